Context: an optimization exercise on an open-source flow, tuned for small area, a short achievable clock period and few clock cycles. The choices shown serve that exercise and are no tape-out recipe.
Where RTL was checked, it was by simulation tests only, not by an equivalence proof against the original.
Order is by start time. A run may have started before the one above it ended, and the first run may already hold edits.
The series may have gaps, and a smaller design here may also do less where the tests do not look.
Only the layout flow was run in runs 2 and 3; the RTL was not checked for function there.
Power figures rest on the tool's default switching activity, not on a simulated workload.

===== run.sh =====
#!/bin/bash
# synth_recipe.tcl (not shown) runs the flow's synth.tcl, then flattens the netlist and writes it again
# the make line also repeats each setting of config.mk as NAME=value (left out here)
make -C /OpenROAD-flow-scripts/flow DESIGN_CONFIG=/design/flow/config.mk WORK_HOME=/design/flow/orfs CLKGATE_MAP_FILE= SYNTH_SCRIPT=/design/flow/synth_recipe.tcl finish

===== config.mk =====
export PLATFORM = sky130hd
export DESIGN_NAME = indexed_array_insert_remove
export DESIGN_NICKNAME = indexed_array_insert_remove
export VERILOG_FILES = /design/flow/design.v
export SDC_FILE = /design/flow/constraint.sdc
export NUM_CORES = 4
export LEC_CHECK = 0
export CAP_MARGIN = 20
export CORE_MARGIN = 2
export CORE_UTILIZATION = 40
export PLACE_DENSITY = 0.6
export SLEW_MARGIN = 20

===== constraint.sdc =====
create_clock -name core_clock -period 5.0 [get_ports {clk_i}]
set_input_delay 1.0000 -clock core_clock [delete_from_list [all_inputs] [get_ports {clk_i}]]
set_output_delay 1.0000 -clock core_clock [all_outputs]
set_load 0.01 [all_outputs]

===== design.v =====
`timescale 1ns / 1ps
package iair_pkg;
  localparam int unsigned OpW    = 3;
  localparam int unsigned IdxW   = 7;
  localparam int unsigned CntW   = 7;
  localparam int unsigned DataW  = 32;
  localparam int unsigned StatW  = 2;
  localparam logic [OpW-1:0] OP_INS_AT  = 3'd0;
  localparam logic [OpW-1:0] OP_INS_FRT = 3'd1;
  localparam logic [OpW-1:0] OP_INS_BCK = 3'd2;
  localparam logic [OpW-1:0] OP_REMOVE  = 3'd3;
  localparam logic [OpW-1:0] OP_READ    = 3'd4;
  localparam logic [StatW-1:0] ST_OK      = 2'd0;
  localparam logic [StatW-1:0] ST_BAD_IDX = 2'd1;
  localparam logic [StatW-1:0] ST_FULL    = 2'd2;
  localparam logic [StatW-1:0] ST_BAD_LEN = 2'd3;
  typedef struct packed {
    logic [OpW-1:0]          op;
    logic [IdxW-1:0]         index;
    logic [IdxW-1:0]         length;
    logic signed [DataW-1:0] value;
  } req_t;
  typedef struct packed {
    logic [StatW-1:0]        status;
    logic [CntW-1:0]         count;
    logic signed [DataW-1:0] read_value;
  } rsp_t;
endpackage
`timescale 1ns / 1ps
module iair_mem #(
  parameter int unsigned DEPTH = 64,
  parameter int unsigned AW    = $clog2(DEPTH)
) (
  input  logic                            clk_i,
  input  logic                            we_i,
  input  logic [AW-1:0]                   waddr_i,
  input  logic [iair_pkg::DataW-1:0]      wdata_i,
  input  logic                            re_i,
  input  logic [AW-1:0]                   raddr_i,
  output logic [iair_pkg::DataW-1:0]      rdata_o
);
  logic [iair_pkg::DataW-1:0] mem_q [DEPTH];
  logic [iair_pkg::DataW-1:0] rdata_q;
  always_ff @(posedge clk_i) begin
    if (we_i) begin
      mem_q[waddr_i] <= wdata_i;
    end
  end
  always_ff @(posedge clk_i) begin
    if (re_i) begin
      rdata_q <= mem_q[raddr_i];
    end
  end
  assign rdata_o = rdata_q;
endmodule
`timescale 1ns / 1ps
module iair_ctrl #(
  parameter int unsigned DEPTH = 64,
  parameter int unsigned AW    = $clog2(DEPTH)
) (
  input  logic                            clk_i,
  input  logic                            rst_ni,
  input  logic                            req_valid_i,
  output logic                            req_ready_o,
  input  iair_pkg::req_t                  req_data_i,
  output logic                            rsp_valid_o,
  input  logic                            rsp_ready_i,
  output iair_pkg::rsp_t                  rsp_data_o,
  output logic                            mem_we_o,
  output logic [AW-1:0]                   mem_waddr_o,
  output logic [iair_pkg::DataW-1:0]      mem_wdata_o,
  output logic                            mem_re_o,
  output logic [AW-1:0]                   mem_raddr_o,
  input  logic [iair_pkg::DataW-1:0]      mem_rdata_i
);
  localparam int unsigned CW = $clog2(DEPTH + 1);
  localparam int unsigned XW = (CW > iair_pkg::IdxW) ? CW : iair_pkg::IdxW;
  localparam logic [XW-1:0] DepthX = XW'(DEPTH);
  typedef enum logic [2:0] {
    S_IDLE,
    S_MOVE,
    S_PUT,
    S_READ,
    S_RDATA,
    S_RESP
  } state_e;
  state_e           state_q;
  logic [CW-1:0]    count_q;
  logic [CW-1:0]    left_q;
  logic [AW-1:0]    rd_addr_q;
  logic [AW-1:0]    wr_addr_q;
  logic             vld_q;
  logic             dn_q;
  logic             ins_q;
  logic [iair_pkg::DataW-1:0] val_q;
  logic [iair_pkg::StatW-1:0] status_q;
  logic [iair_pkg::DataW-1:0] rdval_q;
  logic             rsp_valid_q;
  iair_pkg::rsp_t             rsp_q;
  logic             accept;
  logic [XW-1:0]    cnt_x;
  logic [XW-1:0]    idx_x;
  logic [XW-1:0]    len_x;
  logic [XW-1:0]    pos_x;
  logic [XW:0]      end_x;
  assign req_ready_o = (state_q == S_IDLE);
  assign accept      = req_valid_i && req_ready_o;
  assign rsp_valid_o = rsp_valid_q;
  assign rsp_data_o  = rsp_q;
  assign cnt_x = XW'(count_q);
  assign idx_x = XW'(req_data_i.index);
  assign len_x = XW'(req_data_i.length);
  assign end_x = (XW + 1)'(idx_x) + (XW + 1)'(len_x);
  always_comb begin
    case (req_data_i.op)
      iair_pkg::OP_INS_AT:  pos_x = idx_x;
      iair_pkg::OP_INS_FRT: pos_x = '0;
      default:    pos_x = cnt_x;
    endcase
  end
  always_comb begin
    mem_re_o    = 1'b0;
    mem_raddr_o = rd_addr_q;
    mem_we_o    = 1'b0;
    mem_waddr_o = wr_addr_q;
    mem_wdata_o = mem_rdata_i;
    case (state_q)
      S_MOVE: begin
        mem_re_o = (left_q != '0);
        mem_we_o = vld_q;
      end
      S_PUT: begin
        mem_we_o    = 1'b1;
        mem_wdata_o = val_q;
      end
      S_READ: begin
        mem_re_o = 1'b1;
      end
      default: begin
        mem_re_o = 1'b0;
      end
    endcase
  end
  always_ff @(posedge clk_i or negedge rst_ni) begin
    if (!rst_ni) begin
      state_q     <= S_IDLE;
      count_q     <= '0;
      left_q      <= '0;
      rd_addr_q   <= '0;
      wr_addr_q   <= '0;
      vld_q       <= 1'b0;
      dn_q        <= 1'b0;
      ins_q       <= 1'b0;
      val_q       <= '0;
      status_q    <= iair_pkg::ST_OK;
      rdval_q     <= '0;
      rsp_valid_q <= 1'b0;
      rsp_q       <= '0;
    end else begin
      if (rsp_valid_q && rsp_ready_i && (state_q != S_RESP)) begin
        rsp_valid_q <= 1'b0;
      end
      case (state_q)
        S_IDLE: begin
          if (accept) begin
            rdval_q  <= '0;
            vld_q    <= 1'b0;
            val_q    <= req_data_i.value;
            case (req_data_i.op)
              iair_pkg::OP_INS_AT, iair_pkg::OP_INS_FRT, iair_pkg::OP_INS_BCK: begin
                if (pos_x > cnt_x) begin
                  status_q <= iair_pkg::ST_BAD_IDX;
                  state_q  <= S_RESP;
                end else if (cnt_x >= DepthX) begin
                  status_q <= iair_pkg::ST_FULL;
                  state_q  <= S_RESP;
                end else begin
                  status_q  <= iair_pkg::ST_OK;
                  left_q    <= CW'(cnt_x - pos_x);
                  rd_addr_q <= AW'(cnt_x - XW'(1));
                  wr_addr_q <= AW'(cnt_x);
                  dn_q      <= 1'b1;
                  ins_q     <= 1'b1;
                  count_q   <= CW'(count_q + CW'(1));
                  state_q   <= S_MOVE;
                end
              end
              iair_pkg::OP_REMOVE: begin
                if (idx_x >= cnt_x) begin
                  status_q <= iair_pkg::ST_BAD_IDX;
                  state_q  <= S_RESP;
                end else if (end_x > (XW + 1)'(cnt_x)) begin
                  status_q <= iair_pkg::ST_BAD_LEN;
                  state_q  <= S_RESP;
                end else if (len_x != '0) begin
                  status_q  <= iair_pkg::ST_OK;
                  left_q    <= CW'((XW + 1)'(cnt_x) - end_x);
                  rd_addr_q <= AW'(end_x);
                  wr_addr_q <= AW'(idx_x);
                  dn_q      <= 1'b0;
                  ins_q     <= 1'b0;
                  count_q   <= CW'(cnt_x - len_x);
                  state_q   <= S_MOVE;
                end else begin
                  status_q <= iair_pkg::ST_OK;
                  state_q  <= S_RESP;
                end
              end
              iair_pkg::OP_READ: begin
                if (idx_x >= cnt_x) begin
                  status_q <= iair_pkg::ST_BAD_IDX;
                  state_q  <= S_RESP;
                end else begin
                  status_q  <= iair_pkg::ST_OK;
                  rd_addr_q <= AW'(idx_x);
                  state_q   <= S_READ;
                end
              end
              default: begin
                status_q <= iair_pkg::ST_OK;
                state_q  <= S_RESP;
              end
            endcase
          end
        end
        S_MOVE: begin
          vld_q <= (left_q != '0);
          if (left_q != '0) begin
            left_q    <= CW'(left_q - CW'(1));
            rd_addr_q <= dn_q ? AW'(rd_addr_q - AW'(1)) : AW'(rd_addr_q + AW'(1));
          end
          if (vld_q) begin
            wr_addr_q <= dn_q ? AW'(wr_addr_q - AW'(1)) : AW'(wr_addr_q + AW'(1));
          end
          if (left_q == '0) begin
            state_q <= ins_q ? S_PUT : S_RESP;
          end
        end
        S_PUT: begin
          state_q <= S_RESP;
        end
        S_READ: begin
          state_q <= S_RDATA;
        end
        S_RDATA: begin
          rdval_q <= mem_rdata_i;
          state_q <= S_RESP;
        end
        S_RESP: begin
          if (!rsp_valid_q || rsp_ready_i) begin
            rsp_valid_q      <= 1'b1;
            rsp_q.status     <= status_q;
            rsp_q.count      <= iair_pkg::CntW'(count_q);
            rsp_q.read_value <= rdval_q;
            state_q          <= S_IDLE;
          end
        end
        default: begin
          state_q <= S_IDLE;
        end
      endcase
    end
  end
endmodule
`timescale 1ns / 1ps
module indexed_array_insert_remove (
  input  logic        clk_i,
  input  logic        rst_ni,
  input  logic        req_valid_i,
  output logic        req_ready_o,
  input  logic [2:0]  req_op_i,
  input  logic [6:0]  req_index_i,
  input  logic [6:0]  req_length_i,
  input  logic [31:0] req_value_i,
  output logic        rsp_valid_o,
  input  logic        rsp_ready_i,
  output logic [1:0]  rsp_status_o,
  output logic [6:0]  rsp_count_o,
  output logic [31:0] rsp_read_value_o
);
  localparam int unsigned DEPTH = 64;
  localparam int unsigned AW    = $clog2(DEPTH);
  iair_pkg::req_t             req_data;
  iair_pkg::rsp_t             rsp_data;
  logic             mem_we;
  logic [AW-1:0]    mem_waddr;
  logic [iair_pkg::DataW-1:0] mem_wdata;
  logic             mem_re;
  logic [AW-1:0]    mem_raddr;
  logic [iair_pkg::DataW-1:0] mem_rdata;
  assign req_data.op     = req_op_i;
  assign req_data.index  = req_index_i;
  assign req_data.length = req_length_i;
  assign req_data.value  = req_value_i;
  assign rsp_status_o     = rsp_data.status;
  assign rsp_count_o      = rsp_data.count;
  assign rsp_read_value_o = rsp_data.read_value;
  iair_ctrl #(
    .DEPTH (DEPTH),
    .AW    (AW)
  ) u_ctrl (
    .clk_i       (clk_i),
    .rst_ni      (rst_ni),
    .req_valid_i (req_valid_i),
    .req_ready_o (req_ready_o),
    .req_data_i  (req_data),
    .rsp_valid_o (rsp_valid_o),
    .rsp_ready_i (rsp_ready_i),
    .rsp_data_o  (rsp_data),
    .mem_we_o    (mem_we),
    .mem_waddr_o (mem_waddr),
    .mem_wdata_o (mem_wdata),
    .mem_re_o    (mem_re),
    .mem_raddr_o (mem_raddr),
    .mem_rdata_i (mem_rdata)
  );
  iair_mem #(
    .DEPTH (DEPTH),
    .AW    (AW)
  ) u_mem (
    .clk_i   (clk_i),
    .we_i    (mem_we),
    .waddr_i (mem_waddr),
    .wdata_i (mem_wdata),
    .re_i    (mem_re),
    .raddr_i (mem_raddr),
    .rdata_o (mem_rdata)
  );
endmodule

==> key figures, run 1 <==
Synth
  – Unique masters post-synth: 64
  – Cell taking the most area after synthesis: edfxtp_1
  – Synthesized area divided by synthesized cell count: 22.14 sq um
  – Synthesis warning total: 2
  – Synthesized instance count: 3936
  – XOR/XNOR share of the synthesized area: 0.002713
  – Most instantiated flip-flop cell in the synthesis netlist: edfxtp_1
  – Combinational family with the most area after synthesis: multiplexers
  – Async set-or-reset flop fraction in the synthesized netlist: 0.06264
  – Simple logic cell fraction of the synthesized area: 0.01935
  – Post-synthesis sequential element count: 2219
  – Nets in the synthesized netlist: 4047
  – Area fraction in compound gates after synthesis: 0.02050
  – Number of flops mapped to enable cells by yosys: 2080
  – Area of the mapped netlist: 0.08716 sq mm
  – Proportion of synthesized chip area in sequential cells: 0.7565
  – Fraction of the mapped netlist area in adder cells: 0.008843
  – Portion of netlist area occupied by mux cells: 0.1799
  – Synth top area cells: edfxtp_1 72%, mux4_2 17%, dfrtp_1 4.0%
  – Fraction of post-synthesis cell area in the top cell type by area: 0.7166

Clock tree
  – Clock transition time at the flip-flop clock pins of the worst setup and hold paths: 0.06 ns
  – Number of buffers added by the clock tree synthesis step: 216
  – Number of hold buffers added after cts: 0
  – Clk buf depth: 3
  – Clock latency on the worst-skew pair: 0.86 ns
  – CTS tree: done
  – Num Clock Sinks: 2219
  – Root buffer cell: clkbuf_16
  – Post-cts sizing count: 0
  – H-tree depth reported by CTS: 4
  – Buffers inserted by post-CTS timing repair: 0

Power
  – Pwr dens: 594.2 mW/mm^2
  – Total power draw: 59390 uW
  – Lkg Pwr: 0.03181 uW
  – Worst-case vdd ir drop: 414.9 uV

STA
  – Final worst clock skew: 0.04958 ns
  – Final count of hold timing violations: 0
  – Number of pins exceeding their max-slew limit in the final report: 0
  – Final setup margin: 0.7485 ns
  – Final worst hold slack: 0.2297 ns
  – Final critical-path required period: 4.252 ns
  – Unrepaired setup endpoints after global routing: false
  – Highest attainable clock frequency: 0.2352 GHz
  – Pin slew with the least headroom to its limit: 1.090 ns
  – Normalized max-slew margin: 0.2732
  – # setup viols final: 0
  – Share of the clock period used by the worst path: 0.8503

Detailed routing
  – Vias: 41560
  – TritonRoute pass-1 iters: 5
  – Residual DRC: 0
  – Number of nets still failing antenna checks after routing: 0
  – Drt initial violations: 4589
  – Vias per std cell: 5.738
  – Per-cell routed wire length: 29.38 um
  – Aggregate routed wire length: 212800 um

GRT
  – Maximum number of pins on one net before global-route repair: 91
  – Global-route wire length before repair: 307800 um
  – Antenna violations before repair: 8
  – Overflow left after global routing: 0
  – Vias in the first global route: 42110
  – Total global routing track utilization: 0.1913

Worst setup path
  – Critical path endpoint category: register
  – CP startpoint kind: input port
  – Critical-path maximum fanout: 6
  – Worst endpoint required time: 5.70 ns
  – Worst setup path class: in -> reg
  – Data arrival time of the worst path: 4.95 ns

Place
  – Detailed-placement wirelength estimate: 120600 um
  – Number of placed cells counting well taps: 6837
  – Worst slack, placed: -0.04372 ns
  – Number of buffers inserted by port buffering: 95
  – Final RePlAce weighted congestion: 0.8303

Die
  – Die height: 470.8 um
  – Width of the die: 470.8 um
  – Area of the die: 0.2216 sq mm
  – I/O pins: 96
  – Site row count: 171
  – Core Region: 0.2170 sq mm
  – Initial cell density of the core: 0.4017

Outcome
  – Run status: timing/DRC/antenna clean

Finish
  – Fin nets: 4312
  – Fillers: 17890
  – Number of standard cells in the final layout excluding fillers: 7243
  – Share of post-route cells with drive strength above 1: 0.2879
  – Post-route core utilization: 0.4607
  – Layout overhead on the synthesized area: 14.67%

Job
  – Max-capacitance violation count: 0

Min path
  – Kind of path behind the tightest hold check: in -> async
layout by cell type, fill, tap and decap left out, drive strengths merged, types with 8 or more instances in the layout:
| cell | n |
|---|---|
| clkbuf | 284 |
| o31ai | 13 |
| clkinv | 86 |
| a22o | 33 |
| nand3 | 19 |
| ha | 52 |
| a31oi | 12 |
| nand2 | 155 |
| nor2 | 108 |
| o22ai | 9 |
| a211oi | 37 |
| and2 | 12 |
| nor3b | 11 |
| edfxtp | 2080 |
| nor3 | 13 |
| mux2 | 73 |
| o21bai | 9 |
| o21ai | 43 |
| nor2b | 17 |
| inv | 43 |
| bufinv | 20 |
| xnor2 | 19 |
| a21o | 14 |
| a21oi | 67 |
| mux4 | 650 |
| buf | 162 |
| nand2b | 12 |
| clkdlybuf4s50 | 94 |
| mux2i | 22 |
| dfrtp | 139 |
| xor2 | 8 |
metrics by stage:
step | cell area, sq um | TNS [ns]
floorplan | 87170 | 0
global placement | 92810 | -0.03860
detailed placement | 92810 | -0.08356
CTS | 99820 | 0
global route | 99940 | 0
finish | 99950 | 0
cells by family (layout without fill, tap and decap cells):
kind of cell | count (synthesis) | after routing
AOI/OAI and AO/OA | 268 | 268
muxes | 745 | 745
buffers and inverters | 244 | 692
DFF | 2219 | 2219
adders and majority gates | 58 | 58
other | 0 | 5
and+or+nand+nor | 375 | 375
xor gates and xnor gates | 27 | 27
path summary, 6_finish.rpt:
check | from | to | slack, ns | depth (start not counted)
max in group asynchronous | rst_ni | u_ctrl.val_q[29] | 3.82 | 2
setup reg to reg | u_ctrl.rd_addr_q[0] | u_mem.rdata_q[22] | 1.06 | 5
hold / removal | rst_ni | u_ctrl.rsp_q[33] | 0.23 | 1
hold reg to reg | u_ctrl.status_q[0] | u_ctrl.status_q[0] | 0.48 | 2
setup / recovery | req_index_i[0] | u_ctrl.wr_addr_q[2] | 0.75 | 16
min in group core_clock | u_ctrl.status_q[0] | u_ctrl.status_q[0] | 0.48 | 2
layer usage:
layer	track usage	vias to the layer above	wire, um
met4	0.04146	2	3512
met5	0	-	19
met3	0.03142	271	14820
met2	0.3042	1472	102200
li1	-	17110	-
met1	0.2795	22710	92260
where the power goes:
part	total [uW]	internal, uW	switching [uW]
Combinational	18000	7550	10400
Clock	16100	9220	6880
Sequential	25300	24200	1150
cell usage after synthesis, types with 4 or more instances:
cell	instances
or3_1	5
mux2_1	4
buf_4	20
a22o_1	33
buf_1	25
mux2i_1	22
nor2_1	107
nor3b_1	10
mux2_2	69
o21ai_1	10
o21a_1	5
dfrtp_1	139
o31ai_1	13
nor3_1	12
xor2_1	8
a211oi_1	37
and2_1	12
o21ai_0	33
o21bai_1	9
a21oi_1	67
inv_1	35
and3_1	4
a21o_1	14
edfxtp_1	2080
mux4_2	650
nand3b_1	4
buf_2	54
nand3_1	19
a31oi_1	12
xnor2_1	19
ha_1	52
nand2_1	155
nor4_1	4
o22ai_1	9
clkbuf_1	110
fa_1	6
nor2b_1	17
nand2b_1	12
state kept, by name (all words and copies together) (netlist names):
name	flops
u_ctrl.count_q	7
u_ctrl.dn_q	1
u_ctrl.left_q	7
u_ctrl.rd_addr_q	6
u_ctrl.rdval_q	32
u_ctrl.rsp_q	41
u_ctrl.rsp_valid_q	1
u_ctrl.state_q	3
u_ctrl.status_q	2
u_ctrl.val_q	32
u_ctrl.vld_q	1
u_ctrl.wr_addr_q	6
u_mem.mem_q	2048
u_mem.rdata_q	32
worst max-delay path: stages:
cell and delay [ns]:
clkdlybuf4s50_1 0.44, ha_1 0.27, fa_1 0.42, a21o_1 0.17, a21oi_1 0.20, o21bai_1 0.09, a21oi_1 0.17, xnor2_1 0.09
ha_1 0.34, nand3_1 0.12, nor2_1 0.17, o21ai_1 0.10, nor3b_2 0.34, a21oi_1 0.21, nor3_2 0.43, mux2_2 0.38
final cells by class:
type                       instances  area, sq um  share of cell area
clock buffer                     284         5817             0.05820
tap                             2854         3571             0.03573
multi-input combinational       1473        20790              0.2080
sequential                      2219        65960              0.6599
timing repair buffer             256         2474             0.02475
inverter                          35        131.4            0.001314
antenna                            5        12.51           0.0001252
clock inverter                   117         1195             0.01196
Testbench counts, summed over its fixed seeds: cycles 69,132.
==> inputs of run 2 (changes only) <==
==> design.v (replaced) <==
`timescale 1ns / 1ps
package iair_pkg;
  localparam int unsigned OpW    = 3;
  localparam int unsigned IdxW   = 7;
  localparam int unsigned CntW   = 7;
  localparam int unsigned DataW  = 32;
  localparam int unsigned StatW  = 2;
  localparam logic [OpW-1:0] OP_INS_AT  = 3'd0;
  localparam logic [OpW-1:0] OP_INS_FRT = 3'd1;
  localparam logic [OpW-1:0] OP_INS_BCK = 3'd2;
  localparam logic [OpW-1:0] OP_REMOVE  = 3'd3;
  localparam logic [OpW-1:0] OP_READ    = 3'd4;
  localparam logic [StatW-1:0] ST_OK      = 2'd0;
  localparam logic [StatW-1:0] ST_BAD_IDX = 2'd1;
  localparam logic [StatW-1:0] ST_FULL    = 2'd2;
  localparam logic [StatW-1:0] ST_BAD_LEN = 2'd3;
  typedef struct packed {
    logic [OpW-1:0]          op;
    logic [IdxW-1:0]         index;
    logic [IdxW-1:0]         length;
    logic signed [DataW-1:0] value;
  } req_t;
  typedef struct packed {
    logic [StatW-1:0]        status;
    logic [CntW-1:0]         count;
    logic signed [DataW-1:0] read_value;
  } rsp_t;
endpackage
`timescale 1ns / 1ps
module iair_mem #(
  parameter int unsigned DEPTH = 64,
  parameter int unsigned AW    = $clog2(DEPTH)
) (
  input  logic                            clk_i,
  input  logic                            we_i,
  input  logic [AW-1:0]                   waddr_i,
  input  logic [iair_pkg::DataW-1:0]      wdata_i,
  input  logic [AW-1:0]                   raddr_i,
  output logic [iair_pkg::DataW-1:0]      rdata_o
);
  logic [iair_pkg::DataW-1:0] mem_q [DEPTH];
  always_ff @(posedge clk_i) begin
    if (we_i) begin
      mem_q[waddr_i] <= wdata_i;
    end
  end
  logic [DEPTH-1:0] rsel;
  always_comb begin
    for (int j = 0; j < DEPTH; j++) rsel[j] = (raddr_i == AW'(j));
    rdata_o = '0;
    for (int j = 0; j < DEPTH; j++) rdata_o = rdata_o | ({iair_pkg::DataW{rsel[j]}} & mem_q[j]);
  end
endmodule
`timescale 1ns / 1ps
module iair_ctrl #(
  parameter int unsigned DEPTH = 64,
  parameter int unsigned K     = 4,
  parameter int unsigned AW    = $clog2(DEPTH)
) (
  input  logic                            clk_i,
  input  logic                            rst_ni,
  input  logic                            req_valid_i,
  output logic                            req_ready_o,
  input  iair_pkg::req_t                  req_data_i,
  output logic                            rsp_valid_o,
  input  logic                            rsp_ready_i,
  output iair_pkg::rsp_t                  rsp_data_o,
  output logic                            mem_we_o,
  output logic [AW-1:0]                   mem_waddr_o,
  output logic [iair_pkg::DataW-1:0]      mem_wdata_o,
  output logic [AW-1:0]                   mem_raddr_o,
  input  logic [iair_pkg::DataW-1:0]      mem_rdata_i
);
  localparam int unsigned CW = iair_pkg::CntW;
  localparam int unsigned IW = iair_pkg::IdxW;
  localparam int unsigned SW = iair_pkg::StatW;
  logic                       r_vld_q;
  logic [iair_pkg::OpW-1:0]   r_op_q;
  logic [IW-1:0]              r_idx_q;
  logic [IW-1:0]              r_len_q;
  logic [iair_pkg::DataW-1:0] r_val_q;
  logic [CW-1:0]              count_q;
  logic                       q_vld_q;
  logic                       q_cont_q;    
  logic                       q_long_q;    
  logic                       q_ins_q;     
  logic                       q_rem_q;     
  logic [K-1:0]               q_dn_q;      
  logic [DEPTH-1:0]           q_th_q;      
  logic [IW-1:0]              q_len_q;     
  logic [iair_pkg::DataW-1:0] q_val_q;
  logic                       q_rd_q;
  logic [SW-1:0]              q_status_q;
  logic [CW-1:0]              q_count_q;
  logic [AW-1:0]              ord_q [DEPTH];
  logic [AW-1:0]              ord_d [DEPTH];
  logic                       y_vld_q;
  logic [SW-1:0]              y_status_q;
  logic [CW-1:0]              y_count_q;
  logic                       y_rd_q;
  logic [AW-1:0]              y_slot_q;
  logic                       o_vld_q, s_vld_q;
  iair_pkg::rsp_t             o_q, s_q;
  logic room;       
  logic qgo;        
  logic qfree;      
  logic rmove;      
  logic take;       
  logic pop;
  logic ymove;
  assign room  = !(y_vld_q && o_vld_q && s_vld_q);
  assign qgo   = q_vld_q && room;
  assign qfree = !q_vld_q || (room && !q_long_q);
  assign rmove = r_vld_q && qfree;
  assign req_ready_o = ready_q;   
  assign take  = req_valid_i && req_ready_o;
  assign pop   = o_vld_q && rsp_ready_i;
  assign ymove = y_vld_q && (!(o_vld_q && s_vld_q) || pop);
  assign rsp_valid_o = o_vld_q;
  assign rsp_data_o  = o_q;
  logic [K-1:0] dn_first, dn_next;
  logic [IW-1:0] len_next;
  assign len_next = q_len_q - IW'(K);
  always_comb begin
    for (int s = 1; s < K; s++) begin
      dn_first[s-1] = (r_len_q == IW'(s));
      dn_next[s-1]  = (len_next == IW'(s));
    end
    dn_first[K-1] = (r_len_q >= IW'(K));
    dn_next[K-1]  = (len_next >= IW'(K));
  end
  logic [SW-1:0]              status;
  logic                       ins_ok, rem_ok, rd_ok;
  logic [CW-1:0]              count_d;
  logic [DEPTH-1:0]           th;
  logic                       is_ins, is_rem, is_rd;
  logic                       idx_lt, idx_le, end_le, full, pos_ok;
  logic [IW:0]                end_x;
  assign is_ins = (r_op_q == iair_pkg::OP_INS_AT) || (r_op_q == iair_pkg::OP_INS_FRT) ||
                  (r_op_q == iair_pkg::OP_INS_BCK);
  assign is_rem = (r_op_q == iair_pkg::OP_REMOVE);
  assign is_rd  = (r_op_q == iair_pkg::OP_READ);
  assign idx_lt = r_idx_q <  IW'(count_q);
  assign idx_le = r_idx_q <= IW'(count_q);
  assign end_x  = {1'b0, r_idx_q} + {1'b0, r_len_q};
  assign end_le = end_x <= (IW + 1)'(count_q);
  assign full   = count_q[CW-1];                  
  assign pos_ok = (r_op_q != iair_pkg::OP_INS_AT) || idx_le;
  always_comb begin
    ins_ok = is_ins && pos_ok && !full;
    rem_ok = is_rem && idx_lt && end_le && (r_len_q != '0);
    rd_ok  = is_rd && idx_lt;
    status = iair_pkg::ST_OK;
    if (is_ins) begin
      if (!pos_ok)      status = iair_pkg::ST_BAD_IDX;
      else if (full)    status = iair_pkg::ST_FULL;
    end
    if (is_rem) begin
      if (!idx_lt)      status = iair_pkg::ST_BAD_IDX;
      else if (!end_le) status = iair_pkg::ST_BAD_LEN;
    end
    if (is_rd && !idx_lt) status = iair_pkg::ST_BAD_IDX;
    if (ins_ok)      count_d = count_q + CW'(1);
    else if (rem_ok) count_d = count_q - CW'(r_len_q);
    else             count_d = count_q;
  end
  always_comb begin
    for (int j = 0; j < DEPTH; j++) begin
      case (r_op_q)
        iair_pkg::OP_INS_FRT: th[j] = 1'b1;
        iair_pkg::OP_INS_BCK: th[j] = IW'(count_q) <= IW'(j);
        default:              th[j] = r_idx_q <= IW'(j);
      endcase
    end
  end
  logic                       ins;
  logic                       shift;
  logic [K-1:0]               dn;
  logic [K*AW-1:0]            win [DEPTH];
  logic [K*AW-1:0]            win_sel;
  logic [AW-1:0]              ext [DEPTH + K];
  logic [DEPTH-1:0]           isel;
  assign ins   = qgo && q_ins_q;
  assign shift = qgo && q_rem_q;
  assign dn    = q_dn_q;
  always_comb begin
    for (int j = 0; j < DEPTH; j++) begin
      for (int k = 0; k < K; k++) win[j][k*AW +: AW] = ord_q[(j + k) % DEPTH];
    end
    for (int j = 0; j < DEPTH; j++) isel[j] = q_th_q[j] && !((j > 0) ? q_th_q[(j > 0) ? j - 1 : 0] : 1'b0);
    win_sel = '0;
    for (int j = 0; j < DEPTH; j++) win_sel = win_sel | ({K*AW{isel[j]}} & win[j]);
    for (int m = 0; m < DEPTH; m++) ext[m] = ord_q[m];
    for (int k = 0; k < K; k++) ext[DEPTH + k] = win_sel[k*AW +: AW];
  end
  always_comb begin
    for (int j = 0; j < DEPTH; j++) begin
      logic ge_i, gt_p, eq_p;
      logic [AW-1:0] v;
      ge_i = shift && q_th_q[j];
      gt_p = ins && ((j > 0) ? q_th_q[(j > 0) ? j - 1 : 0] : 1'b0);
      eq_p = ins && isel[j];
      v = ({AW{eq_p}} & ord_q[DEPTH-1]) | ({AW{!ge_i && !gt_p && !eq_p}} & ord_q[j]);
      if (j > 0) v = v | ({AW{gt_p}} & ord_q[(j > 0) ? j - 1 : 0]);
      for (int s = 1; s <= K; s++) v = v | ({AW{ge_i && dn[s-1]}} & ext[j + s]);
      ord_d[j] = v;
    end
  end
  always_ff @(posedge clk_i or negedge rst_ni) begin
    if (!rst_ni) begin
      for (int j = 0; j < DEPTH; j++) ord_q[j] <= AW'(j);
    end else begin
      for (int j = 0; j < DEPTH; j++) ord_q[j] <= ord_d[j];
    end
  end
  iair_pkg::rsp_t rsp_new;
  assign mem_we_o    = ins;
  assign mem_waddr_o = ord_q[DEPTH-1];
  assign mem_wdata_o = q_val_q;
  assign mem_raddr_o = y_slot_q;
  assign rsp_new.status     = y_status_q;
  assign rsp_new.count      = y_count_q;
  assign rsp_new.read_value = y_rd_q ? mem_rdata_i : '0;
  logic r_vld_d, q_vld_d, q_cont_d, q_long_d, q_ins_d, q_rem_d;
  logic y_vld_d, o_vld_d, s_vld_d;
  logic ready_q;
  always_comb begin
    r_vld_d  = r_vld_q;
    q_vld_d  = q_vld_q;
    q_cont_d = q_cont_q;
    q_long_d = q_long_q;
    q_ins_d  = q_ins_q;
    q_rem_d  = q_rem_q;
    y_vld_d  = y_vld_q;
    o_vld_d  = o_vld_q;
    s_vld_d  = s_vld_q;
    if (take)       r_vld_d = 1'b1;
    else if (rmove) r_vld_d = 1'b0;
    if (rmove) begin
      q_vld_d  = 1'b1;
      q_cont_d = 1'b0;
      q_long_d = rem_ok && (r_len_q > IW'(K));
      q_ins_d  = ins_ok;
      q_rem_d  = rem_ok;
    end else if (qgo) begin
      q_vld_d  = q_long_q;
      q_cont_d = q_long_q;
      q_long_d = q_long_q && (q_len_q > IW'(2 * K));
      q_ins_d  = 1'b0;
      q_rem_d  = q_long_q;
    end
    if (qgo && !q_cont_q) y_vld_d = 1'b1;
    else if (ymove)       y_vld_d = 1'b0;
    if (pop) begin
      o_vld_d = s_vld_q || ymove;
      s_vld_d = s_vld_q && ymove;
    end else if (ymove) begin
      o_vld_d = 1'b1;
      s_vld_d = o_vld_q;
    end
  end
  always_ff @(posedge clk_i or negedge rst_ni) begin
    if (!rst_ni) begin
      r_vld_q  <= 1'b0;
      count_q  <= '0;
      q_vld_q  <= 1'b0;
      q_cont_q <= 1'b0;
      q_long_q <= 1'b0;
      q_ins_q  <= 1'b0;
      q_rem_q  <= 1'b0;
      y_vld_q  <= 1'b0;
      o_vld_q  <= 1'b0;
      s_vld_q  <= 1'b0;
      ready_q  <= 1'b1;
    end else begin
      if (rmove) count_q <= count_d;
      r_vld_q  <= r_vld_d;
      q_vld_q  <= q_vld_d;
      q_cont_q <= q_cont_d;
      q_long_q <= q_long_d;
      q_ins_q  <= q_ins_d;
      q_rem_q  <= q_rem_d;
      y_vld_q  <= y_vld_d;
      o_vld_q  <= o_vld_d;
      s_vld_q  <= s_vld_d;
      ready_q  <= !r_vld_d || !q_vld_d ||
                  (!(y_vld_d && o_vld_d && s_vld_d) && !q_long_d);
    end
  end
  always_ff @(posedge clk_i) begin
    if (take) begin
      r_op_q  <= req_data_i.op;
      r_idx_q <= req_data_i.index;
      r_len_q <= req_data_i.length;
      r_val_q <= req_data_i.value;
    end
    if (rmove) begin
      q_th_q     <= th;
      q_dn_q     <= dn_first;
      q_len_q    <= r_len_q;
      q_val_q    <= r_val_q;
      q_rd_q     <= rd_ok;
      q_status_q <= status;
      q_count_q  <= count_d;
    end else if (qgo) begin
      q_len_q    <= len_next;
      q_dn_q     <= dn_next;
    end
    if (qgo && !q_cont_q) begin
      y_status_q <= q_status_q;
      y_count_q  <= q_count_q;
      y_rd_q     <= q_rd_q;
      y_slot_q   <= win_sel[AW-1:0];
    end
    if (pop) begin
      if (s_vld_q) begin
        o_q <= s_q;
        if (ymove) s_q <= rsp_new;
      end else if (ymove) begin
        o_q <= rsp_new;
      end
    end else if (ymove) begin
      if (!o_vld_q) o_q <= rsp_new;
      else          s_q <= rsp_new;
    end
  end
endmodule
`timescale 1ns / 1ps
module indexed_array_insert_remove (
  input  logic        clk_i,
  input  logic        rst_ni,
  input  logic        req_valid_i,
  output logic        req_ready_o,
  input  logic [2:0]  req_op_i,
  input  logic [6:0]  req_index_i,
  input  logic [6:0]  req_length_i,
  input  logic [31:0] req_value_i,
  output logic        rsp_valid_o,
  input  logic        rsp_ready_i,
  output logic [1:0]  rsp_status_o,
  output logic [6:0]  rsp_count_o,
  output logic [31:0] rsp_read_value_o
);
  localparam int unsigned DEPTH = 64;
  localparam int unsigned K     = 4;
  localparam int unsigned AW    = $clog2(DEPTH);
  iair_pkg::req_t             req_data;
  iair_pkg::rsp_t             rsp_data;
  logic                       mem_we;
  logic [AW-1:0]              mem_waddr;
  logic [iair_pkg::DataW-1:0] mem_wdata;
  logic [AW-1:0]              mem_raddr;
  logic [iair_pkg::DataW-1:0] mem_rdata;
  assign req_data.op     = req_op_i;
  assign req_data.index  = req_index_i;
  assign req_data.length = req_length_i;
  assign req_data.value  = req_value_i;
  assign rsp_status_o     = rsp_data.status;
  assign rsp_count_o      = rsp_data.count;
  assign rsp_read_value_o = rsp_data.read_value;
  iair_ctrl #(
    .DEPTH (DEPTH),
    .K     (K),
    .AW    (AW)
  ) u_ctrl (
    .clk_i       (clk_i),
    .rst_ni      (rst_ni),
    .req_valid_i (req_valid_i),
    .req_ready_o (req_ready_o),
    .req_data_i  (req_data),
    .rsp_valid_o (rsp_valid_o),
    .rsp_ready_i (rsp_ready_i),
    .rsp_data_o  (rsp_data),
    .mem_we_o    (mem_we),
    .mem_waddr_o (mem_waddr),
    .mem_wdata_o (mem_wdata),
    .mem_raddr_o (mem_raddr),
    .mem_rdata_i (mem_rdata)
  );
  iair_mem #(
    .DEPTH (DEPTH),
    .AW    (AW)
  ) u_mem (
    .clk_i   (clk_i),
    .we_i    (mem_we),
    .waddr_i (mem_waddr),
    .wdata_i (mem_wdata),
    .raddr_i (mem_raddr),
    .rdata_o (mem_rdata)
  );
endmodule
--- a/config.mk
+++ b/config.mk
@@ -8,5 +8,6 @@
 export CAP_MARGIN = 20
 export CORE_MARGIN = 2
 export CORE_UTILIZATION = 40
+export MIN_ROUTING_LAYER = met2
 export PLACE_DENSITY = 0.6
 export SLEW_MARGIN = 20
==> key figures, run 2 <==
Outcome
  – Run status: stopped before the end
  – Stage at which the run stopped: global routing
  – Halt Reason: [ERROR GRT-0116] Global routing finished with congestion. Check the congestion regions in the DRC Viewer.

Clock tree
  – H-tree depth reported by CTS: 5
  – Buffers inserted by post-CTS timing repair: 0
  – Post-cts sizing count: 0
  – Num Clock Sinks: 2713
  – Number of buffers added by the clock tree synthesis step: 288
  – Root buffer cell: clkbuf_16
  – Clk buf depth: 4
  – Number of hold buffers added after cts: 0

Synth
  – Top cells by count, synth: 2312 x edfxtp_1, 2129 x nand3_1, 1149 x clkbuf_1
  – Most frequent cell after synthesis: edfxtp_1
  – Most instantiated flip-flop cell in the synthesis netlist: edfxtp_1
  – Async set-or-reset flop fraction in the synthesized netlist: 0.1478
  – Proportion of synthesized chip area in sequential cells: 0.6069
  – Area of the mapped netlist: 0.1313 sq mm
  – Fraction of post-synthesis cell area in the top cell type by area: 0.5287
  – Synthesized instance count: 11440
  – Unique masters post-synth: 81
  – Synthesized area divided by synthesized cell count: 11.48 sq um
  – Synth top area cells: edfxtp_1 53%, nand3_1 8.1%, a22oi_1 4.4%
  – Synthesis warning total: 6
  – Nets in the synthesized netlist: 11530
  – Post-synthesis sequential element count: 2713
  – Cell taking the most area after synthesis: edfxtp_1
  – Number of flops mapped to enable cells by yosys: 2312

GRT
  – Vias in the first global route: 198500
  – Maximum number of pins on one net before global-route repair: 193
  – Global-route wire length before repair: 1452000 um
  – Total global routing track utilization: 0.9340
  – Overflow left after global routing: 5023

Place
  – Number of placed cells counting well taps: 15440
  – Number of buffers inserted by port buffering: 95
  – Final RePlAce weighted congestion: 1.390
  – Detailed-placement wirelength estimate: 625600 um

Die
  – Site row count: 210
  – Initial cell density of the core: 0.4017
  – Die height: 577.0 um
  – Width of the die: 577.0 um
  – I/O pins: 96
[run 2: changes by cell type after synthesis, sizes merged, moves of 471 or more]
cell	delta
a22oi	+773
and3b	+577
clkbuf	+1045
mux4	-650
nand2	+471
nand3	+2110
nand4	+650
[run 2: kinds of logic after synthesis]
family / Yosys count / synth area share
AOI/OAI and AO/OA: 2369 / 0.1397
and+or+nand+nor: 4788 / 0.2019
DFF: 2713 / 0.6069
adders and majority gates: 35 / 0.003449
buffers and inverters: 1485 / 0.04378
xor gates and xnor gates: 10 / 0.0006669
muxes: 42 / 0.003592
[run 2: through the flow]
stage	setup slack [ns]	util	cell area [sq um]	TNS, ns
after CTS	0.6745	0.4654	152100	0
after detailed placement	0.7200	0.4372	142900	0
after global placement	-0.1127	0.4367	142700	-0.1127
after floorplan	0.2981	-	131300	0
[run 2: layer usage]
metal	track usage	GRT overflow
met1	-	-
met5	0.8356	447
met3	0.9603	2488
met2	0.9529	1175
met4	0.8707	913
[run 2: how the worst min path moves through the flow]
stage                            start                 end  slack (ns)  cells past startpoint
floorplan            u_ctrl.r_val_q[0]   u_ctrl.q_val_q[0]        0.40                      0
global placement    u_ctrl.r_val_q[27]  u_ctrl.q_val_q[27]        0.41                      0
detailed placement  u_ctrl.r_val_q[27]  u_ctrl.q_val_q[27]        0.41                      0
CTS                             rst_ni      u_ctrl.o_vld_q        0.03                      1
[run 2: power groups by stage]
| stage | clock [uW] | combinational, uW | sequential (uW) |
|---|---|---|---|
| after CTS | 21900 | 20000 | 27600 |
| after detailed placement | 0 | 19700 | 28000 |
| after global placement | 0 | 19600 | 28000 |
| after floorplan | 0 | 7030 | 28000 |
==> inputs of run 3 (changes only) <==
--- a/config.mk
+++ b/config.mk
@@ -5,9 +5,11 @@
 export SDC_FILE = /design/flow/constraint.sdc
 export NUM_CORES = 4
 export LEC_CHECK = 0
+export ABC_CLOCK_PERIOD_IN_PS = 2500
 export CAP_MARGIN = 20
 export CORE_MARGIN = 2
 export CORE_UTILIZATION = 40
 export MIN_ROUTING_LAYER = met2
 export PLACE_DENSITY = 0.6
+export SETUP_SLACK_MARGIN = 2.2
 export SLEW_MARGIN = 20
==> key figures, run 3 <==
Outcome
  – Run status: stopped before the end
  – Stage at which the run stopped: global routing
  – Halt Reason: [ERROR GRT-0116] Global routing finished with congestion. Check the congestion regions in the DRC Viewer.

Synth
  – Synthesis warning total: 6
  – Async set-or-reset flop fraction in the synthesized netlist: 0.1478
  – Synthesized area divided by synthesized cell count: 11.48 sq um
  – Cell taking the most area after synthesis: edfxtp_1
  – Unique masters post-synth: 81
  – Top cells by count, synth: 2312 x edfxtp_1, 2129 x nand3_1, 1149 x clkbuf_1
  – Most instantiated flip-flop cell in the synthesis netlist: edfxtp_1
  – Area of the mapped netlist: 0.1313 sq mm
  – Number of flops mapped to enable cells by yosys: 2312
  – Post-synthesis sequential element count: 2713
  – Proportion of synthesized chip area in sequential cells: 0.6069
  – Nets in the synthesized netlist: 11530
  – Synthesized instance count: 11440
  – Most frequent cell after synthesis: edfxtp_1
  – Synth top area cells: edfxtp_1 53%, nand3_1 8.1%, a22oi_1 4.4%
  – Fraction of post-synthesis cell area in the top cell type by area: 0.5287

Die
  – Site row count: 210
  – Width of the die: 577.0 um
  – Die height: 577.0 um
  – I/O pins: 96
  – Initial cell density of the core: 0.4017

Place
  – Detailed-placement wirelength estimate: 587500 um
  – Final RePlAce weighted congestion: 1.425
  – Placed cell areas: 0.1422 sq mm
  – Number of buffers inserted by port buffering: 95

GRT
  – Maximum number of pins on one net before global-route repair: 144
  – Total global routing track utilization: 0.9881
  – Overflow left after global routing: 13930
  – Vias in the first global route: 203700
  – Global-route wire length before repair: 1545000 um

Clock tree
  – Clk buf depth: 4
  – Number of buffers added by the clock tree synthesis step: 291
  – H-tree depth reported by CTS: 5
  – Root buffer cell: clkbuf_16
  – Num Clock Sinks: 2713
==> run 3: cell counts after synthesis <==
Identical to the previous run, type by type.
==> run 3: stage by stage <==
stage | setup slack (ns) | utilization | power, uW | instances | hold slack [ns]
floorplan | 1.774 | - | 35000 | 11440 | 0.4003
detailed placement | 0.9282 | 0.4351 | 46670 | 15380 | 0.4045
CTS | 1.550 | 0.5062 | 74080 | 16600 | 0.4190
global placement | 0.8405 | 0.4347 | 46580 | 15380 | 0.4022
==> run 3: worst max-delay path by stage <==
stage | to | slack (ns) | startpoint
after floorplan | u_mem.mem_q[37][0] | 1.77 | u_ctrl.o_vld_q
after global placement | u_ctrl.ord_q[61][1] | 0.84 | u_ctrl.q_th_q[50]
after detailed placement | u_ctrl.ord_q[61][1] | 0.93 | u_ctrl.q_th_q[50]
after CTS | u_ctrl.q_count_q[5] | 1.55 | u_ctrl.r_len_q[0]
==> run 3: power groups by stage <==
stage	Clock (uW)	Sequential, uW	Combinational, uW
CTS	22000	27400	24600
detailed placement	0	28100	18600
floorplan	0	27900	7080
global placement	0	28100	18500
==> run 3: cell families after synthesis <==
logic type	after synthesis	synth area share
XOR/XNOR	10	0.0006669
adder cells (fa/ha/maj)	35	0.003449
AND/OR/NAND/NOR	4788	0.2019
multiplexers	42	0.003592
flip-flops	2713	0.6069
buffers and inverters	1485	0.04378
AO/OA/AOI/OAI	2369	0.1397
==> run 3: what timing repair did <==
item                                     CTS
gates resized for setup                 1447
endpoints found under the setup margin  2129
setup buffers                            583
cloned                                   109
pin swaps                                364
hold buffers                               1
endpoints found under the hold margin      1
==> run 3: metal layers <==
layer	global-route usage	overflow
met3	1.123	9838
met4	0.8379	1003
met5	0.9947	1095
met1	-	-
met2	0.9525	1998
==> inputs of run 4 (changes only) <==
--- a/design.v
+++ b/design.v
@@ -35,7 +35,7 @@
   input  logic                            we_i,
   input  logic [AW-1:0]                   waddr_i,
   input  logic [iair_pkg::DataW-1:0]      wdata_i,
-  input  logic [AW-1:0]                   raddr_i,
+  input  logic [DEPTH-1:0]                rsel_i,    
   output logic [iair_pkg::DataW-1:0]      rdata_o
 );
   logic [iair_pkg::DataW-1:0] mem_q [DEPTH];
@@ -44,11 +44,9 @@
       mem_q[waddr_i] <= wdata_i;
     end
   end
-  logic [DEPTH-1:0] rsel;
   always_comb begin
-    for (int j = 0; j < DEPTH; j++) rsel[j] = (raddr_i == AW'(j));
     rdata_o = '0;
-    for (int j = 0; j < DEPTH; j++) rdata_o = rdata_o | ({iair_pkg::DataW{rsel[j]}} & mem_q[j]);
+    for (int j = 0; j < DEPTH; j++) rdata_o = rdata_o | ({iair_pkg::DataW{rsel_i[j]}} & mem_q[j]);
   end
 endmodule
 `timescale 1ns / 1ps
@@ -68,14 +66,18 @@
   output logic                            mem_we_o,
   output logic [AW-1:0]                   mem_waddr_o,
   output logic [iair_pkg::DataW-1:0]      mem_wdata_o,
-  output logic [AW-1:0]                   mem_raddr_o,
+  output logic [DEPTH-1:0]                mem_rsel_o,
   input  logic [iair_pkg::DataW-1:0]      mem_rdata_i
 );
   localparam int unsigned CW = iair_pkg::CntW;
   localparam int unsigned IW = iair_pkg::IdxW;
   localparam int unsigned SW = iair_pkg::StatW;
   logic                       r_vld_q;
-  logic [iair_pkg::OpW-1:0]   r_op_q;
+  logic                       r_at_q, r_frt_q, r_bck_q, r_rem_q, r_rd_q;   
+  logic [IW:0]                r_end_q;     
+  logic                       r_lenz_q;    
+  logic                       r_long_q;    
+  logic [K-1:0]               r_dn_q;      
   logic [IW-1:0]              r_idx_q;
   logic [IW-1:0]              r_len_q;
   logic [iair_pkg::DataW-1:0] r_val_q;
@@ -86,19 +88,19 @@
   logic                       q_ins_q;     
   logic                       q_rem_q;     
   logic [K-1:0]               q_dn_q;      
+  logic [DEPTH-1:0]           q_sel_q;     
   logic [DEPTH-1:0]           q_th_q;      
   logic [IW-1:0]              q_len_q;     
   logic [iair_pkg::DataW-1:0] q_val_q;
   logic                       q_rd_q;
   logic [SW-1:0]              q_status_q;
-  logic [CW-1:0]              q_count_q;
   logic [AW-1:0]              ord_q [DEPTH];
   logic [AW-1:0]              ord_d [DEPTH];
   logic                       y_vld_q;
   logic [SW-1:0]              y_status_q;
   logic [CW-1:0]              y_count_q;
   logic                       y_rd_q;
-  logic [AW-1:0]              y_slot_q;
+  logic [AW-1:0]              y_slot_q;    
   logic                       o_vld_q, s_vld_q;
   iair_pkg::rsp_t             o_q, s_q;
   logic room;       
@@ -119,15 +121,17 @@
   assign rsp_valid_o = o_vld_q;
   assign rsp_data_o  = o_q;
   logic [K-1:0] dn_first, dn_next;
+  logic [K-1:0] dn_in;
   logic [IW-1:0] len_next;
   assign len_next = q_len_q - IW'(K);
+  assign dn_first = r_dn_q;
   always_comb begin
     for (int s = 1; s < K; s++) begin
-      dn_first[s-1] = (r_len_q == IW'(s));
+      dn_in[s-1]    = (req_data_i.length == IW'(s));
       dn_next[s-1]  = (len_next == IW'(s));
     end
-    dn_first[K-1] = (r_len_q >= IW'(K));
     dn_next[K-1]  = (len_next >= IW'(K));
+    dn_in[K-1]    = (req_data_i.length >= IW'(K));
   end
   logic [SW-1:0]              status;
   logic                       ins_ok, rem_ok, rd_ok;
@@ -136,19 +140,21 @@
   logic                       is_ins, is_rem, is_rd;
   logic                       idx_lt, idx_le, end_le, full, pos_ok;
   logic [IW:0]                end_x;
-  assign is_ins = (r_op_q == iair_pkg::OP_INS_AT) || (r_op_q == iair_pkg::OP_INS_FRT) ||
-                  (r_op_q == iair_pkg::OP_INS_BCK);
-  assign is_rem = (r_op_q == iair_pkg::OP_REMOVE);
-  assign is_rd  = (r_op_q == iair_pkg::OP_READ);
+  logic [CW-1:0]              cnt_inc, cnt_dec;
+  assign is_ins = r_at_q || r_frt_q || r_bck_q;
+  assign is_rem = r_rem_q;
+  assign is_rd  = r_rd_q;
   assign idx_lt = r_idx_q <  IW'(count_q);
   assign idx_le = r_idx_q <= IW'(count_q);
-  assign end_x  = {1'b0, r_idx_q} + {1'b0, r_len_q};
+  assign end_x  = r_end_q;
   assign end_le = end_x <= (IW + 1)'(count_q);
   assign full   = count_q[CW-1];                  
-  assign pos_ok = (r_op_q != iair_pkg::OP_INS_AT) || idx_le;
+  assign pos_ok = !r_at_q || idx_le;
+  assign cnt_inc = count_q + CW'(1);
+  assign cnt_dec = count_q - CW'(r_len_q);
   always_comb begin
     ins_ok = is_ins && pos_ok && !full;
-    rem_ok = is_rem && idx_lt && end_le && (r_len_q != '0);
+    rem_ok = is_rem && idx_lt && end_le && !r_lenz_q;
     rd_ok  = is_rd && idx_lt;
     status = iair_pkg::ST_OK;
     if (is_ins) begin
@@ -160,17 +166,15 @@
       else if (!end_le) status = iair_pkg::ST_BAD_LEN;
     end
     if (is_rd && !idx_lt) status = iair_pkg::ST_BAD_IDX;
-    if (ins_ok)      count_d = count_q + CW'(1);
-    else if (rem_ok) count_d = count_q - CW'(r_len_q);
+    if (ins_ok)      count_d = cnt_inc;
+    else if (rem_ok) count_d = cnt_dec;
     else             count_d = count_q;
   end
   always_comb begin
     for (int j = 0; j < DEPTH; j++) begin
-      case (r_op_q)
-        iair_pkg::OP_INS_FRT: th[j] = 1'b1;
-        iair_pkg::OP_INS_BCK: th[j] = IW'(count_q) <= IW'(j);
-        default:              th[j] = r_idx_q <= IW'(j);
-      endcase
+      if (r_frt_q)      th[j] = 1'b1;
+      else if (r_bck_q) th[j] = IW'(count_q) <= IW'(j);
+      else              th[j] = r_idx_q <= IW'(j);
     end
   end
   logic                       ins;
@@ -187,7 +191,7 @@
     for (int j = 0; j < DEPTH; j++) begin
       for (int k = 0; k < K; k++) win[j][k*AW +: AW] = ord_q[(j + k) % DEPTH];
     end
-    for (int j = 0; j < DEPTH; j++) isel[j] = q_th_q[j] && !((j > 0) ? q_th_q[(j > 0) ? j - 1 : 0] : 1'b0);
+    isel = q_sel_q;
     win_sel = '0;
     for (int j = 0; j < DEPTH; j++) win_sel = win_sel | ({K*AW{isel[j]}} & win[j]);
     for (int m = 0; m < DEPTH; m++) ext[m] = ord_q[m];
@@ -217,7 +221,9 @@
   assign mem_we_o    = ins;
   assign mem_waddr_o = ord_q[DEPTH-1];
   assign mem_wdata_o = q_val_q;
-  assign mem_raddr_o = y_slot_q;
+  always_comb begin
+    for (int j = 0; j < DEPTH; j++) mem_rsel_o[j] = (y_slot_q == AW'(j));
+  end
   assign rsp_new.status     = y_status_q;
   assign rsp_new.count      = y_count_q;
   assign rsp_new.read_value = y_rd_q ? mem_rdata_i : '0;
@@ -239,7 +245,7 @@
     if (rmove) begin
       q_vld_d  = 1'b1;
       q_cont_d = 1'b0;
-      q_long_d = rem_ok && (r_len_q > IW'(K));
+      q_long_d = rem_ok && r_long_q;
       q_ins_d  = ins_ok;
       q_rem_d  = rem_ok;
     end else if (qgo) begin
@@ -289,26 +295,34 @@
   end
   always_ff @(posedge clk_i) begin
     if (take) begin
-      r_op_q  <= req_data_i.op;
+      r_at_q   <= (req_data_i.op == iair_pkg::OP_INS_AT);
+      r_frt_q  <= (req_data_i.op == iair_pkg::OP_INS_FRT);
+      r_bck_q  <= (req_data_i.op == iair_pkg::OP_INS_BCK);
+      r_rem_q  <= (req_data_i.op == iair_pkg::OP_REMOVE);
+      r_rd_q   <= (req_data_i.op == iair_pkg::OP_READ);
+      r_end_q  <= {1'b0, req_data_i.index} + {1'b0, req_data_i.length};
+      r_lenz_q <= (req_data_i.length == '0);
+      r_long_q <= (req_data_i.length > IW'(K));
+      r_dn_q   <= dn_in;
       r_idx_q <= req_data_i.index;
       r_len_q <= req_data_i.length;
       r_val_q <= req_data_i.value;
     end
     if (rmove) begin
       q_th_q     <= th;
+      for (int j = 0; j < DEPTH; j++) q_sel_q[j] <= th[j] && !((j > 0) ? th[(j > 0) ? j - 1 : 0] : 1'b0);
       q_dn_q     <= dn_first;
       q_len_q    <= r_len_q;
       q_val_q    <= r_val_q;
       q_rd_q     <= rd_ok;
       q_status_q <= status;
-      q_count_q  <= count_d;
     end else if (qgo) begin
       q_len_q    <= len_next;
       q_dn_q     <= dn_next;
     end
     if (qgo && !q_cont_q) begin
       y_status_q <= q_status_q;
-      y_count_q  <= q_count_q;
+      y_count_q  <= count_q;    
       y_rd_q     <= q_rd_q;
       y_slot_q   <= win_sel[AW-1:0];
     end
@@ -349,7 +363,7 @@
   logic                       mem_we;
   logic [AW-1:0]              mem_waddr;
   logic [iair_pkg::DataW-1:0] mem_wdata;
-  logic [AW-1:0]              mem_raddr;
+  logic [DEPTH-1:0]           mem_rsel;
   logic [iair_pkg::DataW-1:0] mem_rdata;
   assign req_data.op     = req_op_i;
   assign req_data.index  = req_index_i;
@@ -374,7 +388,7 @@
     .mem_we_o    (mem_we),
     .mem_waddr_o (mem_waddr),
     .mem_wdata_o (mem_wdata),
-    .mem_raddr_o (mem_raddr),
+    .mem_rsel_o  (mem_rsel),
     .mem_rdata_i (mem_rdata)
   );
   iair_mem #(
@@ -385,7 +399,7 @@
     .we_i    (mem_we),
     .waddr_i (mem_waddr),
     .wdata_i (mem_wdata),
-    .raddr_i (mem_raddr),
+    .rsel_i  (mem_rsel),
     .rdata_o (mem_rdata)
   );
 endmodule
--- a/config.mk
+++ b/config.mk
@@ -7,9 +7,10 @@
 export LEC_CHECK = 0
 export ABC_CLOCK_PERIOD_IN_PS = 2500
 export CAP_MARGIN = 20
+export CELL_PAD_IN_SITES_DETAIL_PLACEMENT = 2
+export CELL_PAD_IN_SITES_GLOBAL_PLACEMENT = 2
 export CORE_MARGIN = 2
-export CORE_UTILIZATION = 40
-export MIN_ROUTING_LAYER = met2
-export PLACE_DENSITY = 0.6
-export SETUP_SLACK_MARGIN = 2.2
+export CORE_UTILIZATION = 30
+export PLACE_DENSITY = 0.5
+export SETUP_SLACK_MARGIN = 2.0
 export SLEW_MARGIN = 20
==> key figures, run 4 <==
Outcome
  – Run status: timing/DRC/antenna clean

Clock tree
  – Number of hold buffers added after cts: 0
  – Clock latency on the worst-skew pair: 1.02 ns
  – CTS tree: done
  – H-tree depth reported by CTS: 5
  – Num Clock Sinks: 2785
  – Root buffer cell: clkbuf_16
  – Clk buf depth: 4
  – Number of buffers added by the clock tree synthesis step: 339
  – Clock transition time at the flip-flop clock pins of the worst setup and hold paths: 0.07 ns

Place
  – Placed cell areas: 0.1387 sq mm
  – Number of buffers inserted by port buffering: 95
  – Final RePlAce weighted congestion: 1.020
  – Worst slack, placed: 0.1596 ns
  – Detailed-placement wirelength estimate: 579900 um

Synth
  – Post-synthesis sequential element count: 2785
  – Synthesized area divided by synthesized cell count: 12.93 sq um
  – Synth top area cells: edfxtp_1 57%, a22oi_1 10%, dfrtp_1 4.1%
  – Proportion of synthesized chip area in sequential cells: 0.6475
  – Synthesized instance count: 9782
  – Nets in the synthesized netlist: 9869
  – Fraction of post-synthesis cell area in the top cell type by area: 0.5662
  – Synthesis warning total: 6
  – Most instantiated flip-flop cell in the synthesis netlist: edfxtp_1
  – Unique masters post-synth: 86
  – Most frequent cell after synthesis: edfxtp_1
  – Async set-or-reset flop fraction in the synthesized netlist: 0.1440
  – Cell taking the most area after synthesis: edfxtp_1
  – Top cells by count, synth: 2384 x edfxtp_1, 1700 x a22oi_1, 929 x clkbuf_1
  – Area of the mapped netlist: 0.1264 sq mm
  – Number of flops mapped to enable cells by yosys: 2384

STA
  – Pin slew with the least headroom to its limit: 1.290 ns
  – Normalized max-slew margin: 0.1399
  – Unrepaired setup endpoints after global routing: true
  – Number of pins exceeding their max-slew limit in the final report: 0
  – Final setup margin: 1.384 ns
  – Share of the clock period used by the worst path: 0.7232
  – Final worst clock skew: 0.09081 ns
  – Final critical-path required period: 3.616 ns
  – Highest attainable clock frequency: 0.2765 GHz
  – Setup TNS: 0 ns
  – Final count of hold timing violations: 0
  – # setup viols final: 0

GRT
  – Total global routing track utilization: 0.4204
  – Vias in the first global route: 113100
  – Overflow left after global routing: 0
  – Global-route wire length before repair: 1190000 um
  – Maximum number of pins on one net before global-route repair: 115
  – Antenna violations before repair: 103

Finish
  – Share of post-route cells with drive strength above 1: 0.2717
  – Area of all placed cells without fillers: 0.1624 sq mm
  – Most frequent cells in the layout: 2384 x edfxtp_1, 1609 x a22oi_1, 936 x buf_4
  – Most common cell after layout, fill and taps aside: edfxtp_1
  – Fillers: 41630
  – Layout overhead on the synthesized area: 28.40%
  – Fin nets: 10560
  – Flip-flop count of the largest register, all copies and words added: 2048
  – Largest register by flop count: u_mem.mem_q
  – Biggest registers after layout: u_mem.mem_q: 2048 flops, u_ctrl.ord_q: 384 flops, u_ctrl.q_th_q: 64 flops

Worst setup path
  – Worst endpoint required time: 5.70 ns
  – Worst setup path class: reg -> reg
  – Critical-path maximum fanout: 11
  – Number of cell instances on the worst register-to-register path: 13
  – CP startpoint kind: register
  – CP cell instances: buf_6 -> buf_6 -> buf_6 -> buf_8 -> nand4bb_4 -> nor2_4 -> buf_16 -> a32oi_4 -> nand4_1 -> or4_4 -> nor4_4 -> buf_4 -> o2bb2ai_1
  – Delay of the slowest critical-path stage: 0.60 ns
  – Startpoint of the worst-slack reg-to-reg timing path: u_ctrl.y_slot_q[5]
  – CP dominant cell by count: buf_6
  – Slowest library cell on the worst path: or4_4
  – Worst reg2reg endpoint: u_ctrl.o_q[23]
  – Critical path endpoint category: register
  – Reg2reg setup slack: 1.38 ns
  – Data arrival time of the worst path: 4.32 ns

Detailed routing
  – Residual DRC: 0
  – Drt initial violations: 18180
  – Aggregate routed wire length: 931300 um
  – TritonRoute pass-1 iters: 8
  – Per-cell routed wire length: 56.77 um
  – Vias: 116200
  – Number of nets still failing antenna checks after routing: 0
  – Vias per std cell: 7.082

Die
  – Area of the die: 0.4267 sq mm
  – Die height: 653.2 um
  – Initial cell density of the core: 0.3011
  – I/O pins: 96
  – Core Region: 0.4199 sq mm
  – Site row count: 238
  – Width of the die: 653.2 um

Power
  – Lkg Pwr: 0.05623 uW
  – Pwr dens: 478.2 mW/mm^2
  – Total power draw: 77640 uW
  – Worst-case vdd ir drop: 374.9 uV

Min path
  – Kind of path behind the tightest hold check: in -> async

Job
  – Max-capacitance violation count: 0
==> run 4: cell types whose count changed after synthesis, sizes merged, moves of 339 or more <==
cell / delta
a221oi: +424
and3b: -575
nand3: -1962
nand4: -485
a22oi: +927
o21ai: -390
a22o: +339
nor2: +397
==> run 4: area by class of cell <==
| class | instances | area (sq um) | share of cell area |
|---|---|---|---|
| inverters | 56 | 269.0 | 0.001657 |
| multi-input cells | 5766 | 45570 | 0.2807 |
| diodes | 131 | 327.8 | 0.002019 |
| well taps | 5520 | 6907 | 0.04254 |
| flip-flops and latches | 2785 | 81900 | 0.5045 |
| clock inverters | 172 | 1687 | 0.01039 |
| repair buffers | 1528 | 16610 | 0.1023 |
| repair inverters | 1 | 8.758 | 0.00005395 |
| clock buffers | 444 | 9071 | 0.05587 |
==> run 4: how the worst max path moves through the flow <==
stage                                   from                  to  depth (start not counted)
after floorplan               u_ctrl.o_vld_q  u_mem.mem_q[27][0]                          9
after global placement    u_ctrl.y_slot_q[3]      u_ctrl.o_q[30]                          8
after detailed placement  u_ctrl.y_slot_q[3]      u_ctrl.o_q[23]                          9
after CTS                  u_ctrl.count_q[2]   u_ctrl.count_q[6]                         18
after global routing      u_ctrl.y_slot_q[5]       u_ctrl.o_q[2]                         13
final                     u_ctrl.y_slot_q[5]      u_ctrl.o_q[23]                         13
==> run 4: timing repair <==
| action | 4_1_cts | 5_1_grt |
|---|---|---|
| endpoints found under the setup margin | 1864 | 424 |
| setup buffers | 443 | 168 |
| cloned | 28 | 10 |
| pin swaps | 236 | 247 |
| resized for setup | 883 | 416 |
==> run 4: metal layers <==
| layer | vias up | track usage | share of wire |
|---|---|---|---|
| li1 | 41710 | - | - |
| met1 | 62650 | 0.4952 | 0.36 |
| met2 | 8813 | 0.6569 | 0.45 |
| met3 | 2976 | 0.09257 | 0.092 |
| met4 | 22 | 0.3492 | 0.10 |
| met5 | - | 0 | 0.00015 |
==> run 4: per-stage QoR <==
stage | cells | utilization | hold slack [ns]
floorplan | 9782 | - | 0.4003
global placement | 14990 | 0.3296 | 0.4007
detailed placement | 15010 | 0.3304 | 0.4062
CTS | 16090 | 0.3765 | 0.02989
global route | 16350 | 0.3863 | 0.07305
finish | 16400 | 0.3867 | 0.03196
==> run 4: worst max-delay path, delay by kind of cell (launching register included) <==
kind	cells	cell delay [ns]
DFF	1	0.50
AOI/OAI and AO/OA	2	0.31
buffers and inverters	6	0.92
and+or+nand+nor	5	1.45
==> run 4: kinds of logic (layout without fill, tap and decap cells) <==
family,Yosys count,in the layout,synth area share
buf+inv,1242,2201,0.03800
compound gates,3512,3512,0.2247
flops,2785,2785,0.6475
simple gates,2177,2188,0.08391
other cells,0,131,0
xor+xnor,18,18,0.001247
mux,14,14,0.001227
fa+ha+maj,34,34,0.003483
==> run 4: where the power goes <==
| part | internal (uW) | switching (uW) |
|---|---|---|
| Sequential | 27700 | 1670 |
| Combinational | 6650 | 16700 |
| Clock | 14000 | 11000 |
Testbench counts for the RTL of run 4, summed over its fixed seeds: cycles 5,023.
==> inputs of run 5 (changes only) <==
--- a/design.v
+++ b/design.v
@@ -101,23 +101,32 @@
   logic [CW-1:0]              y_count_q;
   logic                       y_rd_q;
   logic [AW-1:0]              y_slot_q;    
-  logic                       o_vld_q, s_vld_q;
-  iair_pkg::rsp_t             o_q, s_q;
-  logic room;       
+  logic                       s_vld_q;
+  logic [SW-1:0]              s_status_q;
+  logic [CW-1:0]              s_count_q;
+  logic                       s_rd_q;
+  logic [AW-1:0]              s_slot_q;
+  logic                       o_vld_q;
+  iair_pkg::rsp_t             o_q;
+  logic room_q;     
+  logic ready_q;    
   logic qgo;        
   logic qfree;      
   logic rmove;      
   logic take;       
   logic pop;
-  logic ymove;
-  assign room  = !(y_vld_q && o_vld_q && s_vld_q);
-  assign qgo   = q_vld_q && room;
-  assign qfree = !q_vld_q || (room && !q_long_q);
+  logic ofree;      
+  logic oload;      
+  logic ymove;      
+  assign qgo   = q_vld_q && room_q;
+  assign qfree = !q_vld_q || (room_q && !q_long_q);
   assign rmove = r_vld_q && qfree;
   assign req_ready_o = ready_q;   
   assign take  = req_valid_i && req_ready_o;
   assign pop   = o_vld_q && rsp_ready_i;
-  assign ymove = y_vld_q && (!(o_vld_q && s_vld_q) || pop);
+  assign ofree = !o_vld_q || pop;
+  assign oload = ofree && (s_vld_q || y_vld_q);
+  assign ymove = y_vld_q && (ofree || !s_vld_q);
   assign rsp_valid_o = o_vld_q;
   assign rsp_data_o  = o_q;
   logic [K-1:0] dn_first, dn_next;
@@ -166,9 +175,8 @@
       else if (!end_le) status = iair_pkg::ST_BAD_LEN;
     end
     if (is_rd && !idx_lt) status = iair_pkg::ST_BAD_IDX;
-    if (ins_ok)      count_d = cnt_inc;
-    else if (rem_ok) count_d = cnt_dec;
-    else             count_d = count_q;
+    count_d = ({CW{ins_ok}} & cnt_inc) | ({CW{rem_ok}} & cnt_dec) |
+              ({CW{!ins_ok && !rem_ok}} & count_q);
   end
   always_comb begin
     for (int j = 0; j < DEPTH; j++) begin
@@ -184,8 +192,8 @@
   logic [K*AW-1:0]            win_sel;
   logic [AW-1:0]              ext [DEPTH + K];
   logic [DEPTH-1:0]           isel;
-  assign ins   = qgo && q_ins_q;
-  assign shift = qgo && q_rem_q;
+  assign ins   = room_q && q_ins_q;
+  assign shift = room_q && q_rem_q;
   assign dn    = q_dn_q;
   always_comb begin
     for (int j = 0; j < DEPTH; j++) begin
@@ -217,19 +225,22 @@
       for (int j = 0; j < DEPTH; j++) ord_q[j] <= ord_d[j];
     end
   end
-  iair_pkg::rsp_t rsp_new;
+  logic [SW-1:0]  src_status;
+  logic [CW-1:0]  src_count;
+  logic           src_rd;
+  logic [AW-1:0]  src_slot;
+  assign src_status = s_vld_q ? s_status_q : y_status_q;
+  assign src_count  = s_vld_q ? s_count_q  : y_count_q;
+  assign src_rd     = s_vld_q ? s_rd_q     : y_rd_q;
+  assign src_slot   = s_vld_q ? s_slot_q   : y_slot_q;
   assign mem_we_o    = ins;
   assign mem_waddr_o = ord_q[DEPTH-1];
   assign mem_wdata_o = q_val_q;
   always_comb begin
-    for (int j = 0; j < DEPTH; j++) mem_rsel_o[j] = (y_slot_q == AW'(j));
+    for (int j = 0; j < DEPTH; j++) mem_rsel_o[j] = src_rd && (src_slot == AW'(j));
   end
-  assign rsp_new.status     = y_status_q;
-  assign rsp_new.count      = y_count_q;
-  assign rsp_new.read_value = y_rd_q ? mem_rdata_i : '0;
   logic r_vld_d, q_vld_d, q_cont_d, q_long_d, q_ins_d, q_rem_d;
   logic y_vld_d, o_vld_d, s_vld_d;
-  logic ready_q;
   always_comb begin
     r_vld_d  = r_vld_q;
     q_vld_d  = q_vld_q;
@@ -257,13 +268,10 @@
     end
     if (qgo && !q_cont_q) y_vld_d = 1'b1;
     else if (ymove)       y_vld_d = 1'b0;
-    if (pop) begin
-      o_vld_d = s_vld_q || ymove;
-      s_vld_d = s_vld_q && ymove;
-    end else if (ymove) begin
-      o_vld_d = 1'b1;
-      s_vld_d = o_vld_q;
-    end
+    if (oload)    o_vld_d = 1'b1;
+    else if (pop) o_vld_d = 1'b0;
+    if (s_vld_q)  s_vld_d = !ofree || y_vld_q;
+    else          s_vld_d = y_vld_q && !ofree;
   end
   always_ff @(posedge clk_i or negedge rst_ni) begin
     if (!rst_ni) begin
@@ -278,6 +286,7 @@
       o_vld_q  <= 1'b0;
       s_vld_q  <= 1'b0;
       ready_q  <= 1'b1;
+      room_q   <= 1'b1;
     end else begin
       if (rmove) count_q <= count_d;
       r_vld_q  <= r_vld_d;
@@ -291,6 +300,7 @@
       s_vld_q  <= s_vld_d;
       ready_q  <= !r_vld_d || !q_vld_d ||
                   (!(y_vld_d && o_vld_d && s_vld_d) && !q_long_d);
+      room_q   <= !(y_vld_d && o_vld_d && s_vld_d);
     end
   end
   always_ff @(posedge clk_i) begin
@@ -326,16 +336,16 @@
       y_rd_q     <= q_rd_q;
       y_slot_q   <= win_sel[AW-1:0];
     end
-    if (pop) begin
-      if (s_vld_q) begin
-        o_q <= s_q;
-        if (ymove) s_q <= rsp_new;
-      end else if (ymove) begin
-        o_q <= rsp_new;
-      end
-    end else if (ymove) begin
-      if (!o_vld_q) o_q <= rsp_new;
-      else          s_q <= rsp_new;
+    if (ymove && (s_vld_q || !ofree)) begin
+      s_status_q <= y_status_q;
+      s_count_q  <= y_count_q;
+      s_rd_q     <= y_rd_q;
+      s_slot_q   <= y_slot_q;
+    end
+    if (oload) begin
+      o_q.status     <= src_status;
+      o_q.count      <= src_count;
+      o_q.read_value <= mem_rdata_i;
     end
   end
 endmodule
--- a/config.mk
+++ b/config.mk
@@ -5,12 +5,12 @@
 export SDC_FILE = /design/flow/constraint.sdc
 export NUM_CORES = 4
 export LEC_CHECK = 0
-export ABC_CLOCK_PERIOD_IN_PS = 2500
+export ABC_CLOCK_PERIOD_IN_PS = 2000
 export CAP_MARGIN = 20
 export CELL_PAD_IN_SITES_DETAIL_PLACEMENT = 2
 export CELL_PAD_IN_SITES_GLOBAL_PLACEMENT = 2
 export CORE_MARGIN = 2
-export CORE_UTILIZATION = 30
+export CORE_UTILIZATION = 28
 export PLACE_DENSITY = 0.5
-export SETUP_SLACK_MARGIN = 2.0
+export SETUP_SLACK_MARGIN = 2.3
 export SLEW_MARGIN = 20
==> key figures, run 5 <==
Outcome
  – Run status: timing/DRC/antenna clean

STA
  – Normalized max-slew margin: 0.1588
  – Pin slew with the least headroom to its limit: 1.262 ns
  – Final count of hold timing violations: 0
  – Share of the clock period used by the worst path: 0.7164
  – # setup viols final: 0
  – Highest attainable clock frequency: 0.2792 GHz
  – Setup TNS: 0 ns
  – Final worst clock skew: 0.09518 ns
  – Final critical-path required period: 3.582 ns
  – Number of pins exceeding their max-slew limit in the final report: 0
  – Unrepaired setup endpoints after global routing: true

GRT
  – Total global routing track utilization: 0.4109
  – Antenna violations before repair: 108
  – Global-route wire length before repair: 1224000 um
  – Vias in the first global route: 112800
  – Overflow left after global routing: 0
  – Maximum number of pins on one net before global-route repair: 132

Clock tree
  – Number of hold buffers added after cts: 0
  – CTS tree: done
  – Root buffer cell: clkbuf_16
  – H-tree depth reported by CTS: 5
  – Number of buffers added by the clock tree synthesis step: 332
  – Clk buf depth: 4
  – Num Clock Sinks: 2761
  – Clock latency on the worst-skew pair: 1.01 ns
  – Clock transition time at the flip-flop clock pins of the worst setup and hold paths: 0.06 ns

Synth
  – Synth top area cells: edfxtp_1 57%, a22oi_1 7.7%, a22o_1 5.9%
  – Most frequent cell after synthesis: edfxtp_1
  – Synthesis warning total: 6
  – Number of flops mapped to enable cells by yosys: 2359
  – Cell taking the most area after synthesis: edfxtp_1
  – Synthesized instance count: 9360
  – Area of the mapped netlist: 0.1248 sq mm
  – Unique masters post-synth: 83
  – Synthesized area divided by synthesized cell count: 13.34 sq um
  – Proportion of synthesized chip area in sequential cells: 0.6501
  – Async set-or-reset flop fraction in the synthesized netlist: 0.1456
  – Post-synthesis sequential element count: 2761
  – Top cells by count, synth: 2359 x edfxtp_1, 1272 x a22oi_1, 956 x clkbuf_1
  – Most instantiated flip-flop cell in the synthesis netlist: edfxtp_1
  – Fraction of post-synthesis cell area in the top cell type by area: 0.5675
  – Nets in the synthesized netlist: 9450

Detailed routing
  – Residual DRC: 0
  – TritonRoute pass-1 iters: 9
  – Vias per std cell: 7.179
  – Per-cell routed wire length: 59.47 um
  – Drt initial violations: 20520
  – Number of nets still failing antenna checks after routing: 0
  – Vias: 116900
  – Aggregate routed wire length: 968600 um

Die
  – Site row count: 245
  – Core Region: 0.4445 sq mm
  – Initial cell density of the core: 0.2808
  – Area of the die: 0.4511 sq mm
  – Die height: 671.7 um
  – I/O pins: 96
  – Width of the die: 671.7 um

Finish
  – Share of post-route cells with drive strength above 1: 0.2782
  – Biggest registers after layout: u_mem.mem_q: 2048 flops, u_ctrl.ord_q: 384 flops, u_ctrl.q_th_q: 64 flops
  – Fin nets: 10140
  – Most common cell after layout, fill and taps aside: edfxtp_1
  – Most frequent cells in the layout: 2359 x edfxtp_1, 1227 x a22oi_1, 930 x buf_4
  – Layout overhead on the synthesized area: 28.77%
  – Largest register by flop count: u_mem.mem_q
  – Flip-flop count of the largest register, all copies and words added: 2048

Power
  – Pwr dens: 481.2 mW/mm^2
  – Total power draw: 77330 uW
  – Worst-case vdd ir drop: 378.4 uV
  – Lkg Pwr: 0.05249 uW

Worst setup path
  – Critical-path maximum fanout: 32
  – Worst endpoint required time: 5.70 ns
  – CP startpoint kind: register
  – Worst setup path class: reg -> reg
  – Critical path endpoint category: register
  – Data arrival time of the worst path: 4.28 ns

Place
  – Detailed-placement wirelength estimate: 555700 um
  – Number of buffers inserted by port buffering: 95
  – Final RePlAce weighted congestion: 1.070

Min path
  – Kind of path behind the tightest hold check: in -> async

Job
  – Max-capacitance violation count: 0
[run 5: cell types whose count changed after synthesis, sizes merged, moves of 182 or more]
cell,previous run,this run
and3,295,20
a22oi,1700,1273
nand2,522,207
a221oi,459,649
o21ai,60,310
a221o,381,199
a22o,509,845
a21oi,128,369
nor2,708,190
[run 5: where the power goes]
group | leakage (uW) | switching, uW | internal [uW]
Sequential | 0.0263 | 1670 | 27700
Clock | 0.00509 | 10800 | 13500
Combinational | 0.0211 | 17600 | 6010
Total | 0.0525 | 30100 | 47300
[run 5: logic make-up (layout without fill, tap and decap cells)]
| kind of cell | after synthesis | count (layout) | synth area share |
|---|---|---|---|
| DFF | 2761 | 2761 | 0.6501 |
| muxes | 19 | 19 | 0.001644 |
| other | 0 | 41 | 0 |
| AOI/OAI and AO/OA | 4075 | 4075 | 0.2519 |
| xor gates and xnor gates | 13 | 13 | 0.0009122 |
| and+or+nand+nor | 1157 | 1162 | 0.04946 |
| adders and majority gates | 38 | 38 | 0.003909 |
| buffers and inverters | 1297 | 2251 | 0.04208 |
[run 5: per-layer routing]
| metal | wire length [um] | track usage | up-vias |
|---|---|---|---|
| li1 | - | - | 40820 |
| met1 | 342200 | 0.4860 | 62890 |
| met2 | 421200 | 0.6266 | 9906 |
| met3 | 102900 | 0.1090 | 3271 |
| met4 | 101800 | 0.3410 | 44 |
| met5 | 448 | 0.0001063 | - |
[run 5: final cells by class]
cell class                 count  area, sq um
antenna                       41        102.6
tap                         5928         7417
clock inverter               168         1553
multi-input combinational   5307        42650
timing repair buffer        1598        18620
fill                       44520       283800
timing repair inverter         1        8.758
inverter                      53        247.7
sequential                  2761        81220
clock buffer                 431         8906
[run 5: worst paths after layout]
check | slack, ns | cells past startpoint | endpoint | startpoint
max | 1.42 | 11 | u_ctrl.o_q[25] | u_ctrl.s_vld_q
min | 0.02 | 1 | u_ctrl.ord_q[5][3] | rst_ni
max reg2reg | 1.42 | 11 | u_ctrl.o_q[25] | u_ctrl.s_vld_q
min reg2reg | 0.41 | 0 | u_ctrl.q_val_q[4] | u_ctrl.r_val_q[4]
max in group asynchronous | 3.54 | 2 | u_ctrl.ord_q[38][3] | rst_ni
min in group core_clock | 0.41 | 0 | u_ctrl.q_val_q[4] | u_ctrl.r_val_q[4]
[run 5: metrics by stage]
stage / utilization / std cells / setup slack, ns / area, sq um / hold slack, ns
2_1_floorplan: - / 9360 / 1.772 / 125100 / 0.4003
3_3_place_gp: 0.3063 / 14890 / 0.4355 / 136100 / 0.4021
3_5_place_dp: 0.3064 / 14900 / 0.5058 / 136200 / 0.4057
4_1_cts: 0.3530 / 16060 / 1.602 / 156900 / 0.02768
5_1_grt: 0.3614 / 16250 / 1.485 / 160600 / 0.05210
6_report: 0.3616 / 16290 / 1.418 / 160700 / 0.01516
[run 5: critical path: stages, from the launching register on]
cell and delay [ns]:
dfrtp_4 0.54, buf_12 0.16, nand3b_1 0.14, buf_6 0.14
buf_8 0.12, buf_6 0.12, a222oi_1 0.16, buf_12 0.23
a22oi_1 0.30, nand4_1 0.13, or4_4 0.55, or4_1 0.52
[run 5: timing repair]
item,4_1_cts,5_1_grt
pin swaps,214,183
resized for setup,977,400
cloned,68,18
setup endpoints to repair,2374,477
setup buffers,501,165
Testbench counts for the RTL of run 5, summed over its fixed seeds: cycles 5,023.
==> inputs of run 6 (changes only) <==
--- a/design.v
+++ b/design.v
@@ -99,15 +99,9 @@
   logic                       y_vld_q;
   logic [SW-1:0]              y_status_q;
   logic [CW-1:0]              y_count_q;
-  logic                       y_rd_q;
-  logic [AW-1:0]              y_slot_q;    
-  logic                       s_vld_q;
-  logic [SW-1:0]              s_status_q;
-  logic [CW-1:0]              s_count_q;
-  logic                       s_rd_q;
-  logic [AW-1:0]              s_slot_q;
-  logic                       o_vld_q;
-  iair_pkg::rsp_t             o_q;
+  logic [DEPTH-1:0]           y_sel_q;     
+  logic                       o_vld_q, s_vld_q;
+  iair_pkg::rsp_t             o_q, s_q;
   logic room_q;     
   logic ready_q;    
   logic qgo;        
@@ -115,18 +109,14 @@
   logic rmove;      
   logic take;       
   logic pop;
-  logic ofree;      
-  logic oload;      
-  logic ymove;      
+  logic ymove;
   assign qgo   = q_vld_q && room_q;
   assign qfree = !q_vld_q || (room_q && !q_long_q);
   assign rmove = r_vld_q && qfree;
   assign req_ready_o = ready_q;   
   assign take  = req_valid_i && req_ready_o;
   assign pop   = o_vld_q && rsp_ready_i;
-  assign ofree = !o_vld_q || pop;
-  assign oload = ofree && (s_vld_q || y_vld_q);
-  assign ymove = y_vld_q && (ofree || !s_vld_q);
+  assign ymove = y_vld_q && (!(o_vld_q && s_vld_q) || pop);
   assign rsp_valid_o = o_vld_q;
   assign rsp_data_o  = o_q;
   logic [K-1:0] dn_first, dn_next;
@@ -225,20 +215,14 @@
       for (int j = 0; j < DEPTH; j++) ord_q[j] <= ord_d[j];
     end
   end
-  logic [SW-1:0]  src_status;
-  logic [CW-1:0]  src_count;
-  logic           src_rd;
-  logic [AW-1:0]  src_slot;
-  assign src_status = s_vld_q ? s_status_q : y_status_q;
-  assign src_count  = s_vld_q ? s_count_q  : y_count_q;
-  assign src_rd     = s_vld_q ? s_rd_q     : y_rd_q;
-  assign src_slot   = s_vld_q ? s_slot_q   : y_slot_q;
+  iair_pkg::rsp_t rsp_new;
   assign mem_we_o    = ins;
   assign mem_waddr_o = ord_q[DEPTH-1];
   assign mem_wdata_o = q_val_q;
-  always_comb begin
-    for (int j = 0; j < DEPTH; j++) mem_rsel_o[j] = src_rd && (src_slot == AW'(j));
-  end
+  assign mem_rsel_o = y_sel_q;
+  assign rsp_new.status     = y_status_q;
+  assign rsp_new.count      = y_count_q;
+  assign rsp_new.read_value = mem_rdata_i;
   logic r_vld_d, q_vld_d, q_cont_d, q_long_d, q_ins_d, q_rem_d;
   logic y_vld_d, o_vld_d, s_vld_d;
   always_comb begin
@@ -268,10 +252,13 @@
     end
     if (qgo && !q_cont_q) y_vld_d = 1'b1;
     else if (ymove)       y_vld_d = 1'b0;
-    if (oload)    o_vld_d = 1'b1;
-    else if (pop) o_vld_d = 1'b0;
-    if (s_vld_q)  s_vld_d = !ofree || y_vld_q;
-    else          s_vld_d = y_vld_q && !ofree;
+    if (pop) begin
+      o_vld_d = s_vld_q || ymove;
+      s_vld_d = s_vld_q && ymove;
+    end else if (ymove) begin
+      o_vld_d = 1'b1;
+      s_vld_d = o_vld_q;
+    end
   end
   always_ff @(posedge clk_i or negedge rst_ni) begin
     if (!rst_ni) begin
@@ -333,19 +320,18 @@
     if (qgo && !q_cont_q) begin
       y_status_q <= q_status_q;
       y_count_q  <= count_q;    
-      y_rd_q     <= q_rd_q;
-      y_slot_q   <= win_sel[AW-1:0];
+      for (int j = 0; j < DEPTH; j++) y_sel_q[j] <= q_rd_q && (win_sel[AW-1:0] == AW'(j));
     end
-    if (ymove && (s_vld_q || !ofree)) begin
-      s_status_q <= y_status_q;
-      s_count_q  <= y_count_q;
-      s_rd_q     <= y_rd_q;
-      s_slot_q   <= y_slot_q;
-    end
-    if (oload) begin
-      o_q.status     <= src_status;
-      o_q.count      <= src_count;
-      o_q.read_value <= mem_rdata_i;
+    if (pop) begin
+      if (s_vld_q) begin
+        o_q <= s_q;
+        if (ymove) s_q <= rsp_new;
+      end else if (ymove) begin
+        o_q <= rsp_new;
+      end
+    end else if (ymove) begin
+      if (!o_vld_q) o_q <= rsp_new;
+      else          s_q <= rsp_new;
     end
   end
 endmodule
--- a/config.mk
+++ b/config.mk
@@ -9,7 +9,7 @@
 export CAP_MARGIN = 20
 export CELL_PAD_IN_SITES_DETAIL_PLACEMENT = 2
 export CELL_PAD_IN_SITES_GLOBAL_PLACEMENT = 2
-export CORE_MARGIN = 2
+export CORE_MARGIN = 5
 export CORE_UTILIZATION = 28
 export PLACE_DENSITY = 0.5
 export SETUP_SLACK_MARGIN = 2.3
==> key figures, run 6 <==
STA
  – Final count of hold timing violations: 0
  – Number of pins exceeding their max-slew limit in the final report: 0
  – Setup TNS: 0 ns
  – Final worst clock skew: 0.07274 ns
  – Final critical-path required period: 3.240 ns
  – Final setup margin: 1.760 ns
  – Pin slew with the least headroom to its limit: 1.329 ns
  – Normalized max-slew margin: 0.1137
  – Highest attainable clock frequency: 0.3087 GHz
  – Share of the clock period used by the worst path: 0.6479
  – Unrepaired setup endpoints after global routing: true
  – # setup viols final: 0

Finish
  – Largest register by flop count: u_mem.mem_q
  – Layout overhead on the synthesized area: 23.03%
  – Most common cell after layout, fill and taps aside: edfxtp_1
  – Post-route core utilization: 0.3462
  – Biggest registers after layout: u_mem.mem_q: 2048 flops, u_ctrl.ord_q: 384 flops
  – Flip-flop count of the largest register, all copies and words added: 2048
  – Area of all placed cells without fillers: 0.1556 sq mm
  – Share of post-route cells with drive strength above 1: 0.2316
  – Most frequent cells in the layout: 2441 x edfxtp_1, 1510 x a22oi_1, 719 x buf_4
  – Fin nets: 9932
  – Fillers: 45510

GRT
  – Antenna violations before repair: 115
  – Vias in the first global route: 110100
  – Overflow left after global routing: 0
  – Total global routing track utilization: 0.3761
  – Global-route wire length before repair: 1165000 um
  – Maximum number of pins on one net before global-route repair: 151

Synth
  – Synthesized instance count: 9555
  – Most instantiated flip-flop cell in the synthesis netlist: edfxtp_1
  – Fraction of post-synthesis cell area in the top cell type by area: 0.5796
  – Number of flops mapped to enable cells by yosys: 2441
  – Top cells by count, synth: 2441 x edfxtp_1, 1532 x a22oi_1, 1066 x clkbuf_1
  – Post-synthesis sequential element count: 2843
  – Nets in the synthesized netlist: 9644
  – Cell taking the most area after synthesis: edfxtp_1
  – Area of the mapped netlist: 0.1265 sq mm
  – Most frequent cell after synthesis: edfxtp_1
  – Synthesized area divided by synthesized cell count: 13.24 sq um
  – Synthesis warning total: 6
  – Proportion of synthesized chip area in sequential cells: 0.6611
  – Synth top area cells: edfxtp_1 58%, a22oi_1 9.1%, a22o_1 4.7%
  – Unique masters post-synth: 83
  – Async set-or-reset flop fraction in the synthesized netlist: 0.1414

Detailed routing
  – Vias per std cell: 7.060
  – Number of nets still failing antenna checks after routing: 0
  – Vias: 113800
  – TritonRoute pass-1 iters: 10
  – Aggregate routed wire length: 910000 um
  – Drt initial violations: 20280
  – Per-cell routed wire length: 56.48 um
  – Residual DRC: 0

Clock tree
  – CTS tree: done
  – H-tree depth reported by CTS: 5
  – Clk buf depth: 4
  – Clock latency on the worst-skew pair: 0.98 ns
  – Number of buffers added by the clock tree synthesis step: 341
  – Root buffer cell: clkbuf_16
  – Clock transition time at the flip-flop clock pins of the worst setup and hold paths: 0.06 ns
  – Number of hold buffers added after cts: 0
  – Num Clock Sinks: 2843

Worst setup path
  – Critical-path maximum fanout: 10
  – CP cell instances: a22o_4 -> a221oi_4 -> nand4_1 -> or4_4 -> buf_6 -> buf_6 -> buf_6 -> nand3_4 -> buf_12 -> buf_12 -> nor2_1
  – Data arrival time of the worst path: 3.90 ns
  – Startpoint of the worst-slack reg-to-reg timing path: u_ctrl.ord_q[43][5]
  – Slowest library cell on the worst path: or4_4
  – Critical path endpoint category: register
  – CP startpoint kind: register
  – Delay of the slowest critical-path stage: 0.66 ns
  – Worst endpoint required time: 5.66 ns
  – Worst setup startpoint: u_ctrl.ord_q[43][5]
  – Worst Path Buf+Inv: 5
  – CP dominant cell by count: buf_6
  – Worst setup path class: reg -> reg
  – Kind of cell adding the most delay to the critical path: simple AND/OR/NAND/NOR gates

Die
  – Width of the die: 682.1 um
  – Core Region: 0.4494 sq mm
  – Site row count: 246
  – I/O pins: 96
  – Die height: 682.1 um
  – Initial cell density of the core: 0.2814
  – Area of the die: 0.4652 sq mm

Job
  – Max-capacitance violation count: 0

Power
  – Lkg Pwr: 0.04902 uW
  – Pwr dens: 559.4 mW/mm^2
  – Worst-case vdd ir drop: 495.1 uV
  – Total power draw: 87030 uW

Place
  – Worst slack, placed: 0.6796 ns
  – Detailed-placement wirelength estimate: 577400 um
  – Placed cell areas: 0.1374 sq mm
  – Number of buffers inserted by port buffering: 95
  – Final RePlAce weighted congestion: 1.030

Outcome
  – Run status: timing/DRC/antenna clean

Min path
  – Kind of path behind the tightest hold check: in -> async
[run 6: cell count changes after synthesis, moves of 73 or more]
cell,delta
clkbuf_1,+110
a221oi_1,-103
edfxtp_1,+82
nor2_1,+111
a21oi_1,+73
a22oi_1,+260
buf_2,-100
a22o_1,-163
[run 6: logic make-up (layout without fill, tap and decap cells)]
group | after synthesis | in the layout | synth area share
buffers and inverters | 1276 | 1835 | 0.03849
xor gates and xnor gates | 11 | 11 | 0.0007618
AOI/OAI and AO/OA | 4056 | 4056 | 0.2417
other | 0 | 44 | 0
muxes | 11 | 11 | 0.0009597
adders and majority gates | 36 | 36 | 0.003681
DFF | 2843 | 2843 | 0.6611
and+or+nand+nor | 1322 | 1324 | 0.05334
[run 6: worst reg2reg max path: stages (launching register included)]
cell      delay (ns)
dfstp_2         0.55
a22o_4          0.34
a221oi_4        0.40
nand4_1         0.18
or4_4           0.66
buf_6           0.19
buf_6           0.11
buf_6           0.11
nand3_4         0.10
buf_12          0.13
buf_12          0.14
nor2_1          0.05
[run 6: stage by stage]
| stage | instances | hold slack (ns) |
|---|---|---|
| 3_5_place_dp | 15080 | 0.4097 |
| 4_1_cts | 15980 | 0.1034 |
| 6_report | 16110 | 0.09792 |
| 2_1_floorplan | 9555 | 0.4003 |
| 5_1_grt | 16070 | 0.1199 |
| 3_3_place_gp | 15080 | 0.4016 |
[run 6: power by group]
group | internal (uW) | switching [uW]
clock network | 14200 | 10800
registers | 28500 | 1710
logic | 7020 | 24800
total | 49700 | 37300
[run 6: cell type report]
cell class	count	area, sq um	share of cell area
sequential	2843	83700	0.5380
clock buffer	463	9376	0.06027
inverter	56	240.2	0.001544
antenna	44	110.1	0.0007077
clock inverter	153	1419	0.009119
tap	5952	7447	0.04786
timing repair buffer	1162	12200	0.07842
timing repair inverter	1	8.758	0.00005629
multi-input combinational	5438	41080	0.2640
[run 6: final timing paths]
path | endpoint | slack (ns) | depth (start not counted)
min reg2reg | u_ctrl.q_val_q[7] | 0.40 | 0
max in group asynchronous | u_ctrl.ord_q[55][3] | 3.54 | 2
max reg2reg | u_ctrl.y_sel_q[61] | 1.76 | 11
max | u_ctrl.y_sel_q[61] | 1.76 | 11
min in group core_clock | u_ctrl.q_val_q[7] | 0.40 | 0
min | u_ctrl.ord_q[36][0] | 0.1 | 1
[run 6: per-layer routing]
layer  global-route usage  wire [um]  vias up
met2               0.5537     386000     8780
met1               0.5144     370900    62610
met5                    0        218        -
li1                     -          -    40370
met3               0.1039     102300     1968
met4               0.1693      50490       26
[run 6: repair_timing]
action / CTS / global route
setup endpoints to repair: 2725 / 595
gates cloned: 13 / 6
setup buffers: 269 / 83
pin swaps: 100 / 86
gates resized for setup: 819 / 290
Testbench counts for the RTL of run 6, summed over its fixed seeds: cycles 5,023.
==> inputs of run 7 (changes only) <==
--- a/design.v
+++ b/design.v
@@ -136,6 +136,7 @@
   logic                       ins_ok, rem_ok, rd_ok;
   logic [CW-1:0]              count_d;
   logic [DEPTH-1:0]           th;
+  logic [DEPTH-1:0]           sel;
   logic                       is_ins, is_rem, is_rd;
   logic                       idx_lt, idx_le, end_le, full, pos_ok;
   logic [IW:0]                end_x;
@@ -170,6 +171,9 @@
   end
   always_comb begin
     for (int j = 0; j < DEPTH; j++) begin
+      if (r_frt_q)      sel[j] = (j == 0);
+      else if (r_bck_q) sel[j] = IW'(count_q) == IW'(j);
+      else              sel[j] = r_idx_q == IW'(j);
       if (r_frt_q)      th[j] = 1'b1;
       else if (r_bck_q) th[j] = IW'(count_q) <= IW'(j);
       else              th[j] = r_idx_q <= IW'(j);
@@ -306,8 +310,6 @@
       r_val_q <= req_data_i.value;
     end
     if (rmove) begin
-      q_th_q     <= th;
-      for (int j = 0; j < DEPTH; j++) q_sel_q[j] <= th[j] && !((j > 0) ? th[(j > 0) ? j - 1 : 0] : 1'b0);
       q_dn_q     <= dn_first;
       q_len_q    <= r_len_q;
       q_val_q    <= r_val_q;
@@ -320,18 +322,33 @@
     if (qgo && !q_cont_q) begin
       y_status_q <= q_status_q;
       y_count_q  <= count_q;    
-      for (int j = 0; j < DEPTH; j++) y_sel_q[j] <= q_rd_q && (win_sel[AW-1:0] == AW'(j));
     end
     if (pop) begin
-      if (s_vld_q) begin
-        o_q <= s_q;
-        if (ymove) s_q <= rsp_new;
-      end else if (ymove) begin
+      if (s_vld_q && ymove) s_q <= rsp_new;
+    end else if (ymove) begin
+      if (o_vld_q) s_q <= rsp_new;
+    end
+  end
+  always_ff @(posedge clk_i or negedge rst_ni) begin
+    if (!rst_ni) begin
+      q_th_q  <= '0;
+      q_sel_q <= '0;
+      y_sel_q <= '0;
+      o_q     <= '0;
+    end else begin
+      if (rmove) begin
+        q_th_q  <= th;
+        q_sel_q <= sel;
+      end
+      if (qgo && !q_cont_q) begin
+        for (int j = 0; j < DEPTH; j++) y_sel_q[j] <= q_rd_q && (win_sel[AW-1:0] == AW'(j));
+      end
+      if (pop) begin
+        if (s_vld_q)    o_q <= s_q;
+        else if (ymove) o_q <= rsp_new;
+      end else if (ymove && !o_vld_q) begin
         o_q <= rsp_new;
       end
-    end else if (ymove) begin
-      if (!o_vld_q) o_q <= rsp_new;
-      else          s_q <= rsp_new;
     end
   end
 endmodule
==> key figures, run 7 <==
Worst setup path
  – Critical path endpoint category: register
  – Critical-path maximum fanout: 4
  – Number of cell instances on the worst register-to-register path: 9
  – Worst endpoint required time: 5.87 ns
  – Worst setup path class: reg -> reg
  – Startpoint of the worst-slack reg-to-reg timing path: u_ctrl.q_sel_q[26]
  – CP startpoint kind: register
  – Reg2reg setup slack: 1.94 ns
  – Data arrival time of the worst path: 3.93 ns
  – Worst reg2reg endpoint: u_ctrl.ord_q[63][1]

STA
  – Normalized max-slew margin: 0.1373
  – Pin slew with the least headroom to its limit: 1.294 ns
  – Share of the clock period used by the worst path: 0.6122
  – Final critical-path required period: 3.061 ns
  – Highest attainable clock frequency: 0.3267 GHz
  – Number of pins exceeding their max-slew limit in the final report: 0
  – Final count of hold timing violations: 0
  – Final setup margin: 1.939 ns
  – # setup viols final: 0
  – Setup TNS: 0 ns
  – Unrepaired setup endpoints after global routing: true
  – Final worst clock skew: 0.08820 ns

Finish
  – Most frequent cells in the layout: 2209 x edfxtp_1, 1014 x a22o_1, 976 x a22oi_1
  – Largest register by flop count: u_mem.mem_q
  – Layout overhead on the synthesized area: 26.18%
  – Post-route core utilization: 0.3541
  – Share of post-route cells with drive strength above 1: 0.2677
  – Most common cell after layout, fill and taps aside: edfxtp_1
  – Biggest registers after layout: u_mem.mem_q: 2048 flops, u_ctrl.ord_q: 384 flops
  – Fin nets: 10230
  – Flip-flop count of the largest register, all copies and words added: 2048
  – Area of all placed cells without fillers: 0.1614 sq mm

Place
  – Worst slack, placed: 1.134 ns
  – Number of buffers inserted by port buffering: 95
  – Placed cell areas: 0.1375 sq mm
  – Final RePlAce weighted congestion: 1.010
  – Detailed-placement wirelength estimate: 591000 um

Power
  – Combinational share of power: 0.207
  – Sequential fraction of design power: 0.426
  – Internal: 44510 uW
  – Worst-case vdd ir drop: 461.5 uV
  – Reported net switching power: 24360 uW
  – Pwr dens: 426.7 mW/mm^2
  – Switching power share of the total: 0.3537
  – Clock network fraction of total power: 0.367
  – Lkg Pwr: 0.05252 uW

Detailed routing
  – TritonRoute pass-1 iters: 10
  – Aggregate routed wire length: 964600 um
  – Per-cell routed wire length: 58.55 um
  – Vias: 118600
  – Drt initial violations: 23190
  – Vias per std cell: 7.195
  – Residual DRC: 0
  – Number of nets still failing antenna checks after routing: 0

Clock tree
  – Root buffer cell: clkbuf_16
  – Number of hold buffers added after cts: 0
  – Clock transition time at the flip-flop clock pins of the worst setup and hold paths: 0.06 ns
  – Clock latency on the worst-skew pair: 1.01 ns
  – CTS tree: done
  – Clk buf depth: 4
  – Num Clock Sinks: 2843
  – Number of buffers added by the clock tree synthesis step: 342
  – H-tree depth reported by CTS: 5

Synth
  – Synthesized instance count: 9716
  – Number of flops mapped to enable cells by yosys: 2209
  – Most frequent cell after synthesis: edfxtp_1
  – Most instantiated flip-flop cell in the synthesis netlist: edfxtp_1
  – Fraction of post-synthesis cell area in the top cell type by area: 0.5185
  – Post-synthesis sequential element count: 2843
  – Area of the mapped netlist: 0.1279 sq mm
  – Nets in the synthesized netlist: 9805
  – Async set-or-reset flop fraction in the synthesized netlist: 0.2230
  – Unique masters post-synth: 77
  – Top cells by count, synth: 2209 x edfxtp_1, 1040 x a22o_1, 1016 x clkbuf_1
  – Cell taking the most area after synthesis: edfxtp_1
  – Synth top area cells: edfxtp_1 52%, dfrtp_1 8.6%, a22o_1 7.1%
  – Proportion of synthesized chip area in sequential cells: 0.6445
  – Synthesis warning total: 6
  – Synthesized area divided by synthesized cell count: 13.17 sq um

GRT
  – Total global routing track utilization: 0.3916
  – Grt met3 use: 0.1229
  – Maximum number of pins on one net before global-route repair: 152
  – Vias in the first global route: 113400
  – Global-route wire length before repair: 1228000 um
  – Fraction of met2 tracks used by global routing: 0.5489
  – Overflow left after global routing: 0
  – Met1 track demand over resource in global routing: 0.5624
  – GRT Max-Usage Layer: met1
  – Antenna violations before repair: 150

Job
  – Max-capacitance violation count: 0

Outcome
  – Run status: timing/DRC/antenna clean

Min path
  – Kind of path behind the tightest hold check: in -> async

Die
  – I/O pins: 96
  – Initial cell density of the core: 0.2806
  – Site row count: 248
  – Die height: 685.9 um
  – Width of the die: 685.9 um
  – Area of the die: 0.4705 sq mm
  – Core Region: 0.4558 sq mm
-- run 7: cell count changes in the layout (fill, tap and decap cells not counted), moves of 83 or more --
cell / delta
nand3_1: -106
a22oi_1: -534
a22o_1: +340
dfrtp_1: +125
dfrtp_4: +83
edfxtp_1: -232
a221oi_2: +215
nand2_1: +135
-- run 7: power by group through the flow --
stage | clock network, uW | logic [uW] | registers [uW]
after floorplan | 0 | 5690 | 29400
after global placement | 0 | 12300 | 29800
after detailed placement | 0 | 12500 | 29900
after CTS | 25400 | 13600 | 29200
after global routing | 26500 | 14500 | 29400
final | 25300 | 14300 | 29400
-- run 7: timing repair --
action	CTS	global route
setup buffers	481	106
gates resized for setup	1117	327
hold endpoints to repair	0	0
gates cloned	14	7
endpoints found under the setup margin	2574	658
pin swaps	222	176
-- run 7: cells by family after synthesis --
family	count (synthesis)	synth area share
AOI/OAI and AO/OA	4295	0.2569
DFF	2843	0.6445
buffers and inverters	1318	0.04351
and+or+nand+nor	1169	0.04732
muxes	44	0.003443
adders and majority gates	36	0.003638
xor gates and xnor gates	11	0.0007532
-- run 7: worst max path at each step --
stage / cells after the start / slack [ns] / end / start
after detailed placement: 5 / 1.13 / u_ctrl.q_sel_q[27] / u_ctrl.count_q[1]
after global routing: 9 / 1.93 / u_ctrl.ord_q[63][1] / u_ctrl.q_sel_q[26]
final: 9 / 1.94 / u_ctrl.ord_q[63][1] / u_ctrl.q_sel_q[26]
after global placement: 8 / 0.93 / u_ctrl.y_sel_q[25] / u_ctrl.q_sel_q[3]
after CTS: 8 / 2.03 / u_ctrl.o_q[6] / u_ctrl.y_sel_q[12]
after floorplan: 4 / 1.94 / u_mem.mem_q[7][0] / u_ctrl.ord_q[63][1]
-- run 7: per-stage QoR --
stage / hold slack [ns] / cells / total power [uW]
finish: 0.1365 / 16480 / 68870
floorplan: 0.4003 / 9716 / 35080
global placement: 0.4006 / 15180 / 42100
detailed placement: 0.4056 / 15180 / 42350
CTS: 0.08962 / 16310 / 68200
global route: 0.1434 / 16440 / 70310
-- run 7: worst max-delay path: stages, from the launching register on --
cell and delay, ns:
dfrtp_2 0.52, buf_6 0.16, buf_6 0.11, buf_12 0.14
a22o_1 0.20, a221oi_2 0.29, nand4_1 0.41, or4_4 0.59
a222oi_1 0.37, nand3_1 0.15
-- run 7: routing by layer --
metal,up-vias,share of wire,routed length (um)
met5,-,0.00039,375
met4,38,0.048,45860
met3,1951,0.13,126600
met2,10030,0.40,390500
met1,65070,0.42,401300
li1,41460,-,-
-- run 7: layout make-up --
cell class | instances | area [sq um]
diodes | 53 | 132.6
inverters | 39 | 182.7
repair buffers | 1352 | 15330
clock inverters | 178 | 1747
flip-flops and latches | 2843 | 82870
clock buffers | 453 | 9165
fillers | 45600 | 294400
multi-input cells | 5558 | 44470
well taps | 6000 | 7507
Testbench counts for the RTL of run 7, summed over its fixed seeds: cycles 5,023.
==> inputs of run 8 (changes only) <==
--- a/config.mk
+++ b/config.mk
@@ -11,6 +11,8 @@
 export CELL_PAD_IN_SITES_GLOBAL_PLACEMENT = 2
 export CORE_MARGIN = 5
 export CORE_UTILIZATION = 28
+export CTS_CLUSTER_DIAMETER = 60
+export CTS_CLUSTER_SIZE = 20
 export PLACE_DENSITY = 0.5
-export SETUP_SLACK_MARGIN = 2.3
+export SETUP_SLACK_MARGIN = 1.9
 export SLEW_MARGIN = 20
==> key figures, run 8 <==
STA
  – Share of the clock period used by the worst path: 0.6484
  – Unrepaired setup endpoints after global routing: true
  – Final count of hold timing violations: 0
  – # setup viols final: 0
  – Highest attainable clock frequency: 0.3084 GHz
  – Final worst clock skew: 0.07939 ns
  – Normalized max-slew margin: 0.1537
  – Pin slew with the least headroom to its limit: 1.269 ns
  – Setup TNS: 0 ns
  – Number of pins exceeding their max-slew limit in the final report: 0
  – Final setup margin: 1.758 ns
  – Final critical-path required period: 3.242 ns

Synth
  – Unique masters post-synth: 77
  – Synth top area cells: edfxtp_1 52%, dfrtp_1 8.6%, a22o_1 7.1%
  – Nets in the synthesized netlist: 9805
  – Number of flops mapped to enable cells by yosys: 2209
  – Area of the mapped netlist: 0.1279 sq mm
  – Proportion of synthesized chip area in sequential cells: 0.6445
  – Synthesized instance count: 9716
  – Top cells by count, synth: 2209 x edfxtp_1, 1040 x a22o_1, 1016 x clkbuf_1
  – Most frequent cell after synthesis: edfxtp_1
  – Cell taking the most area after synthesis: edfxtp_1
  – Most instantiated flip-flop cell in the synthesis netlist: edfxtp_1
  – Synthesized area divided by synthesized cell count: 13.17 sq um
  – Post-synthesis sequential element count: 2843
  – Async set-or-reset flop fraction in the synthesized netlist: 0.2230
  – Fraction of post-synthesis cell area in the top cell type by area: 0.5185
  – Synthesis warning total: 6

Finish
  – Biggest registers after layout: u_mem.mem_q: 2048 flops, u_ctrl.ord_q: 384 flops
  – Largest register by flop count: u_mem.mem_q
  – Flip-flop count of the largest register, all copies and words added: 2048
  – Share of post-route cells with drive strength above 1: 0.1918
  – Most common cell after layout, fill and taps aside: edfxtp_1
  – Fillers: 46340
  – Fin nets: 9761
  – Layout overhead on the synthesized area: 18.83%
  – Most frequent cells in the layout: 2209 x edfxtp_1, 1039 x a22o_1, 992 x a22oi_1

Detailed routing
  – Vias per std cell: 7.162
  – Number of nets still failing antenna checks after routing: 0
  – Residual DRC: 0
  – Per-cell routed wire length: 57.36 um
  – Aggregate routed wire length: 917500 um
  – Vias: 114600
  – Drt initial violations: 21650
  – TritonRoute pass-1 iters: 7

Place
  – Number of buffers inserted by port buffering: 95
  – Detailed-placement wirelength estimate: 581400 um
  – Worst slack, placed: 1.151 ns
  – Final RePlAce weighted congestion: 1.037

Outcome
  – Run status: timing/DRC/antenna clean

Worst setup path
  – Critical path endpoint category: register
  – Kind of cell adding the most delay to the critical path: simple AND/OR/NAND/NOR gates
  – CP cell instances: buf_4 -> a22o_1 -> a221oi_1 -> nand4_1 -> or4_1 -> a222oi_1 -> nand3_1
  – Critical-path maximum fanout: 11
  – CP startpoint kind: register
  – Data arrival time of the worst path: 4.07 ns
  – Worst setup path class: reg -> reg
  – Delay of the slowest critical-path stage: 0.73 ns
  – Slowest library cell on the worst path: or4_1
  – Worst Path Buf+Inv: 1
  – Worst endpoint required time: 5.83 ns
  – Number of cell instances on the worst register-to-register path: 7
  – Logic depth of the worst setup path including buffers: 7

Job
  – Max-capacitance violation count: 0

Power
  – Lkg Pwr: 0.04867 uW
  – Pwr dens: 456.7 mW/mm^2
  – Worst-case vdd ir drop: 391.9 uV

Die
  – Core Region: 0.4558 sq mm
  – Initial cell density of the core: 0.2806
  – Die height: 685.9 um
  – I/O pins: 96
  – Site row count: 248
  – Width of the die: 685.9 um
  – Area of the die: 0.4705 sq mm

GRT
  – Vias in the first global route: 111000
  – Total global routing track utilization: 0.3722
  – Maximum number of pins on one net before global-route repair: 154
  – Global-route wire length before repair: 1172000 um
  – Antenna violations before repair: 122
  – Overflow left after global routing: 0

Clock tree
  – H-tree depth reported by CTS: 5
  – Clk buf depth: 4
  – Number of buffers added by the clock tree synthesis step: 337
  – CTS tree: done
  – Clock transition time at the flip-flop clock pins of the worst setup and hold paths: 0.07 ns
  – Num Clock Sinks: 2843
  – Clock latency on the worst-skew pair: 0.98 ns
  – Root buffer cell: clkbuf_16

Min path
  – Worst Hold Depth: 0
  – Kind of path behind the tightest hold check: reg -> reg
run 8: changes by cell type in the layout (fill, tap and decap cells not counted), sizes merged, moves of 2 or more:
cell | before | now
buf | 1262 | 797
bufinv | 18 | 26
clkbuf | 465 | 379
clkdlybuf4s15 | 25 | 0
clkdlybuf4s50 | 51 | 83
clkinv | 143 | 98
clkinvlp | 12 | 37
diode | 53 | 36
dlygate4sd2 | 0 | 11
inv | 44 | 129
or3 | 16 | 14
run 8: cells by family (layout without fill, tap and decap cells):
group	after synthesis	count (layout)	share of synthesized area
XOR/XNOR	11	11	0.0007532
adder cells (fa/ha/maj)	36	36	0.003638
multiplexers	44	44	0.003443
flip-flops	2843	2843	0.6445
other	0	36	0
buffers and inverters	1318	1562	0.04351
AND/OR/NAND/NOR	1169	1170	0.04732
AO/OA/AOI/OAI	4295	4295	0.2569
run 8: final cells by class:
type	count	area (sq um)	area share
Antenna cell	36	90.09	0.0005926
Inverter	39	161.4	0.001062
Clock inverter	251	2984	0.01963
Sequential cell	2843	82760	0.5444
Multi-Input combinational cell	5556	41120	0.2705
Timing Repair Buffer	895	8496	0.05589
Clock buffer	377	8896	0.05852
Tap cell	6000	7507	0.04939
run 8: final timing paths:
kind / start / end / slack (ns)
min: u_ctrl.q_status_q[0] / u_ctrl.y_status_q[0] / 0.42
max reg2reg: u_ctrl.q_sel_q[19] / u_ctrl.ord_q[63][2] / 1.76
min in group asynchronous: rst_ni / u_ctrl.ord_q[8][4] / 0.55
max: u_ctrl.q_sel_q[19] / u_ctrl.ord_q[63][2] / 1.76
min reg2reg: u_ctrl.q_status_q[0] / u_ctrl.y_status_q[0] / 0.42
max in group asynchronous: rst_ni / u_ctrl.q_sel_q[34] / 2.77
run 8: per-stage QoR:
stage / total power, uW / hold slack, ns / cells / util / area (sq um)
after global routing: 70950 / 0.4136 / 15970 / 0.3333 / 151900
after CTS: 69010 / 0.1140 / 15900 / 0.3310 / 150900
after floorplan: 35060 / 0.4003 / 9716 / - / 128000
final: 69430 / 0.4203 / 16000 / 0.3335 / 152000
after detailed placement: 42380 / 0.4057 / 15210 / 0.3019 / 137600
after global placement: 42100 / 0.4021 / 15200 / 0.3018 / 137600
run 8: timing repair:
action                                   CTS  global route
gates resized for setup                  150            76
cloned                                     1             1
endpoints found under the setup margin  1006           129
pin swaps                                 19            14
setup buffers                             61            62
hold buffers                               0             1
endpoints found under the hold margin      0            12
run 8: metal layers:
layer,global-route usage,share of wire,vias to the layer above
met5,0.0004041,0.00026,-
met4,0.1474,0.047,32
met3,0.1091,0.12,1853
met2,0.5248,0.41,9136
met1,0.5330,0.42,63090
li1,-,-,40470
run 8: power by group:
| part | internal (uW) | switching [uW] |
|---|---|---|
| Combinational | 2330 | 10900 |
| Clock | 14700 | 12000 |
| Sequential | 27800 | 1700 |
| Total | 44800 | 24600 |
==> inputs of run 9 (changes only) <==
--- a/config.mk
+++ b/config.mk
@@ -11,8 +11,8 @@
 export CELL_PAD_IN_SITES_GLOBAL_PLACEMENT = 2
 export CORE_MARGIN = 5
 export CORE_UTILIZATION = 28
-export CTS_CLUSTER_DIAMETER = 60
-export CTS_CLUSTER_SIZE = 20
+export CTS_CLUSTER_DIAMETER = 100
+export CTS_CLUSTER_SIZE = 24
 export PLACE_DENSITY = 0.5
 export SETUP_SLACK_MARGIN = 1.9
 export SLEW_MARGIN = 20
==> key figures, run 9 <==
Min path
  – Kind of path behind the tightest hold check: reg -> reg
  – Worst Hold Depth: 0

Worst setup path
  – Number of cell instances on the worst register-to-register path: 7
  – Data arrival time of the worst path: 4.12 ns
  – Critical-path maximum fanout: 18
  – CP startpoint kind: register
  – Worst setup path class: reg -> reg
  – Critical path endpoint category: register
  – Worst endpoint required time: 5.83 ns

STA
  – Number of pins exceeding their max-slew limit in the final report: 0
  – Unrepaired setup endpoints after global routing: true
  – Final count of hold timing violations: 0
  – Pin slew with the least headroom to its limit: 1.245 ns
  – Final worst hold slack: 0.4261 ns
  – Highest attainable clock frequency: 0.3041 GHz
  – # setup viols final: 0
  – Share of the clock period used by the worst path: 0.6577
  – Final critical-path required period: 3.288 ns
  – Setup TNS: 0 ns
  – Normalized max-slew margin: 0.1698
  – Final worst clock skew: 0.1154 ns

Synth
  – Post-synthesis sequential element count: 2843
  – Proportion of synthesized chip area in sequential cells: 0.6445
  – Fraction of post-synthesis cell area in the top cell type by area: 0.5185
  – Most frequent cell after synthesis: edfxtp_1
  – Synth top area cells: edfxtp_1 52%, dfrtp_1 8.6%, a22o_1 7.1%
  – Nets in the synthesized netlist: 9805
  – Synthesized instance count: 9716
  – Top cells by count, synth: 2209 x edfxtp_1, 1040 x a22o_1, 1016 x clkbuf_1
  – Unique masters post-synth: 77
  – Synthesis warning total: 6
  – Number of flops mapped to enable cells by yosys: 2209
  – Synthesized area divided by synthesized cell count: 13.17 sq um
  – Area of the mapped netlist: 0.1279 sq mm
  – Most instantiated flip-flop cell in the synthesis netlist: edfxtp_1
  – Async set-or-reset flop fraction in the synthesized netlist: 0.2230
  – Cell taking the most area after synthesis: edfxtp_1

Clock tree
  – Clock latency on the worst-skew pair: 0.97 ns
  – CTS tree: done
  – H-tree depth reported by CTS: 4
  – Num Clock Sinks: 2843
  – Root buffer cell: clkbuf_16
  – Clk buf depth: 4
  – Number of buffers added by the clock tree synthesis step: 168
  – Clock transition time at the flip-flop clock pins of the worst setup and hold paths: 0.11 ns

GRT
  – Overflow left after global routing: 0
  – Vias in the first global route: 108900
  – Global-route wire length before repair: 1165000 um
  – Antenna violations before repair: 127
  – Total global routing track utilization: 0.3704
  – GRT Max-Usage Layer: met1
  – Grt met3 use: 0.1077
  – Fraction of met2 tracks used by global routing: 0.5253
  – Maximum number of pins on one net before global-route repair: 154
  – Met1 track demand over resource in global routing: 0.5328

Die
  – Area of the die: 0.4705 sq mm
  – Initial cell density of the core: 0.2806
  – Die height: 685.9 um
  – I/O pins: 96
  – Width of the die: 685.9 um
  – Site row count: 248
  – Core Region: 0.4558 sq mm

Detailed routing
  – Aggregate routed wire length: 914400 um
  – Residual DRC: 0
  – Vias: 113600
  – Vias per std cell: 7.241
  – Drt initial violations: 22110
  – Number of nets still failing antenna checks after routing: 0
  – TritonRoute pass-1 iters: 8
  – Per-cell routed wire length: 58.29 um

Finish
  – Most common cell after layout, fill and taps aside: edfxtp_1
  – Layout overhead on the synthesized area: 13.71%
  – Post-route core utilization: 0.3191
  – Flip-flop count of the largest register, all copies and words added: 2048
  – Fillers: 46750
  – Fin nets: 9595
  – Share of post-route cells with drive strength above 1: 0.1597
  – Footprint of the flip-flops and latches: 0.08276 sq mm
  – Largest register by flop count: u_mem.mem_q
  – Biggest registers after layout: u_mem.mem_q: 2048 flops, u_ctrl.ord_q: 384 flops
  – Most frequent cells in the layout: 2209 x edfxtp_1, 1040 x a22o_1, 992 x a22oi_1
  – Area of the multi-input gates: 0.04114 sq mm

Place
  – Final RePlAce weighted congestion: 1.037
  – Detailed-placement wirelength estimate: 581400 um
  – Number of buffers inserted by port buffering: 95

Power
  – Lkg Pwr: 0.04551 uW
  – Total power draw: 58780 uW
  – Pwr dens: 404.1 mW/mm^2
  – Worst-case vdd ir drop: 397.6 uV

Job
  – Max-capacitance violation count: 0

Outcome
  – Run status: timing/DRC/antenna clean
## run 9: path summary, 6_finish.rpt
| check | start | end | slack (ns) |
|---|---|---|---|
| max | u_ctrl.q_sel_q[63] | u_ctrl.ord_q[63][1] | 1.71 |
| min | u_ctrl.r_val_q[12] | u_ctrl.q_val_q[12] | 0.43 |
| max reg2reg | u_ctrl.q_sel_q[63] | u_ctrl.ord_q[63][1] | 1.71 |
| min reg2reg | u_ctrl.r_val_q[12] | u_ctrl.q_val_q[12] | 0.43 |
| max in group asynchronous | rst_ni | u_ctrl.q_sel_q[34] | 2.77 |
| min in group asynchronous | rst_ni | u_ctrl.ord_q[8][4] | 0.55 |
## run 9: per-stage QoR
stage,worst slack [ns],std cells,cell area (sq um)
6_report,1.712,15690,145500
5_1_grt,1.832,15650,145400
4_1_cts,1.833,15600,144500
3_5_place_dp,1.151,15210,137600
3_3_place_gp,1.203,15200,137600
2_1_floorplan,1.538,9716,128000
## run 9: timing repair
| action | CTS | global route |
|---|---|---|
| setup buffers | 80 | 47 |
| hold buffers | 0 | 1 |
| hold endpoints to repair | 0 | 12 |
| pin swaps | 20 | 14 |
| gates cloned | 0 | 1 |
| resized for setup | 151 | 67 |
| setup endpoints to repair | 1025 | 201 |
## run 9: cell type report
cell class,instances,share of cell area
sequential,2843,0.5689
timing repair buffer,898,0.05821
clock buffer,262,0.03212
tap,6000,0.05161
multi-input combinational,5556,0.2828
antenna,42,0.0007225
inverter,39,0.001110
clock inverter,48,0.004473
## run 9: where the power goes
group | internal [uW] | total, uW | switching [uW] | leakage [uW]
registers | 27800 | 29500 | 1690 | 0.0277
logic | 2340 | 13200 | 10900 | 0.0153
clock network | 6880 | 16100 | 9220 | 0.00256
## run 9: critical path, stage by stage, from the launching register on
cell,delay (ns)
dfrtp_1,0.58
buf_4,0.41
a22o_1,0.28
a221oi_1,0.44
nand4_1,0.30
or4_1,0.72
a32oi_1,0.30
nand3_1,0.12
## run 9: logic make-up after synthesis
kind of cell             after synthesis  synth area share
AO/OA/AOI/OAI                       4295            0.2569
flip-flops                          2843            0.6445
buffers and inverters               1318           0.04351
AND/OR/NAND/NOR                     1169           0.04732
multiplexers                          44          0.003443
adder cells (fa/ha/maj)               36          0.003638
XOR/XNOR                              11         0.0007532
## run 9: routing by layer
layer	wire length, um	part of all wire
met3	109600	0.12
met2	375000	0.41
met5	353	0.00039
met1	388000	0.42
met4	41400	0.045

what the ideal ports hide:
No port has a modelled driver above. Below, the same layouts with a new extraction and two added sets of constraints.
Step 1, drivers: a clkbuf_16 drives clk_i and a buf_2 each remaining input, both assumed.
Step 2 also shifts input and output timing later by t, the mid clock arrival at the registers, as if the neighbouring blocks saw the same clock.
Slacks: ideal / step 1 / step 2; pairs: ideal / step 1.
| run | t (ns) | setup slack, ns | worst hold slack (ns) | worst setup path after step 2 |
|---|---|---|---|---|
| run 1 | 0.924 | 0.748 / 0.808 / -0.116 | 0.230 / 0.182 / 0.478 | input to register |
| run 4 | 1.102 | 1.384 / 1.384 / 1.384 | 0.032 / -0.047 / 0.390 | register to register |
| run 5 | 1.078 | 1.418 / 1.418 / 1.418 | 0.015 / -0.047 / 0.414 | register to register |
| run 6 | 1.075 | 1.760 / 1.760 / 1.489 | 0.098 / 0.025 / 0.398 | input to register |
| run 7 | 1.112 | 1.939 / 1.939 / 1.570 | 0.137 / 0.050 / 0.419 | input to register |
| run 8 | 1.055 | 1.758 / 1.758 / 1.489 | 0.420 / 0.420 / 0.420 | input to register |
| run 9 | 1.030 | 1.712 / 1.712 / 1.471 | 0.426 / 0.426 / 0.426 | input to register |
Met with ideal ports but missed after step 2: setup timing in run 1. The setup slack of run 1, which loses most, moves by +0.060 ns with the drivers and by -0.864 ns with both steps.
